From an optimization exercise on the open Yosys and OpenROAD flow, aimed at small area and a short achievable clock period; shortcuts taken in it are not production practice.
In this exercise RTL edits were held to simulation tests only and were not proved equivalent to the original.
Runs are listed by start time; runs that overlapped did not see each other's results, and the first one shown may already differ from the original design.
Not every run is shown, and edits may drop behaviour that the tests do not exercise.
Power is estimated from default activity; no workload was simulated.

File: design/flow/constraint.sdc
create_clock -name core_clock -period 11.0 [get_ports {clk}]
set_input_delay 2.2000 -clock core_clock [delete_from_list [all_inputs] [get_ports {clk}]]
set_output_delay 2.2000 -clock core_clock [all_outputs]
set_load 0.01 [all_outputs]
File: design/flow/design.v
package pio_pkg;
  typedef union packed {
    struct packed {
      logic [2:0] op;
      logic [4:0] delay;
      logic [2:0] op1;           
      logic [4:0] op2;           
    } gen;
    struct packed {
      logic [2:0] op;
      logic [4:0] delay;
      logic [2:0] dest;
      logic [1:0] mov_op;        
      logic [2:0] mov_src;
    } mov;
  } instr_t;
endpackage
module sm_exec (
  input  logic                   clk,
  input  logic                   rst_n,
  input  logic                   en,
  input  logic [15:0]            instr,
  input  logic [32-1:0] input_pins,
  input  logic                   empty,
  input  logic                   full,
  input  logic                   jmp_pin,
  input  logic [4:0]             pins_in_base,
  input  logic [4:0]             osr_threshold,
  input  logic [32-1:0] din,
  output logic                   push,
  output logic                   pull,
  output logic [32-1:0] dout,
  input  logic [32-1:0]  bus_x,
  input  logic [32-1:0]  bus_y,
  input  logic [32-1:0]  bus_isr,
  input  logic [6-1:0] bus_isr_count,
  input  logic [32-1:0]  bus_osr,
  input  logic [6-1:0] bus_osr_count,
  input  logic [32-1:0]  bus_out_data,
  output logic [32-1:0]  bus_new_val,
  output logic [4:0]              bus_shift_n,
  output logic                    bus_wr_x,
  output logic                    bus_wr_y,
  output logic                    bus_dec_x,
  output logic                    bus_dec_y,
  output logic                    bus_wr_isr,
  output logic                    bus_shift_isr,
  output logic                    bus_wr_osr,
  output logic                    bus_shift_osr,
  output logic                    bus_wr_pc,
  output logic                    bus_advance,
  output logic                    bus_wr_out_pins,
  output logic                    bus_wr_out_dirs,
  output logic                    bus_wr_set_pins,
  output logic                    bus_wr_set_dirs
);
  pio_pkg::instr_t           iw;
  logic [4:0]                delay_cnt;
  logic                      waiting, fire, jmp_take;
  logic [4:0]                rel_pin;
  logic [2:0]                src_sel;
  logic [2*32-1:0]  pins_dbl;
  logic [32-1:0]    in_pins, src_val, mov_val, op2_ext;
  function automatic logic [32-1:0] bit_op(input logic [32-1:0] v,
                                                    input logic [1:0] op);
    logic [32-1:0] r;
    r = v;
    if (op == 2'd1) r = ~v;
    else if (op == 2'd2) begin
      for (int i = 0; i < 32; i++) begin
        r[i] = v[32-1-i];
      end
    end
    bit_op = r;
  endfunction
  assign iw       = instr;
  assign pins_dbl = {input_pins, input_pins} >> pins_in_base;
  assign in_pins  = pins_dbl[32-1:0];       
  assign rel_pin  = pins_in_base + iw.gen.op2;
  assign op2_ext  = {{(32-5){1'b0}}, iw.gen.op2};
  assign src_sel  = (iw.gen.op == 3'd5) ? iw.mov.mov_src : iw.gen.op1;
  assign mov_val  = bit_op(src_val, iw.mov.mov_op);
  assign fire     = en && (delay_cnt == '0) && !waiting;
  assign bus_shift_n = iw.gen.op2;
  assign bus_advance = fire && !bus_wr_pc;
  assign dout     = push ? bus_isr : '0;
  always_comb begin
    case (src_sel)
      3'd0: src_val = in_pins;
      3'd1:    src_val = bus_x;
      3'd2:    src_val = bus_y;
      3'd6:  src_val = bus_isr;
      3'd7:  src_val = bus_osr;
      default:   src_val = '0;                       
    endcase
  end
  always_comb begin
    case (iw.gen.op1)
      3'd0:    jmp_take = 1'b1;
      3'd1:    jmp_take = (bus_x == '0);
      3'd2:    jmp_take = (bus_x != '0);              
      3'd3:    jmp_take = (bus_y == '0);
      3'd4:    jmp_take = (bus_y != '0);              
      3'd5:    jmp_take = (bus_x != bus_y);
      3'd6:    jmp_take = jmp_pin;
      default: jmp_take = (bus_osr_count < {1'b0, osr_threshold});  
    endcase
  end
  always_comb begin
    waiting = 1'b0;
    if (iw.gen.op == 3'd1) begin
      if (iw.gen.op1[1:0] == 2'd0) waiting = (input_pins[iw.gen.op2] != iw.gen.op1[2]);
      else if (iw.gen.op1[1:0] == 2'd1) waiting = (input_pins[rel_pin] != iw.gen.op1[2]);
    end else if (iw.gen.op == 3'd4) begin
      waiting = iw.gen.op1[0] && (iw.gen.op1[2] ? empty : full);
    end
  end
  always_comb begin
    bus_new_val = '0;
    {bus_wr_x, bus_wr_y, bus_dec_x, bus_dec_y} = '0;
    {bus_wr_isr, bus_shift_isr, bus_wr_osr, bus_shift_osr, bus_wr_pc} = '0;
    {bus_wr_out_pins, bus_wr_out_dirs, bus_wr_set_pins, bus_wr_set_dirs} = '0;
    push = 1'b0;
    pull = 1'b0;
    if (fire) begin
      case (iw.gen.op)
        3'd0: begin
          bus_new_val = op2_ext;
          bus_wr_pc   = jmp_take;
          bus_dec_x   = (iw.gen.op1 == 3'd2) && (bus_x != '0);
          bus_dec_y   = (iw.gen.op1 == 3'd4) && (bus_y != '0);
        end
        3'd2: begin
          bus_new_val   = src_val;
          bus_shift_isr = (src_sel != 3'd4) && (src_sel != 3'd5);
        end
        3'd3: begin
          bus_new_val   = bus_out_data;
          bus_shift_osr = 1'b1;
          bus_wr_out_pins = (iw.gen.op1 == 3'd0);
          bus_wr_x        = (iw.gen.op1 == 3'd1);
          bus_wr_y        = (iw.gen.op1 == 3'd2);
          bus_wr_out_dirs = (iw.gen.op1 == 3'd4);
          bus_wr_pc       = (iw.gen.op1 == 3'd5);
          bus_wr_isr      = (iw.gen.op1 == 3'd6);
        end
        3'd4: begin
          if (!iw.gen.op1[2]) begin
            bus_wr_isr = 1'b1;                        
            push       = !full;
          end else begin
            bus_wr_osr  = 1'b1;
            pull        = !empty;
            bus_new_val = empty ? bus_x : din;        
          end
        end
        3'd5: begin
          bus_new_val     = mov_val;
          bus_wr_out_pins = (iw.mov.dest == 3'd0);
          bus_wr_x        = (iw.mov.dest == 3'd1);
          bus_wr_y        = (iw.mov.dest == 3'd2);
          bus_wr_pc       = (iw.mov.dest == 3'd5);
          bus_wr_isr      = (iw.mov.dest == 3'd6);
          bus_wr_osr      = (iw.mov.dest == 3'd7);
        end
        3'd7: begin
          bus_new_val     = op2_ext;
          bus_wr_set_pins = (iw.gen.op1 == 3'd0);
          bus_wr_x        = (iw.gen.op1 == 3'd1);
          bus_wr_y        = (iw.gen.op1 == 3'd2);
          bus_wr_set_dirs = (iw.gen.op1 == 3'd4);
        end
        default: ;                                    
      endcase
    end
  end
  always_ff @(posedge clk or negedge rst_n) begin
    if (!rst_n) begin
      delay_cnt <= '0;
    end else if (en) begin
      if (delay_cnt != '0) delay_cnt <= delay_cnt - 1'b1;
      else if (fire) delay_cnt <= iw.gen.delay;       
    end
  end
endmodule
module sm_pc (
  input  logic                   clk,
  input  logic                   rst_n,
  input  logic [4:0]             pend,
  input  logic [4:0]             wrap_target,
  input  logic [32-1:0]  bus_new_val,
  input  logic                    bus_wr_pc,
  input  logic                    bus_advance,
  output logic [5-1:0] pc
);
  always_ff @(posedge clk or negedge rst_n) begin
    if (!rst_n) begin
      pc <= '0;
    end else if (bus_wr_pc) begin
      pc <= bus_new_val[5-1:0];           
    end else if (bus_advance) begin
      pc <= (pc == pend) ? wrap_target : pc + 1'b1;
    end
  end
endmodule
module sm_scratch (
  input  logic       clk,
  input  logic       rst_n,
  input  logic [32-1:0]  bus_new_val,
  input  logic                    bus_wr_x,
  input  logic                    bus_wr_y,
  input  logic                    bus_dec_x,
  input  logic                    bus_dec_y,
  output logic [32-1:0]  bus_x,
  output logic [32-1:0]  bus_y
);
  logic [32-1:0] regs [2];                 
  logic [1:0]             wr, dec;
  assign wr  = {bus_wr_y, bus_wr_x};
  assign dec = {bus_dec_y, bus_dec_x};
  always_ff @(posedge clk or negedge rst_n) begin
    if (!rst_n) begin
      for (int i = 0; i < 2; i++) begin
        regs[i] <= '0;
      end
    end else begin
      for (int i = 0; i < 2; i++) begin
        if (wr[i]) regs[i] <= bus_new_val;
        else if (dec[i]) regs[i] <= regs[i] - 1'b1;
      end
    end
  end
  assign bus_x = regs[0];
  assign bus_y = regs[1];
endmodule
module sm_shift_in (
  input  logic        clk,
  input  logic        rst_n,
  input  logic        in_shift_dir,                 
  input  logic [32-1:0]  bus_new_val,
  input  logic [4:0]              bus_shift_n,
  input  logic                    bus_wr_isr,
  input  logic                    bus_shift_isr,
  output logic [32-1:0]  bus_isr,
  output logic [6-1:0] bus_isr_count
);
  logic [6-1:0]  n;
  logic [6:0]    sum;
  logic [2*32-1:0] left_cat, right_cat;
  assign n   = (bus_shift_n == '0) ? 6'(32) : {1'b0, bus_shift_n};
  assign sum = bus_isr_count + n;
  assign left_cat  = {bus_isr, bus_new_val << (32 - n)} << n;
  assign right_cat = {bus_new_val, bus_isr} >> n;
  always_ff @(posedge clk or negedge rst_n) begin
    if (!rst_n) begin
      bus_isr       <= '0;
      bus_isr_count <= '0;
    end else if (bus_wr_isr) begin
      bus_isr       <= bus_new_val;
      bus_isr_count <= '0;
    end else if (bus_shift_isr) begin
      bus_isr       <= in_shift_dir ? right_cat[32-1:0]
                                    : left_cat[2*32-1:32];
      bus_isr_count <= (sum > 32) ? 6'(32)
                                           : sum[6-1:0];
    end
  end
endmodule
module sm_shift_out (
  input  logic         clk,
  input  logic         rst_n,
  input  logic         out_shift_dir,               
  input  logic [32-1:0]  bus_new_val,
  input  logic [4:0]              bus_shift_n,
  input  logic                    bus_wr_osr,
  input  logic                    bus_shift_osr,
  output logic [32-1:0]  bus_osr,
  output logic [6-1:0] bus_osr_count,
  output logic [32-1:0]  bus_out_data
);
  logic [6-1:0]  n;
  logic [6:0]    sum;
  logic [2*32-1:0] shl, shr, mask_wide;
  assign n   = (bus_shift_n == '0) ? 6'(32) : {1'b0, bus_shift_n};
  assign sum = bus_osr_count + n;
  assign shl       = {{32{1'b0}}, bus_osr} << n;   
  assign shr       = {bus_osr, {32{1'b0}}} >> n;
  assign mask_wide = ({{(2*32-1){1'b0}}, 1'b1} << n) - 1'b1;
  assign bus_out_data = out_shift_dir ? (bus_osr & mask_wide[32-1:0])
                                      : shl[2*32-1:32];
  always_ff @(posedge clk or negedge rst_n) begin
    if (!rst_n) begin
      bus_osr       <= '0;
      bus_osr_count <= 6'(32);   
    end else if (bus_wr_osr) begin
      bus_osr       <= bus_new_val;
      bus_osr_count <= '0;
    end else if (bus_shift_osr) begin
      bus_osr       <= out_shift_dir ? shr[2*32-1:32]
                                     : shl[32-1:0];
      bus_osr_count <= (sum > 32) ? 6'(32)
                                           : sum[6-1:0];
    end
  end
endmodule
module sm_pins (
  input  logic                   clk,
  input  logic                   rst_n,
  input  logic [4:0]             pins_out_base,
  input  logic [5:0]             pins_out_count,
  input  logic [4:0]             pins_set_base,
  input  logic [2:0]             pins_set_count,
  input  logic [32-1:0]  bus_new_val,
  input  logic                    bus_wr_out_pins,
  input  logic                    bus_wr_out_dirs,
  input  logic                    bus_wr_set_pins,
  input  logic                    bus_wr_set_dirs,
  output logic [32-1:0] output_pins,
  output logic [32-1:0] pin_directions
);
  logic                     set_sel;
  logic [4:0]               base;
  logic [5:0]               count;
  logic [2*32-1:0] mask_wide, mask_rot, data_rot;
  logic [32-1:0]   wmask, wdata;
  assign set_sel   = bus_wr_set_pins || bus_wr_set_dirs;
  assign base      = set_sel ? pins_set_base : pins_out_base;
  assign count     = set_sel ? {3'b000, pins_set_count} : pins_out_count;
  assign mask_wide = ({{(2*32-1){1'b0}}, 1'b1} << count) - 1'b1;
  assign mask_rot  = {mask_wide[32-1:0], mask_wide[32-1:0]} << base;
  assign data_rot  = {bus_new_val, bus_new_val} << base;
  assign wmask     = mask_rot[2*32-1:32];
  assign wdata     = data_rot[2*32-1:32];
  always_ff @(posedge clk or negedge rst_n) begin
    if (!rst_n) begin
      output_pins    <= '0;
      pin_directions <= '0;
    end else begin
      if (bus_wr_out_pins || bus_wr_set_pins)
        output_pins <= (output_pins & ~wmask) | (wdata & wmask);
      if (bus_wr_out_dirs || bus_wr_set_dirs)
        pin_directions <= (pin_directions & ~wmask) | (wdata & wmask);
    end
  end
endmodule
module pio_sm_top (
  input  logic                   clk,
  input  logic                   rst_n,
  input  logic                   en,                
  input  logic [15:0]            instr,
  input  logic [32-1:0] input_pins,
  input  logic [32-1:0] din,               
  input  logic                   empty,
  input  logic                   full,
  input  logic                   jmp_pin,
  input  logic [4:0]             pend,
  input  logic [4:0]             wrap_target,
  input  logic [4:0]             pins_out_base,
  input  logic [5:0]             pins_out_count,
  input  logic [4:0]             pins_set_base,
  input  logic [2:0]             pins_set_count,
  input  logic [4:0]             pins_in_base,
  input  logic                   out_shift_dir,     
  input  logic                   in_shift_dir,      
  input  logic [4:0]             osr_threshold,
  output logic [5-1:0] pc,
  output logic                   push,
  output logic                   pull,
  output logic [32-1:0] dout,              
  output logic [32-1:0] output_pins,
  output logic [32-1:0] pin_directions
);
  logic [32-1:0]  bus_new_val;
  logic [4:0]              bus_shift_n;
  logic                    bus_wr_x;
  logic                    bus_wr_y;
  logic                    bus_dec_x;
  logic                    bus_dec_y;
  logic                    bus_wr_isr;
  logic                    bus_shift_isr;
  logic                    bus_wr_osr;
  logic                    bus_shift_osr;
  logic                    bus_wr_pc;
  logic                    bus_advance;
  logic                    bus_wr_out_pins;
  logic                    bus_wr_out_dirs;
  logic                    bus_wr_set_pins;
  logic                    bus_wr_set_dirs;
  logic [32-1:0]  bus_x;
  logic [32-1:0]  bus_y;
  logic [32-1:0]  bus_isr;
  logic [6-1:0] bus_isr_count;
  logic [32-1:0]  bus_osr;
  logic [6-1:0] bus_osr_count;
  logic [32-1:0]  bus_out_data;
  sm_exec u_exec (
    .clk           (clk),
    .rst_n         (rst_n),
    .en            (en),
    .instr         (instr),
    .input_pins    (input_pins),
    .empty         (empty),
    .full          (full),
    .jmp_pin       (jmp_pin),
    .pins_in_base  (pins_in_base),
    .osr_threshold (osr_threshold),
    .din           (din),
    .push          (push),
    .pull          (pull),
    .dout          (dout),
    .bus_new_val   (bus_new_val),
    .bus_shift_n   (bus_shift_n),
    .bus_wr_x      (bus_wr_x),
    .bus_wr_y      (bus_wr_y),
    .bus_dec_x     (bus_dec_x),
    .bus_dec_y     (bus_dec_y),
    .bus_wr_isr    (bus_wr_isr),
    .bus_shift_isr (bus_shift_isr),
    .bus_wr_osr    (bus_wr_osr),
    .bus_shift_osr (bus_shift_osr),
    .bus_wr_pc     (bus_wr_pc),
    .bus_advance   (bus_advance),
    .bus_wr_out_pins(bus_wr_out_pins),
    .bus_wr_out_dirs(bus_wr_out_dirs),
    .bus_wr_set_pins(bus_wr_set_pins),
    .bus_wr_set_dirs(bus_wr_set_dirs),
    .bus_x         (bus_x),
    .bus_y         (bus_y),
    .bus_isr       (bus_isr),
    .bus_isr_count (bus_isr_count),
    .bus_osr       (bus_osr),
    .bus_osr_count (bus_osr_count),
    .bus_out_data  (bus_out_data)
  );
  sm_pc u_pc (
    .clk         (clk),
    .rst_n       (rst_n),
    .pend        (pend),
    .wrap_target (wrap_target),
    .bus_new_val   (bus_new_val),
    .bus_wr_pc     (bus_wr_pc),
    .bus_advance   (bus_advance),
    .pc          (pc)
  );
  sm_scratch u_scratch (
    .clk          (clk),
    .rst_n        (rst_n),
    .bus_new_val   (bus_new_val),
    .bus_wr_x      (bus_wr_x),
    .bus_wr_y      (bus_wr_y),
    .bus_dec_x     (bus_dec_x),
    .bus_dec_y     (bus_dec_y),
    .bus_x         (bus_x),
    .bus_y         (bus_y)
  );
  sm_shift_in u_isr (
    .clk          (clk),
    .rst_n        (rst_n),
    .in_shift_dir (in_shift_dir),
    .bus_new_val   (bus_new_val),
    .bus_shift_n   (bus_shift_n),
    .bus_wr_isr    (bus_wr_isr),
    .bus_shift_isr (bus_shift_isr),
    .bus_isr       (bus_isr),
    .bus_isr_count (bus_isr_count)
  );
  sm_shift_out u_osr (
    .clk           (clk),
    .rst_n         (rst_n),
    .out_shift_dir (out_shift_dir),
    .bus_new_val   (bus_new_val),
    .bus_shift_n   (bus_shift_n),
    .bus_wr_osr    (bus_wr_osr),
    .bus_shift_osr (bus_shift_osr),
    .bus_osr       (bus_osr),
    .bus_osr_count (bus_osr_count),
    .bus_out_data  (bus_out_data)
  );
  sm_pins u_pins (
    .clk            (clk),
    .rst_n          (rst_n),
    .pins_out_base  (pins_out_base),
    .pins_out_count (pins_out_count),
    .pins_set_base  (pins_set_base),
    .pins_set_count (pins_set_count),
    .bus_new_val   (bus_new_val),
    .bus_wr_out_pins(bus_wr_out_pins),
    .bus_wr_out_dirs(bus_wr_out_dirs),
    .bus_wr_set_pins(bus_wr_set_pins),
    .bus_wr_set_dirs(bus_wr_set_dirs),
    .output_pins    (output_pins),
    .pin_directions (pin_directions)
  );
endmodule
File: design/flow/config.mk
export PLATFORM = sky130hd
export DESIGN_NAME = pio_sm_top
export DESIGN_NICKNAME = pio_sm_top
export VERILOG_FILES = /design/flow/design.v
export SDC_FILE = /design/flow/constraint.sdc
export NUM_CORES = 4
export LEC_CHECK = 0
export CAP_MARGIN = 40
export CORE_MARGIN = 2
export CORE_UTILIZATION = 30
export PLACE_DENSITY = 0.5
export SLEW_MARGIN = 40
File: design/flow/run.sh
#!/bin/bash
# synth_recipe.tcl (not shown) runs the flow's synth.tcl, then flattens the netlist and writes it again
# the make line also repeats each setting of config.mk as NAME=value (left out here)
make -C /OpenROAD-flow-scripts/flow DESIGN_CONFIG=/design/flow/config.mk WORK_HOME=/design/flow/orfs CLKGATE_MAP_FILE= SYNTH_SCRIPT=/design/flow/synth_recipe.tcl finish
==> impl_metrics.yaml, run 1 <==
outcome:
  outcome: "finished clean"
yosys:
  synthTopCellsByArea: "dfrtp_1 13%, mux2i_1 10%, nand2_1 6.2%"
  synth_area_per_cell_sq_um: 7.128
  synth_edf_count: 0
  syn_nets: 5650
  syn-instance-count: 5496
  synth_flop_cell: "dfrtp_1"
  netlist_area_sq_mm: 0.03917
  ys_seq_area_frac: 0.1329
  yosysWarnings: 7
  synth_top_area_share: 0.1322
  ys_types: 141
  async_flop_share: 1.000
  ys_ff_latch: 208
  yosys.area.top_type: "dfrtp_1"
clocking:
  hold_buffers: 0
  cts_root_buffer: "clkbuf_16"
  cts_tree: "done"
  clockBufferDepth: 3
  cts_sinks: 208
  cts_setup_buffers: 0
  cts.reportedPaths.clkPinSlew_ps: 60
  numCtsBuffers: 28
  cts_resized: 0
  cts.htree.levels: 1
  clock_latency_ps: 630
floorplan:
  ioPinCount: 230
  die_x_um: 365.4
  die_h_um: 365.4
  row_count: 132
  start_util: 0.3025
  die-area_sq_mm: 0.1335
  coreArea_sq_mm: 0.1295
min_path:
  hp-start: "u_osr.bus_osr_count[5]"
  min_path_type: "reg2reg"
  hold_depth: 2
critical_path:
  cp.required_ps: 8800
  path_buf_inv: 2
  crit_slowest_cell: "nor4_1"
  ff2ff_path_depth: 18
  cp_max_fo: 11
  crit_family: "buffers and inverters"
  path_cells: "clkdlybuf4s50_1, ha_1, fa_1, mux4_2, mux4_2, mux2i_1, a211o_1, and3b_1, o21ai_2, nor4_1, clkdlybuf4s50_1"
  endpoint_kind: "primary output"
  ff2ff_setup_slack_ps: 4010
  critPathLaunch: "pins_in_base[0]"
  cp.depth: 11
  worstSetupStartpointType: "primary input"
  cp.arrival_ps: 7650
  cp_slowest_stage_delay_ps: 820
  crit_type: "in2out"
  worstReg2RegStart: "u_exec.delay_cnt[0]"
pwr:
  intPower_uw: 2455
  seq_power_share: 0.260
  p_leak_uw: 0.01711
  finalPower_uw: 5284
  power.density_mw_per_mm2: 118.6
  netSwitchingPower_uw: 2829
  p_clk_frac: 0.197
  combPwrFrac: 0.543
  peakVddDrop_uv: 136.3
  switching_share: 0.5354
route:
  vias: 50900
  via_per_inst: 7.032
  ant_nets: 0
  dr.pass1.iters: 7
  totalWireLength_mm: 287.3
  detail_route.iter0.violations: 8037
  drc: 0
  wl_per_cell_um: 39.70
grt:
  antenna_found_initial: 28
  grt_pass1_vias: 46950
  overflow: 0
  grt_pass1_wl_mm: 391.5
  grt.total_usage: 0.4150
  grt_max_degree: 115
timing:
  max_freq_ghz: 0.1015
  slew_viol_final: 0
  final-setup-viol-count: 0
  rsz0062_at_grt: "no"
  whs_ps: 496.5
  hold_viol: 0
  setup_tns_ps: 0
  min_period_ps: 9854
  period_share: 0.8958
  finClkSkew_ps: 53.95
  relSlewSlack: 0.2901
  tightest_slew_ps: 1064
finish:
  final_nets: 5610
  final-instance-count-excl-fill: 7238
  area_delta_synth_final_pct: 13.73
  layout-drive-gt1-share: 0.1336
  fin_area_sq_mm: 0.04455
placement:
  dp_hpwl_mm: 219.0
  dpl.cell_count: 7165
  placed_area_sq_mm: 0.04337
  routabilityCongestion: 1.149
  port_buffers: 229
flow_run:
  maxCapViolations: 0
cell families (layout without fill, tap and decap cells):
logic type,Yosys count,in the layout,synth area share
muxes,621,621,0.1844
adders and majority gates,31,31,0.01003
DFF,208,208,0.1329
AOI/OAI and AO/OA,1953,1953,0.3451
xor gates and xnor gates,119,119,0.02661
buffers and inverters,596,577,0.06631
other,0,19,0
and+or+nand+nor,1968,1968,0.2346
cell usage after synthesis (all sizes together), types with 64 or more instances:
cell type,n
xor2,72
a221oi,64
nand3,132
and2,92
o21ai,473
a22oi,73
mux2i,414
mux2,146
nand2,650
nor3,144
dfrtp,207
buf,191
a21oi,408
clkbuf,343
nor2,585
o211ai,108
a211oi,98
o22ai,85
cells in the final DEF, fill, tap and decap left out, types with 70 or more instances in the layout:
| master | netlist | final |
|---|---|---|
| nand2_1 | 649 | 642 |
| nor2_1 | 582 | 563 |
| o21ai_0 | 439 | 431 |
| mux2i_1 | 407 | 398 |
| a21oi_1 | 399 | 395 |
| buf_4 | 17 | 229 |
| clkdlybuf4s50_1 | 0 | 219 |
| dfrtp_1 | 207 | 206 |
| nor3_1 | 142 | 138 |
| mux2_2 | 132 | 131 |
| nand3_1 | 129 | 128 |
| o211ai_1 | 98 | 98 |
| a211oi_1 | 92 | 90 |
| and2_1 | 91 | 89 |
| o22ai_1 | 84 | 83 |
| xor2_1 | 72 | 72 |
| a22oi_1 | 70 | 70 |
power by group through the flow:
stage / Sequential, uW / Combinational, uW / Clock, uW
6_report: 1370 / 2870 / 1040
5_1_grt: 1340 / 2960 / 1080
4_1_cts: 1320 / 2720 / 1050
3_5_place_dp: 1330 / 2710 / 0
3_3_place_gp: 1330 / 2700 / 0
2_1_floorplan: 1020 / 1690 / 0
routing by layer:
metal,wire (um),global-route usage
met1,109100,0.5123
met2,114100,0.5872
met3,37610,0.1511
met4,26360,0.3072
met5,145,0.003631
through the flow:
stage	utilization	worst slack, ps
3_5_place_dp	0.3350	1330
2_1_floorplan	-	2365
4_1_cts	0.3429	1313
3_3_place_gp	0.3336	1433
6_report	0.3441	1146
5_1_grt	0.3438	1158
worst min-delay path: cells and delay by family (launching register included):
kind            cells  cell delay (ps)
flops               1              370
compound gates      1               70
simple gates        1               40
worst paths after layout:
path	endpoint
hold / removal	u_osr.bus_osr_count[5]
max in group asynchronous	u_osr.bus_osr[31]
setup / recovery	pull
setup reg to reg	u_isr.bus_isr[5]
min in group asynchronous	asynchronous set/reset pin
hold reg to reg	u_osr.bus_osr_count[5]
final cells by class:
cell class	count	area (sq um)
tap	1742	2180
timing repair buffer	464	4093
multi-input combinational	4692	31750
inverter	62	246.5
antenna	19	47.55
fill	14140	84930
clock inverter	12	224.0
clock buffer	39	802.0
sequential	208	5207
==> run 2, diff against run 1 <==
==> design/flow/design.v (replaced) <==
package pio_pkg;
  typedef union packed {
    struct packed {
      logic [2:0] op;
      logic [4:0] delay;
      logic [2:0] op1;           
      logic [4:0] op2;           
    } gen;
    struct packed {
      logic [2:0] op;
      logic [4:0] delay;
      logic [2:0] dest;
      logic [1:0] mov_op;        
      logic [2:0] mov_src;
    } mov;
  } instr_t;
endpackage
module pio_sm_top (
  input  logic                   clk,
  input  logic                   rst_n,
  input  logic                   en,                
  input  logic [15:0]            instr,
  input  logic [32-1:0] input_pins,
  input  logic [32-1:0] din,               
  input  logic                   empty,
  input  logic                   full,
  input  logic                   jmp_pin,
  input  logic [4:0]             pend,
  input  logic [4:0]             wrap_target,
  input  logic [4:0]             pins_out_base,
  input  logic [5:0]             pins_out_count,
  input  logic [4:0]             pins_set_base,
  input  logic [2:0]             pins_set_count,
  input  logic [4:0]             pins_in_base,
  input  logic                   out_shift_dir,     
  input  logic                   in_shift_dir,      
  input  logic [4:0]             osr_threshold,
  output logic [5-1:0] pc,
  output logic                   push,
  output logic                   pull,
  output logic [32-1:0] dout,              
  output logic [32-1:0] output_pins,
  output logic [32-1:0] pin_directions
);
  logic [2:0] op, op1;
  logic [4:0] dly, op2;
  logic [1:0] mov_op;
  logic [2:0] mov_src;
  assign {op, dly, op1, op2} = instr;
  assign mov_op  = instr[4:3];
  assign mov_src = instr[2:0];
  logic [31:0] x, y, isr, osr;
  logic [5:0]  osr_cnt;
  logic [4:0]  dcnt;
  logic is_jmp, is_wait, is_in, is_out, is_pp, is_mov, is_set;
  assign is_jmp  = (op == 3'd0);
  assign is_wait = (op == 3'd1);
  assign is_in   = (op == 3'd2);
  assign is_out  = (op == 3'd3);
  assign is_pp   = (op == 3'd4);
  assign is_mov  = (op == 3'd5);
  assign is_set  = (op == 3'd7);
  logic       go, waiting, fire, wpin;
  logic [4:0] wp_idx;
  assign go      = en && (dcnt == 5'd0);
  assign wp_idx  = op2 + (op1[0] ? pins_in_base : 5'd0);
  assign wpin    = input_pins[wp_idx];
  assign waiting = (is_wait && !op1[1] && (wpin != op1[2])) ||
                   (is_pp && op1[0] && (op1[2] ? empty : full));
  assign fire    = go && !waiting;
  logic [31:0] lm, hm;
  logic [4:0]  nneg;
  always_comb begin
    for (int i = 0; i < 32; i++) begin
      lm[i]      = (op2 == 5'd0) || (op2 > 5'(i));
      hm[31-i]   = lm[i];
    end
  end
  assign nneg = 5'd0 - op2;
  logic [4:0]  r1_amt;
  logic [31:0] r1_in, r1;
  logic [31:0] r1_s [6];
  assign r1_amt  = is_out ? (out_shift_dir ? op2 : nneg) : pins_in_base;
  assign r1_in   = is_out ? osr : input_pins;
  assign r1_s[0] = r1_in;
  for (genvar k = 0; k < 5; k++) begin : g_r1
    assign r1_s[k+1] = r1_amt[k] ? {r1_s[k][(1<<k)-1:0], r1_s[k][31:(1<<k)]} : r1_s[k];
  end
  assign r1 = r1_s[5];
  logic [31:0] out_data, osr_sh;
  always_comb begin
    for (int i = 0; i < 32; i++) begin
      out_data[i] = lm[i] && (out_shift_dir ? osr[i] : r1[i]);
      osr_sh[i]   = r1[i] && !(out_shift_dir ? hm[i] : lm[i]);
    end
  end
  logic [2:0]  src_sel;
  logic [31:0] sv, mv, nv;
  assign src_sel = is_mov ? mov_src : op1;
  always_comb begin
    case (src_sel)
      3'd0: sv = r1;
      3'd1:    sv = x;
      3'd2:    sv = y;
      3'd6:  sv = isr;
      3'd7:  sv = osr;
      default:   sv = '0;
    endcase
  end
  always_comb begin
    mv = sv;
    if (is_mov && mov_op == 2'd1) mv = ~sv;
    else if (is_mov && mov_op == 2'd2)
      for (int i = 0; i < 32; i++) mv[i] = sv[31-i];
  end
  always_comb begin
    case (op)
      3'd3:      nv = out_data;
      3'd4: nv = op1[2] ? (empty ? x : din) : 32'd0;
      3'd0,
      3'd7:      nv = {27'd0, op2};
      default:      nv = mv;
    endcase
  end
  logic [4:0]  pbase, r2_amt;
  logic [31:0] r2_in, r2, isr_sh;
  logic [31:0] r2_s [6];
  assign pbase  = is_set ? pins_set_base : pins_out_base;
  assign r2_amt = is_in ? (in_shift_dir ? nneg : op2) : pbase;
  always_comb begin
    for (int i = 0; i < 32; i++)
      r2_in[i] = (is_in && !(in_shift_dir && lm[i])) ? isr[i] : nv[i];
  end
  assign r2_s[0] = r2_in;
  for (genvar k = 0; k < 5; k++) begin : g_r2
    assign r2_s[k+1] = r2_amt[k] ? {r2_s[k][31-(1<<k):0], r2_s[k][31:32-(1<<k)]} : r2_s[k];
  end
  assign r2 = r2_s[5];
  always_comb begin
    for (int i = 0; i < 32; i++)
      isr_sh[i] = (!in_shift_dir && lm[i]) ? nv[i] : r2[i];
  end
  logic [5:0]  pcnt, psum;
  logic [31:0] wmask;
  assign pcnt = is_set ? {3'd0, pins_set_count} : pins_out_count;
  assign psum = {1'b0, pbase} + {1'b0, pcnt[4:0]};
  always_comb begin
    for (int i = 0; i < 32; i++) begin
      if (pcnt[5])      wmask[i] = 1'b1;
      else if (psum[5]) wmask[i] = (5'(i) >= pbase) || (5'(i) < psum[4:0]);
      else              wmask[i] = (5'(i) >= pbase) && (5'(i) < psum[4:0]);
    end
  end
  logic x_nz, y_nz, jmp_take;
  assign x_nz = (x != 32'd0);
  assign y_nz = (y != 32'd0);
  always_comb begin
    case (op1)
      3'd0:    jmp_take = 1'b1;
      3'd1:    jmp_take = !x_nz;
      3'd2:    jmp_take = x_nz;
      3'd3:    jmp_take = !y_nz;
      3'd4:    jmp_take = y_nz;
      3'd5:    jmp_take = (x != y);
      3'd6:    jmp_take = jmp_pin;
      default: jmp_take = (osr_cnt < {1'b0, osr_threshold});
    endcase
  end
  logic wr_dst, wr_x, wr_y, dec_x, dec_y, ld_isr, sh_isr, ld_osr, sh_osr;
  logic wr_pc, wr_pins, wr_dirs;
  assign wr_dst  = fire && (is_out || is_mov || is_set);
  assign wr_x    = wr_dst && (op1 == 3'd1);
  assign wr_y    = wr_dst && (op1 == 3'd2);
  assign wr_pins = wr_dst && (op1 == 3'd0);
  assign wr_dirs = fire && (is_out || is_set) && (op1 == 3'd4);
  assign dec_x   = fire && is_jmp && (op1 == 3'd2) && x_nz;
  assign dec_y   = fire && is_jmp && (op1 == 3'd4) && y_nz;
  assign ld_isr  = fire && (((is_out || is_mov) && op1 == 3'd6) || (is_pp && !op1[2]));
  assign sh_isr  = fire && is_in && (op1 != 3'd4) && (op1 != 3'd5);
  assign ld_osr  = fire && ((is_mov && op1 == 3'd7) || (is_pp && op1[2]));
  assign sh_osr  = fire && is_out;
  assign wr_pc   = fire && ((is_jmp && jmp_take) || ((is_out || is_mov) && op1 == 3'd5));
  assign push = go && is_pp && !op1[2] && !full;
  assign pull = go && is_pp && op1[2] && !empty;
  assign dout = push ? isr : 32'd0;
  logic [5:0] osr_sum, osr_cnt_sh;
  assign osr_sum    = osr_cnt + {1'b0, op2};
  assign osr_cnt_sh = ((op2 == 5'd0) || (osr_sum > 6'd32)) ? 6'd32 : osr_sum;
  always_ff @(posedge clk or negedge rst_n) begin
    if (!rst_n) begin
      x              <= '0;
      y              <= '0;
      isr            <= '0;
      osr            <= '0;
      osr_cnt        <= 6'd32;
      dcnt           <= '0;
      pc             <= '0;
      output_pins    <= '0;
      pin_directions <= '0;
    end else begin
      if (wr_x)       x <= nv;
      else if (dec_x) x <= x - 1'b1;
      if (wr_y)       y <= nv;
      else if (dec_y) y <= y - 1'b1;
      if (ld_isr)      isr <= nv;
      else if (sh_isr) isr <= isr_sh;
      if (ld_osr) begin
        osr     <= nv;
        osr_cnt <= '0;
      end else if (sh_osr) begin
        osr     <= osr_sh;
        osr_cnt <= osr_cnt_sh;
      end
      if (en) begin
        if (dcnt != 5'd0) dcnt <= dcnt - 1'b1;
        else if (fire)    dcnt <= dly;
      end
      if (wr_pc)     pc <= nv[4:0];
      else if (fire) pc <= (pc == pend) ? wrap_target : pc + 1'b1;
      for (int i = 0; i < 32; i++) begin
        if (wr_pins && wmask[i]) output_pins[i]    <= r2[i];
        if (wr_dirs && wmask[i]) pin_directions[i] <= r2[i];
      end
    end
  end
endmodule
==> run 2 against run 1 <==
  * Sequential share of layout area up 5.7 points
  * Still clean
  * Design area decreased by 33%
  * Critical path type is now in2reg
  * Count of clock-buffer cells in the layout stayed put
  * Synthesized area fell by 37%
  * First-iteration DRC count fell by 43%
  * Sequential power barely moved
  * Clock skew is 14 ps lower
  * Wire length is 34% lower
==> impl_metrics.yaml, run 2 <==
outcome:
  outcome: "finished clean"
floorplan:
  die-area_sq_mm: 0.08486
  die_h_um: 291.3
  ioPinCount: 230
  die_x_um: 291.3
  coreArea_sq_mm: 0.08185
  start_util: 0.3026
  row_count: 105
finish:
  final_cell_mix: "313 x nand2_1, 312 x nor2_1, 222 x o21ai_0, 222 x clkdlybuf4s50_1, 213 x a21oi_1"
  layout-drive-gt1-share: 0.1319
  final_common_cell: "nand2_1"
  area_delta_synth_final_pct: 21.06
  final_nets: 3608
  fillers: 8659
critical_path:
  regToRegEndpoint: "pin_directions[25]"
  crit_end: "pin_directions[25]"
  critPathMostFrequentCell: "o21ai_0"
  crit_type: "in2reg"
  ff2ff_path_depth: 13
  worstReg2RegStart: "osr[6]"
  cp_max_fo: 21
  cp.arrival_ps: 9280
  ff2ff_setup_slack_ps: 4880
  cp.required_ps: 11540
  worstSetupStartpointType: "primary input"
  crit_slowest_cell: "nand2_1"
  critPathLaunch: "instr[1]"
  endpoint_kind: "register"
  cp_slowest_stage_delay_ps: 800
  path_cells: "clkdlybuf4s50_1, inv_1, ha_1, or3_1, buf_4, a211oi_2, nor4_2, a22oi_1, nand2_1, o221a_2, nand3_1, o21ai_0, a21oi_1, a31oi_1, o211ai_1, o21ai_0, mux2_2"
clocking:
  cts_sinks: 208
  clock_latency_ps: 630
  cts_tree: "done"
  cts_resized: 0
  numCtsBuffers: 30
  cts_setup_buffers: 0
  cts.htree.levels: 1
  cts_root_buffer: "clkbuf_16"
  clockBufferDepth: 3
  cts.reportedPaths.clkPinSlew_ps: 60
  hold_buffers: 0
pwr:
  peakVddDrop_uv: 129.2
  p_leak_uw: 0.01164
  intPower_uw: 2249
  switching_share: 0.5141
  netSwitchingPower_uw: 2380
  power.density_mw_per_mm2: 154.4
  seq_power_share: 0.303
  combPwrFrac: 0.466
  p_clk_frac: 0.232
grt:
  grt_pass1_vias: 29540
  antenna_found_initial: 18
  grt_max_degree: 64
  grt_pass1_wl_mm: 254.5
  overflow: 0
  grt.total_usage: 0.4280
route:
  drc: 0
  totalWireLength_mm: 188.4
  wl_per_cell_um: 41.33
  vias: 31670
  via_per_inst: 6.946
  dr.pass1.iters: 9
  ant_nets: 0
  detail_route.iter0.violations: 4600
yosys:
  ys_seq_area_frac: 0.2102
  ys_ff_latch: 208
  async_flop_share: 1.000
  synth_commonest_cells: "320 x nor2_1, 315 x nand2_1, 230 x o21ai_0"
  netlist_area_sq_mm: 0.02476
  synth.most_common_cell: "nor2_1"
  syn_nets: 3466
  ys_types: 99
  synth_top_area_share: 0.2092
  synth_edf_count: 0
  synth_area_per_cell_sq_um: 7.484
  syn-instance-count: 3309
  yosysWarnings: 3
  yosys.area.top_type: "dfrtp_1"
  synth_flop_cell: "dfrtp_1"
  synthTopCellsByArea: "dfrtp_1 21%, mux2i_1 6.3%, nor2_1 4.9%"
min_path:
  min_path_type: "reg2reg"
timing:
  min_period_ps: 8736
  whs_ps: 509.7
  relSlewSlack: 0.3427
  final-setup-viol-count: 0
  max_freq_ghz: 0.1145
  slew_viol_final: 0
  rsz0062_at_grt: "no"
  period_share: 0.7941
  setup_tns_ps: 0
  tightest_slew_ps: 975.6
  hold_viol: 0
  finClkSkew_ps: 39.61
flow_run:
  maxCapViolations: 0
placement:
  port_buffers: 229
  routabilityCongestion: 1.081
  dp_hpwl_mm: 147.1
-- run 2: changes by cell type in the layout (fill, tap and decap cells not counted), sizes merged, moves of 37 or more --
cell and change:
o22ai -57, buf -77, nand2 -335, nor2 -265
a211oi -37, mux2i -258, a221oi -45, a21oi -190
mux4 -50, nor3 -39, o21ai -234, mux2 -76
xor2 -38
-- run 2: power by group through the flow --
stage | registers, uW | logic [uW] | clock network [uW]
after floorplan | 1080 | 1130 | 0
after global placement | 1380 | 2050 | 0
after detailed placement | 1370 | 2050 | 0
after CTS | 1360 | 2060 | 1080
after global routing | 1370 | 2220 | 1110
final | 1400 | 2160 | 1070
-- run 2: per-layer routing --
| metal | up-vias | track usage | part of all wire |
|---|---|---|---|
| met4 | 12 | 0.2589 | 0.072 |
| li1 | 13060 | - | - |
| met3 | 524 | 0.1214 | 0.11 |
| met1 | 15760 | 0.5621 | 0.40 |
| met2 | 2310 | 0.6179 | 0.41 |
| met5 | - | 0 | 0.00040 |
-- run 2: how the worst min path moves through the flow --
stage	startpoint	end	slack, ps	cells past startpoint
2_1_floorplan	osr_cnt[4]	osr_cnt[4]	470	2
3_3_place_gp	output_pins[16]	output_pins[16]	480	2
3_5_place_dp	pin_directions[25]	pin_directions[25]	490	1
4_1_cts	pin_directions[4]	pin_directions[4]	510	1
5_1_grt	pin_directions[27]	pin_directions[27]	530	1
6_report	output_pins[21]	output_pins[21]	510	1
-- run 2: final cells by class --
type | instances | area, sq um | share of cell area
antenna | 16 | 40.04 | 0.001336
clock buffer | 39 | 844.6 | 0.02817
clock inverter | 15 | 202.7 | 0.006761
inverter | 59 | 221.5 | 0.007387
multi-input combinational | 2764 | 18580 | 0.6197
sequential | 208 | 5206 | 0.1737
tap | 1070 | 1339 | 0.04466
timing repair buffer | 388 | 3548 | 0.1184
-- run 2: worst max-delay path: cells and delay by family --
family / cells / cell delay, ps
adder cells (fa/ha/maj): 1 / 470
AND/OR/NAND/NOR: 4 / 2350
multiplexers: 1 / 270
AO/OA/AOI/OAI: 8 / 3100
buffers and inverters: 3 / 870
-- run 2: metrics by stage --
step | power [uW] | std cells | area, sq um | setup WS [ps] | util
2_1_floorplan | 2207 | 3309 | 24760 | 3620 | -
3_3_place_gp | 3428 | 4476 | 28460 | 1836 | 0.3477
3_5_place_dp | 3417 | 4485 | 28800 | 1918 | 0.3519
4_1_cts | 4497 | 4539 | 29850 | 2526 | 0.3647
5_1_grt | 4708 | 4543 | 29940 | 2059 | 0.3658
6_report | 4629 | 4559 | 29980 | 2264 | 0.3663
-- run 2: kinds of logic after synthesis --
logic type,share of synthesized area
multiplexers,0.1049
XOR/XNOR,0.03961
AO/OA/AOI/OAI,0.3380
AND/OR/NAND/NOR,0.2285
adder cells (fa/ha/maj),0.01971
flip-flops,0.2102
buffers and inverters,0.05906
==> run 3, diff against run 2 <==
--- a/design/flow/design.v
+++ b/design/flow/design.v
@@ -94,33 +94,30 @@
       osr_sh[i]   = r1[i] && !(out_shift_dir ? hm[i] : lm[i]);
     end
   end
-  logic [2:0]  src_sel;
-  logic [31:0] sv, mv, nv;
-  assign src_sel = is_mov ? mov_src : op1;
-  always_comb begin
-    case (src_sel)
-      3'd0: sv = r1;
-      3'd1:    sv = x;
-      3'd2:    sv = y;
-      3'd6:  sv = isr;
-      3'd7:  sv = osr;
-      default:   sv = '0;
-    endcase
-  end
-  always_comb begin
-    mv = sv;
-    if (is_mov && mov_op == 2'd1) mv = ~sv;
-    else if (is_mov && mov_op == 2'd2)
-      for (int i = 0; i < 32; i++) mv[i] = sv[31-i];
-  end
-  always_comb begin
-    case (op)
-      3'd3:      nv = out_data;
-      3'd4: nv = op1[2] ? (empty ? x : din) : 32'd0;
-      3'd0,
-      3'd7:      nv = {27'd0, op2};
-      default:      nv = mv;
-    endcase
+  logic        src_in, src_mov, rev, inv;
+  logic        s_pins, s_x, s_y, s_isr, s_osr, s_din, s_op2;
+  logic [31:0] nv;
+  assign src_in  = is_in;
+  assign src_mov = is_mov;
+  assign rev     = is_mov && (mov_op == 2'd2);
+  assign inv     = is_mov && (mov_op == 2'd1);
+  assign s_pins  = (src_in && op1 == 3'd0) || (src_mov && mov_src == 3'd0);
+  assign s_x     = (src_in && op1 == 3'd1)    || (src_mov && mov_src == 3'd1) ||
+                   (is_pp && op1[2] && empty);
+  assign s_y     = (src_in && op1 == 3'd2)    || (src_mov && mov_src == 3'd2);
+  assign s_isr   = (src_in && op1 == 3'd6)  || (src_mov && mov_src == 3'd6);
+  assign s_osr   = (src_in && op1 == 3'd7)  || (src_mov && mov_src == 3'd7);
+  assign s_din   = is_pp && op1[2] && !empty;
+  assign s_op2   = is_jmp || is_set;
+  always_comb begin
+    for (int i = 0; i < 32; i++) begin
+      nv[i] = inv ^ (
+        (!rev && ((s_pins && r1[i])    || (s_x && x[i])    || (s_y && y[i]) ||
+                  (s_isr && isr[i])    || (s_osr && osr[i]))) ||
+        (rev  && ((s_pins && r1[31-i]) || (s_x && x[31-i]) || (s_y && y[31-i]) ||
+                  (s_isr && isr[31-i]) || (s_osr && osr[31-i]))) ||
+        (is_out && out_data[i]) || (s_din && din[i]) || (s_op2 && i < 5 && op2[i % 5]));
+    end
   end
   logic [4:0]  pbase, r2_amt;
   logic [31:0] r2_in, r2, isr_sh;
@@ -151,6 +148,17 @@
       else              wmask[i] = (5'(i) >= pbase) && (5'(i) < psum[4:0]);
     end
   end
+  logic [31:0] x_dec, y_dec, x_low0, y_low0;
+  always_comb begin
+    x_low0[0] = 1'b1;
+    y_low0[0] = 1'b1;
+    for (int i = 1; i < 32; i++) begin
+      x_low0[i] = x_low0[i-1] && !x[i-1];
+      y_low0[i] = y_low0[i-1] && !y[i-1];
+    end
+  end
+  assign x_dec = x ^ x_low0;
+  assign y_dec = y ^ y_low0;
   logic x_nz, y_nz, jmp_take;
   assign x_nz = (x != 32'd0);
   assign y_nz = (y != 32'd0);
@@ -199,9 +207,9 @@
       pin_directions <= '0;
     end else begin
       if (wr_x)       x <= nv;
-      else if (dec_x) x <= x - 1'b1;
+      else if (dec_x) x <= x_dec;
       if (wr_y)       y <= nv;
-      else if (dec_y) y <= y - 1'b1;
+      else if (dec_y) y <= y_dec;
       if (ld_isr)      isr <= nv;
       else if (sh_isr) isr <= isr_sh;
       if (ld_osr) begin
==> design/flow/config.mk (replaced) <==
export PLATFORM = sky130hd
export DESIGN_NAME = pio_sm_top
export DESIGN_NICKNAME = pio_sm_top
export VERILOG_FILES = /design/flow/design.v
export SDC_FILE = /design/flow/constraint.sdc
export NUM_CORES = 4
export LEC_CHECK = 0
export ABC_AREA = 1
export CAP_MARGIN = 20
export CORE_MARGIN = 2
export CORE_UTILIZATION = 45
export CTS_BUF_LIST = sky130_fd_sc_hd__clkbuf_4 sky130_fd_sc_hd__clkbuf_8
export PLACE_DENSITY = 0.62
export SETUP_SLACK_MARGIN = 4.5
export SLEW_MARGIN = 20
==> run 3 against run 2 <==
  * Still clean on timing, DRC and antenna
  * Maximum frequency up 33%
  * Design area down 1.8%
  * Clock skew down 11 ps
  * Clock power down 11%
  * Synthesized area down 3.7%
  * Cell count up 7.8%
  * Sequential share of layout area up 0.31 points
  * Largest cell class unchanged
==> impl_metrics.yaml, run 3 <==
clocking:
  cts_tree: "done"
  clock_latency_ps: 640
  hold_buffers: 0
  cts_root_buffer: "clkbuf_8"
  cts_sinks: 208
  cts.reportedPaths.clkPinSlew_ps: 60
  cts.htree.levels: 2
  numCtsBuffers: 42
  clockBufferDepth: 3
critical_path:
  endpoint_kind: "register"
  cp_slowest_stage_delay_ps: 640
  crit_slowest_cell: "a211oi_2"
  cp.depth: 19
  worstSetupStartpointType: "primary input"
  cp_max_fo: 32
  critPathLaunch: "instr[0]"
  cp.required_ps: 11500
  worstReg2RegStart: "x[0]"
  crit_type: "in2reg"
  critPathMostFrequentCell: "nand3_1"
  ff2ff_path_depth: 35
  path_cells: "clkdlybuf4s50_1, buf_6, clkinvlp_4, ha_1, a32oi_2, buf_4, o21ai_0, a211oi_2, nand3_1, nand2_1, nand3_2, nand3_1, nand3_1, nand3_1, nand3_2, nand3_1, nand3_2, nand2_2, a21oi_1"
  cp.arrival_ps: 7060
  path_buf_inv: 4
  ff2ff_setup_slack_ps: 4670
  crit_family: "simple AND/OR/NAND/NOR gates"
grt:
  grt.total_usage: 0.4966
  grt_pass1_wl_mm: 196.3
  overflow: 0
  grt_max_degree: 104
  antenna_found_initial: 7
  grt_pass1_vias: 28530
route:
  dr.pass1.iters: 12
  via_per_inst: 6.602
  detail_route.iter0.violations: 6192
  ant_nets: 0
  totalWireLength_mm: 141.7
  drc: 0
  wl_per_cell_um: 28.83
  vias: 32460
placement:
  port_buffers: 229
  placed_area_sq_mm: 0.02659
  dp_hpwl_mm: 107.2
  routabilityCongestion: 1.131
  dpl.cell_count: 4777
pwr:
  combPwrFrac: 0.499
  intPower_uw: 2113
  seq_power_share: 0.272
  p_leak_uw: 0.01482
  p_clk_frac: 0.229
  power.density_mw_per_mm2: 140.5
  switching_share: 0.4895
  netSwitchingPower_uw: 2026
  peakVddDrop_uv: 142.1
yosys:
  synth.most_common_cell: "nand3_1"
  ys_ff_latch: 208
  synth_top_area_share: 0.2190
  yosys.area.top_type: "nand3_1"
  syn_nets: 4239
  async_flop_share: 1.000
  synth_area_per_cell_sq_um: 5.926
  synth_edf_count: 0
  netlist_area_sq_mm: 0.02384
  ys_types: 51
  ys_seq_area_frac: 0.2184
  synthTopCellsByArea: "nand3_1 22%, dfrtp_1 22%, nand2_1 14%"
  yosysWarnings: 3
  syn-instance-count: 4023
  synth_commonest_cells: "1,043 x nand3_1, 903 x nand2_1, 442 x inv_1"
  synth_flop_cell: "dfrtp_1"
flow_run:
  maxCapViolations: 0
floorplan:
  coreArea_sq_mm: 0.05245
  die_h_um: 234.2
  die-area_sq_mm: 0.05484
  row_count: 84
  die_x_um: 234.2
  start_util: 0.4546
  ioPinCount: 230
finish:
  final_nets: 4411
  area_delta_synth_final_pct: 23.53
  finalCoreUtilization: 0.5615
  final-instance-count-excl-fill: 4916
  final_cell_mix: "949 x nand3_1, 843 x nand2_1, 432 x inv_1, 335 x nor2_1, 207 x dfrtp_1"
  final_common_cell: "nand3_1"
  layout-drive-gt1-share: 0.1167
  fillers: 5458
  fin_area_sq_mm: 0.02945
min_path:
  min_path_type: "reg2reg"
  hp-start: "isr[21]"
  hold_depth: 2
timing:
  slew_viol_final: 0
  final-setup-viol-count: 0
  period_share: 0.5964
  tightest_slew_ps: 1362
  max_freq_ghz: 0.1524
  relSlewSlack: 0.09125
  finClkSkew_ps: 28.65
  hold_viol: 0
  setup_tns_ps: 0
  min_period_ps: 6560
  rsz0062_at_grt: "yes"
outcome:
  outcome: "finished clean"
-- run 3: metal layers --
layer | routed length (um) | up-vias | track usage
met5 | 47 | - | 0
li1 | - | 14130 | -
met4 | 12740 | 6 | 0.3360
met2 | 54020 | 2807 | 0.6716
met3 | 21770 | 663 | 0.1797
met1 | 53150 | 14850 | 0.6532
-- run 3: what timing repair did --
action,CTS,global route
setup endpoints to repair,231,190
setup buffers,22,24
pin swaps,10,25
endpoints found under the hold margin,0,0
gates cloned,4,11
resized for setup,140,228
-- run 3: through the flow --
| step | power (uW) | worst slack, ps | hold slack [ps] |
|---|---|---|---|
| final | 4139 | 4440 | 502.7 |
| after global routing | 4277 | 4411 | 515.6 |
| after CTS | 3912 | 4505 | 497.4 |
| after detailed placement | 2932 | 2040 | 476.0 |
| after global placement | 2930 | 1917 | 470.8 |
| after floorplan | 2139 | 4997 | 448.8 |
-- run 3: final timing paths --
check,endpoint
setup / recovery,pin_directions[28]
hold / removal,isr[21]
hold reg to reg,isr[21]
min in group asynchronous,dcnt[0]
setup reg to reg,x[31]
max in group asynchronous,pin_directions[2]
-- run 3: kinds of logic (layout without fill, tap and decap cells) --
logic type / Yosys count / after routing / share of synthesized area
AOI/OAI and AO/OA: 585 / 586 / 0.1561
xor gates and xnor gates: 44 / 44 / 0.01616
adders and majority gates: 89 / 89 / 0.04765
buffers and inverters: 682 / 881 / 0.1133
DFF: 208 / 208 / 0.2184
muxes: 2 / 2 / 0.0009446
other: 0 / 3 / 0
and+or+nand+nor: 2413 / 2415 / 0.4475
-- run 3: final cells by class --
type	count	area [sq um]	share of cell area
Antenna cell	3	7.507	0.0002549
Clock buffer	64	812.0	0.02757
Sequential cell	208	5206	0.1768
Clock inverter	10	133.9	0.004546
Timing Repair inverter	5	41.29	0.001402
Multi-Input combinational cell	3136	17180	0.5835
Inverter	453	1773	0.06020
Tap cell	688	860.8	0.02923
Timing Repair Buffer	349	3432	0.1165
-- run 3: power groups by stage --
stage | Combinational, uW | Clock, uW | Sequential (uW)
5_1_grt | 2170 | 978 | 1130
4_1_cts | 1850 | 949 | 1110
2_1_floorplan | 1080 | 0 | 1060
3_5_place_dp | 1810 | 0 | 1120
6_report | 2070 | 947 | 1120
3_3_place_gp | 1810 | 0 | 1120
-- run 3: worst reg2reg max path, delay by kind of cell, from the launching register on --
kind | cells | cell delay, ps
compound gates | 1 | 130
fa+ha+maj | 30 | 5570
buf+inv | 3 | 170
flops | 1 | 340
simple gates | 1 | 50
==> run 4, diff against run 3 <==
--- a/design/flow/design.v
+++ b/design/flow/design.v
@@ -109,15 +109,16 @@
   assign s_osr   = (src_in && op1 == 3'd7)  || (src_mov && mov_src == 3'd7);
   assign s_din   = is_pp && op1[2] && !empty;
   assign s_op2   = is_jmp || is_set;
-  always_comb begin
-    for (int i = 0; i < 32; i++) begin
-      nv[i] = inv ^ (
-        (!rev && ((s_pins && r1[i])    || (s_x && x[i])    || (s_y && y[i]) ||
-                  (s_isr && isr[i])    || (s_osr && osr[i]))) ||
-        (rev  && ((s_pins && r1[31-i]) || (s_x && x[31-i]) || (s_y && y[31-i]) ||
-                  (s_isr && isr[31-i]) || (s_osr && osr[31-i]))) ||
-        (is_out && out_data[i]) || (s_din && din[i]) || (s_op2 && i < 5 && op2[i % 5]));
-    end
+  logic [31:0] sv, mv;
+  always_comb begin
+    for (int i = 0; i < 32; i++)
+      sv[i] = (s_pins && r1[i]) || (s_x && x[i]) || (s_y && y[i]) || (s_isr && isr[i]) ||
+              (s_osr && osr[i]);
+    for (int i = 0; i < 32; i++)
+      mv[i] = rev ? sv[31-i] : sv[i];
+    for (int i = 0; i < 32; i++)
+      nv[i] = inv ^ (mv[i] || (is_out && out_data[i]) || (s_din && din[i]) ||
+                     (s_op2 && i < 5 && op2[i % 5]));
   end
   logic [4:0]  pbase, r2_amt;
   logic [31:0] r2_in, r2, isr_sh;
==> design/flow/flow/run.sh (new file) <==
#!/bin/bash
set -euo pipefail
bash standard.sh 'BUFFER_PORTS_ARGS=-buffer_cell sky130_fd_sc_hd__buf_2' finish > flow_make.log 2>&1
==> design/flow/standard.sh (new file) <==
#!/bin/bash
# synth_recipe.tcl (not shown) runs the flow's synth.tcl, then flattens the netlist and writes it again
# the make line also repeats each setting of config.mk as NAME=value (left out here)
make -C /OpenROAD-flow-scripts/flow DESIGN_CONFIG=/design/flow/config.mk WORK_HOME=/design/flow/orfs CLKGATE_MAP_FILE= SYNTH_SCRIPT=/design/flow/synth_recipe.tcl "${@:-finish}"
--- a/design/flow/config.mk
+++ b/design/flow/config.mk
@@ -11,5 +11,5 @@
 export CORE_UTILIZATION = 45
 export CTS_BUF_LIST = sky130_fd_sc_hd__clkbuf_4 sky130_fd_sc_hd__clkbuf_8
 export PLACE_DENSITY = 0.62
-export SETUP_SLACK_MARGIN = 4.5
+export SETUP_SLACK_MARGIN = 5
 export SLEW_MARGIN = 20
removed: design/flow/run.sh
==> run 4 against run 3 <==
  * Utilization shrank 2.3 points
  * Largest cell class unchanged
  * Worst setup slack gained 500 ps
  * Critical path type unchanged
  * Cell count shrank 6.6%
  * Clock power shrank 9.0%
==> impl_metrics.yaml, run 4 <==
floorplan:
  ioPinCount: 230
  coreArea_sq_mm: 0.04905
  start_util: 0.4570
  row_count: 81
  die_x_um: 227.2
  die_h_um: 227.2
  die-area_sq_mm: 0.05162
finish:
  seqCellArea_sq_mm: 0.005207
  area_delta_synth_final_pct: 17.83
  final_common_cell: "nand3_1"
  layout-drive-gt1-share: 0.1639
  final_nets: 4109
  finalCoreUtilization: 0.5385
  final-instance-count-excl-fill: 4590
  fillers: 5242
  final_cell_mix: "807 x nand3_1, 775 x nand2_1, 458 x inv_1, 261 x nor2_1, 226 x buf_2"
  multiInputGateArea_sq_mm: 0.01560
route:
  wl_per_cell_um: 27.38
  totalWireLength_mm: 125.7
  detail_route.iter0.violations: 5165
  via_per_inst: 6.348
  ant_nets: 0
  vias: 29140
  dr.pass1.iters: 9
  drc: 0
timing:
  rsz0062_at_grt: "yes"
  whs_ps: 488.4
  min_period_ps: 6056
  period_share: 0.5505
  tightest_slew_ps: 1240
  max_freq_ghz: 0.1651
  final-setup-viol-count: 0
  slew_viol_final: 0
  relSlewSlack: 0.1668
  setup_tns_ps: 0
  hold_viol: 0
  finClkSkew_ps: 43.63
grt:
  antenna_found_initial: 3
  grt_pass1_wl_mm: 178.1
  grt_max_degree: 89
  grt_pass1_vias: 26120
  grt.total_usage: 0.4771
  overflow: 0
critical_path:
  path_cells: "clkbuf_4, ha_1, nand2_1, inv_1, a22oi_2, buf_4, inv_1, nand2_1, o21ai_0, a211oi_2, buf_4, nand3_1, nand2_1, nand2_1, nand2_1, nand3_1, nand3_1, nand3_1, nand3_1, nand3_1, nand3_1, nand2_2, o21ai_1"
  worstSetupStartpointType: "primary input"
  crit_type: "in2reg"
  crit_family: "simple AND/OR/NAND/NOR gates"
  cp_max_fo: 30
  critPathMostFrequentCell: "nand3_1"
  crit_slowest_cell: "buf_4"
  path_buf_inv: 5
  endpoint_kind: "register"
  cp.arrival_ps: 6600
  cp_slowest_stage_delay_ps: 440
  cp.required_ps: 11540
clocking:
  clockBufferDepth: 3
  cts_sinks: 208
  numCtsBuffers: 42
  cts_tree: "done"
  cts.reportedPaths.clkPinSlew_ps: 60
  cts_root_buffer: "clkbuf_8"
  hold_buffers: 0
  clock_latency_ps: 650
  cts.htree.levels: 2
outcome:
  outcome: "finished clean"
pwr:
  p_leak_uw: 0.01342
  power.density_mw_per_mm2: 142.3
  peakVddDrop_uv: 112.7
yosys:
  synth.most_common_cell: "nand3_1"
  syn_nets: 3922
  yosys.area.top_type: "dfrtp_1"
  yosysWarnings: 3
  synth_commonest_cells: "827 x nand3_1, 799 x nand2_1, 472 x inv_1"
  ys_ff_latch: 208
  synthTopCellsByArea: "dfrtp_1 23%, nand3_1 18%, nand2_1 13%"
  synth_flop_cell: "dfrtp_1"
  ys_seq_area_frac: 0.2323
  syn-instance-count: 3706
  async_flop_share: 1.000
  synth_area_per_cell_sq_um: 6.049
  netlist_area_sq_mm: 0.02242
  synth_edf_count: 0
  ys_types: 54
  synth_top_area_share: 0.2311
placement:
  dp_hpwl_mm: 96.89
  routabilityCongestion: 1.139
  port_buffers: 229
  dpl.cell_count: 4462
flow_run:
  maxCapViolations: 0
min_path:
  min_path_type: "reg2reg"
==> run 4: cell types whose count changed after synthesis, moves of 33 or more <==
cell | previous run | this run
o21ai_0 | 104 | 144
nor2_1 | 346 | 272
o21ai_1 | 11 | 44
nand3_1 | 1043 | 827
nand2_1 | 903 | 799
buf_2 | 61 | 26
==> run 4: cells by family after synthesis <==
kind of cell | Yosys count | share of synthesized area
AOI/OAI and AO/OA | 651 | 0.1800
adders and majority gates | 93 | 0.05247
and+or+nand+nor | 2033 | 0.4013
muxes | 4 | 0.002009
xor gates and xnor gates | 39 | 0.01524
DFF | 208 | 0.2323
buffers and inverters | 678 | 0.1168
==> run 4: worst register-to-register path: cells and delay by family (launching register included) <==
family | cells | cell delay (ps)
compound gates | 2 | 220
buf+inv | 1 | 70
fa+ha+maj | 30 | 5020
xor+xnor | 1 | 130
flops | 1 | 380
==> run 4: worst paths after layout <==
check / from / endpoint / slack (ps) / depth (start not counted)
worst max register to register: y[0] / y[31] / 5080 / 34
worst max-delay path: instr[0] / pin_directions[1] / 4940 / 23
worst min-delay path: pin_directions[30] / pin_directions[30] / 490 / 2
min in group asynchronous: rst_n / x[18] / 1540 / 1
max in group asynchronous: rst_n / pin_directions[11] / 7250 / 3
worst min register to register: pin_directions[30] / pin_directions[30] / 490 / 2
==> run 4: final cells by class <==
class / count / share of cell area
Sequential cell: 208 / 0.1972
Timing Repair Buffer: 335 / 0.07717
Multi-Input combinational cell: 2820 / 0.5907
Clock inverter: 12 / 0.002984
Timing Repair inverter: 4 / 0.001042
Tap cell: 664 / 0.03145
Clock buffer: 61 / 0.02894
Inverter: 482 / 0.07016
Antenna cell: 4 / 0.0003790
==> run 4: what timing repair did <==
action,in CTS,in global routing
resized for setup,120,109
cloned,4,0
endpoints found under the setup margin,185,202
pin swaps,10,8
setup buffers,26,20
==> run 4: metal layers <==
layer | global-route usage | wire length, um | vias to the layer above
met5 | 0 | 27 | -
met4 | 0.2711 | 8837 | 4
met3 | 0.1714 | 18560 | 415
met2 | 0.6403 | 47860 | 2187
met1 | 0.6538 | 50390 | 13490
li1 | - | - | 13050
==> run 4: power by group <==
part	internal (uW)	switching, uW
combinational	509	1310
clock	449	413
sequential	932	144
total	1890	1870
==> run 4: metrics by stage <==
step           area (sq um)  setup slack, ps  power [uW]
3_5_place_dp          24140             3132        2714
2_1_floorplan         22420             5007        2028
5_1_grt               26410             4897        3906
4_1_cts               25690             5006        3607
3_3_place_gp          24140             3247        2717
6_report              26410             4944        3759
==> run 5, diff against run 4 <==
--- a/design/flow/design.v
+++ b/design/flow/design.v
@@ -115,9 +115,9 @@
       sv[i] = (s_pins && r1[i]) || (s_x && x[i]) || (s_y && y[i]) || (s_isr && isr[i]) ||
               (s_osr && osr[i]);
     for (int i = 0; i < 32; i++)
-      mv[i] = rev ? sv[31-i] : sv[i];
-    for (int i = 0; i < 32; i++)
-      nv[i] = inv ^ (mv[i] || (is_out && out_data[i]) || (s_din && din[i]) ||
+      mv[i] = rev ? sv[31-i] : (inv ^ sv[i]);
+    for (int i = 0; i < 32; i++)
+      nv[i] = (mv[i] || (is_out && out_data[i]) || (s_din && din[i]) ||
                      (s_op2 && i < 5 && op2[i % 5]));
   end
   logic [4:0]  pbase, r2_amt;
==> run 5 against run 4 <==
  * Combinational power fell by 2%
  * Highest routed layer unchanged
  * Still clean on timing, DRC and antenna
  * Largest cell class unchanged
  * Sequential share of layout area rose by 0.41 points
  * Critical endpoint is now pin_directions[13]
  * First-iteration DRC count rose by 0.79%
  * Die area fell by 0.27%
  * Design area fell by 2.0%
==> impl_metrics.yaml, run 5 <==
pwr:
  p_leak_uw: 0.01346
  power.density_mw_per_mm2: 150.2
  peakVddDrop_uv: 87.14
yosys:
  syn-instance-count: 3730
  synth_edf_count: 0
  synth_top_area_share: 0.2317
  ys_types: 56
  yosys.area_share.adder: 0.05127
  synth.most_common_cell: "nand2_1"
  synth_commonest_cells: "953 x nand2_1, 803 x nand3_1, 421 x inv_1"
  synth_xor_area_frac: 0.01724
  yosys.area.top_type: "dfrtp_1"
  synthMuxAreaShare: 0.001511
  synth_comb_area_leader: "simple AND/OR/NAND/NOR gates"
  synth_compound_area_frac: 0.1637
  synth_simple_gate_area_frac: 0.4223
  ys_seq_area_frac: 0.2329
  synthTopCellsByArea: "dfrtp_1 23%, nand3_1 18%, nand2_1 16%"
  syn_nets: 3946
  ys_ff_latch: 208
  synth_flop_cell: "dfrtp_1"
  synth_area_per_cell_sq_um: 5.993
  async_flop_share: 1.000
  yosysWarnings: 3
  netlist_area_sq_mm: 0.02235
min_path:
  holdPathEnd: "isr[25]"
  hp-start: "isr[25]"
  min_path_type: "reg2reg"
  hold_depth: 2
timing:
  max_freq_ghz: 0.1671
  relSlewSlack: 0.1449
  setup_tns_ps: 0
  rsz0062_at_grt: "yes"
  min_period_ps: 5985
  fin_ws_ps: 5015
  finClkSkew_ps: 59.66
  period_share: 0.5441
  slew_viol_final: 0
  final-setup-viol-count: 0
  tightest_slew_ps: 1273
  hold_viol: 0
grt:
  grt_pass1_vias: 26470
  grt.total_usage: 0.4875
  grt_pass1_wl_mm: 180.7
  overflow: 0
  antenna_found_initial: 16
  grt_max_degree: 77
critical_path:
  ff2ff_setup_slack_ps: 5080
  worstSetupStartpointType: "primary input"
  crit_type: "in2reg"
  critPathLaunch: "instr[1]"
  endpoint_kind: "register"
  regToRegEndpoint: "y[30]"
  cp.arrival_ps: 6510
  worstReg2RegStart: "y[0]"
  cp.required_ps: 11530
  cp_max_fo: 31
  ff2ff_path_depth: 32
floorplan:
  start_util: 0.4567
  coreArea_sq_mm: 0.04895
  die_x_um: 226.9
  row_count: 81
  die_h_um: 226.9
  ioPinCount: 230
  die-area_sq_mm: 0.05147
route:
  dr.pass1.iters: 9
  drc: 0
  ant_nets: 0
  via_per_inst: 6.465
  wl_per_cell_um: 27.61
  detail_route.iter0.violations: 5206
  vias: 29650
  totalWireLength_mm: 126.6
finish:
  final_nets: 4093
  layout-drive-gt1-share: 0.1370
  final-instance-count-excl-fill: 4586
  final_common_cell: "nand2_1"
  area_delta_synth_final_pct: 15.78
  final_cell_mix: "946 x nand2_1, 797 x nand3_1, 413 x inv_1, 268 x nor2_1, 226 x buf_2"
clocking:
  numCtsBuffers: 44
  cts_root_buffer: "clkbuf_8"
  clock_latency_ps: 680
  cts.reportedPaths.clkPinSlew_ps: 60
  cts.htree.levels: 2
  cts_tree: "done"
  cts_sinks: 208
  clockBufferDepth: 3
placement:
  dpl.cell_count: 4466
  dp_slack_ps: 3181
  port_buffers: 229
  routabilityCongestion: 1.161
  dp_hpwl_mm: 95.57
outcome:
  outcome: "finished clean"
flow_run:
  maxCapViolations: 0
-- run 5: layout make-up --
cell class                 count  area [sq um]
antenna                       10         25.02
clock buffer                  68         867.1
clock inverter                13         191.4
fill                        5116         23070
inverter                     429          1645
multi-input combinational   2892         15320
sequential                   208          5209
tap                          664         830.8
timing repair buffer         296          1754
timing repair inverter         6         42.54
-- run 5: cells by family (layout without fill, tap and decap cells) --
kind of cell    Yosys count  in the layout
other cells               0             10
mux                       3              3
fa+ha+maj                90             90
xor+xnor                 44             44
simple gates           2159           2160
compound gates          595            595
buf+inv                 631            812
flops                   208            208
-- run 5: how the worst max path moves through the flow --
stage / slack (ps) / endpoint / cells after the start
final: 5020 / pin_directions[13] / 21
after global routing: 4910 / output_pins[18] / 24
after CTS: 5000 / dout[17] / 8
after detailed placement: 3180 / osr[23] / 19
after global placement: 3200 / osr[23] / 19
after floorplan: 5010 / x[31] / 34
-- run 5: metal layers --
metal / up-vias / wire length, um / global-route usage / share of wire
li1: 12960 / - / - / -
met1: 13820 / 48630 / 0.6280 / 0.38
met2: 2288 / 49930 / 0.6702 / 0.39
met3: 573 / 17270 / 0.1758 / 0.14
met4: 12 / 10710 / 0.3410 / 0.085
met5: - / 77 / 0 / 0.00061
-- run 5: worst max-delay path, cell delays in order --
cell and delay (ps):
clkbuf_4 200, ha_1 260, nand2_1 120, inv_1 90, a22oi_2 180, buf_4 400, inv_1 110, nand2_1 120
o21ai_0 240, a211oi_1 810, nand2_1 170, a21oi_1 220, nand3_1 130, nand3_1 110, nand3_1 150, nand3_1 240
nand3_1 130, nand3_1 150, nand2_1 270, nand2_1 130, nand2_1 60
-- run 5: repair_timing --
action,CTS,global route
gates cloned,5,2
pin swaps,4,6
endpoints found under the setup margin,200,203
gates resized for setup,94,74
setup buffers,7,14
hold buffers,0,0
-- run 5: where the power goes --
group	leakage, uW	switching [uW]	internal (uW)
logic	0.0104	1290	487
clock network	0.000556	430	602
registers	0.00249	156	923
total	0.0135	1870	2010
-- run 5: metrics by stage --
step / power, uW / area [sq um] / util / hold slack [ps]
global placement: 2675 / 23870 / 0.4876 / 462.8
global route: 4021 / 25860 / 0.5283 / 495.5
finish: 3886 / 25880 / 0.5287 / 477.9
CTS: 3723 / 25370 / 0.5182 / 481.0
floorplan: 2014 / 22350 / - / 448.8
detailed placement: 2672 / 23870 / 0.4876 / 464.9
==> run 6, diff against run 5 <==
--- a/design/flow/config.mk
+++ b/design/flow/config.mk
@@ -9,7 +9,9 @@
 export CAP_MARGIN = 20
 export CORE_MARGIN = 2
 export CORE_UTILIZATION = 45
-export CTS_BUF_LIST = sky130_fd_sc_hd__clkbuf_4 sky130_fd_sc_hd__clkbuf_8
+export CTS_BUF_LIST = sky130_fd_sc_hd__clkbuf_8
+export CTS_CLUSTER_DIAMETER = 80
+export CTS_CLUSTER_SIZE = 10
 export PLACE_DENSITY = 0.62
 export SETUP_SLACK_MARGIN = 5
 export SLEW_MARGIN = 20
==> run 6 against run 5 <==
  * Still clean
  * Utilization fell by 1.0 points
  * Global-route usage fell by 0.55 points
  * Design area fell by 1.9%
  * Sequential power barely moved
  * Clock skew fell by 33 ps
  * Synthesized cell count did not move
  * Cell count fell by 0.74%
  * Maximum frequency rose by 0.33%
  * Register-to-register slack barely moved
  * Sequential share of layout area rose by 0.39 points
  * Power fell by 11%
  * Highest routed layer unchanged
==> impl_metrics.yaml, run 6 <==
critical_path:
  crit_slowest_cell: "nor4_2"
  endpoint_kind: "primary output"
  path_cells: "buf_2, nor2_2, nand2_1, nor4_2, inv_1, buf_6, nor2_1, buf_2"
  crit_type: "in2out"
  cp_max_fo: 32
  worstSetupStartpointType: "primary input"
  critPathMostFrequentCell: "buf_2"
  cp_slowest_stage_delay_ps: 270
  cp.arrival_ps: 3760
  cp.required_ps: 8800
timing:
  finClkSkew_ps: 26.46
  min_period_ps: 5965
  max_freq_ghz: 0.1676
  tightest_slew_ps: 1217
  hold_viol: 0
  final-setup-viol-count: 0
  rsz0062_at_grt: "yes"
  slew_viol_final: 0
  period_share: 0.5423
  relSlewSlack: 0.1822
  setup_tns_ps: 0
  whs_ps: 482.4
finish:
  final_cell_mix: "943 x nand2_1, 795 x nand3_1, 419 x inv_1, 266 x nor2_1, 226 x buf_2"
  area_delta_synth_final_pct: 13.57
  layout-drive-gt1-share: 0.1297
  multiInputGateArea_sq_mm: 0.01536
  final_common_cell: "nand2_1"
  final_nets: 4079
  final-instance-count-excl-fill: 4552
  seqCellArea_sq_mm: 0.005209
  fillers: 5178
yosys:
  ys_seq_area_frac: 0.2329
  yosys.area.top_type: "dfrtp_1"
  syn_nets: 3946
  async_flop_share: 1.000
  syn-instance-count: 3730
  synth_commonest_cells: "953 x nand2_1, 803 x nand3_1, 421 x inv_1"
  synth_top_area_share: 0.2317
  synth.most_common_cell: "nand2_1"
  yosysWarnings: 3
  ys_types: 56
  synth_area_per_cell_sq_um: 5.993
  synth_edf_count: 0
  synthTopCellsByArea: "dfrtp_1 23%, nand3_1 18%, nand2_1 16%"
  netlist_area_sq_mm: 0.02235
  synth_flop_cell: "dfrtp_1"
  ys_ff_latch: 208
clocking:
  hold_buffers: 0
  numCtsBuffers: 28
  cts.reportedPaths.clkPinSlew_ps: 70
  cts_root_buffer: "clkbuf_8"
  clock_latency_ps: 650
  cts_sinks: 208
  cts_tree: "done"
  cts.htree.levels: 1
  clockBufferDepth: 3
floorplan:
  ioPinCount: 230
  coreArea_sq_mm: 0.04895
  die_h_um: 226.9
  die_x_um: 226.9
  row_count: 81
  die-area_sq_mm: 0.05147
  start_util: 0.4567
grt:
  grt_max_degree: 77
  overflow: 0
  antenna_found_initial: 16
  grt_pass1_vias: 26290
  grt_pass1_wl_mm: 179.2
  grt.total_usage: 0.4820
placement:
  dpl.cell_count: 4466
  port_buffers: 229
  dp_hpwl_mm: 95.57
  routabilityCongestion: 1.161
pwr:
  p_leak_uw: 0.01321
  power.density_mw_per_mm2: 136.6
  peakVddDrop_uv: 79.88
route:
  totalWireLength_mm: 125.7
  drc: 0
  via_per_inst: 6.426
  dr.pass1.iters: 10
  ant_nets: 0
  detail_route.iter0.violations: 5083
  wl_per_cell_um: 27.61
  vias: 29250
flow_run:
  maxCapViolations: 0
outcome:
  outcome: "finished clean"
min_path:
  min_path_type: "reg2reg"
run 6: cell counts after synthesis:
Identical to the previous run, type by type.
run 6: cell families after synthesis:
logic type	after synthesis	share of synthesized area
and+or+nand+nor	2159	0.4223
buffers and inverters	631	0.1110
AOI/OAI and AO/OA	595	0.1637
DFF	208	0.2329
adders and majority gates	90	0.05127
xor gates and xnor gates	44	0.01724
muxes	3	0.001511
run 6: metal layers:
layer | track usage | share of wire | up-vias
li1 | - | - | 12900
met1 | 0.6310 | 0.38 | 13640
met2 | 0.6725 | 0.40 | 2187
met3 | 0.1506 | 0.13 | 512
met4 | 0.3277 | 0.083 | 12
met5 | 0 | 0.00068 | -
run 6: where the power goes:
part           switching, uW  internal, uW  leakage (uW)
logic                   1280           489        0.0104
clock network            361           260      0.000280
registers                154           921       0.00249
run 6: final timing paths:
kind,start,to,slack (ps),cells after the start
max reg2reg,y[0],y[30],5080,32
min reg2reg,isr[8],isr[8],480,2
max in group asynchronous,rst_n,output_pins[20],8090,2
min in group asynchronous,rst_n,dcnt[1],1520,1
min,isr[8],isr[8],480,2
max,instr[13],dout[23],5040,8
run 6: critical path, delay by kind of cell:
family / cells / cell delay, ps
AND/OR/NAND/NOR: 4 / 850
buffers and inverters: 4 / 670
run 6: what timing repair did:
item,in CTS,in global routing
setup buffers,8,17
hold endpoints to repair,0,0
resized for setup,95,87
pin swaps,4,6
endpoints found under the setup margin,200,145
gates cloned,5,1
run 6: metrics by stage:
| stage | setup slack, ps | power [uW] | util | instance area (sq um) |
|---|---|---|---|---|
| after detailed placement | 3181 | 2672 | 0.4876 | 23870 |
| after CTS | 5001 | 3312 | 0.5072 | 24830 |
| after global placement | 3195 | 2675 | 0.4876 | 23870 |
| final | 5035 | 3468 | 0.5186 | 25390 |
| after global routing | 4952 | 3604 | 0.5182 | 25360 |
| after floorplan | 5014 | 2014 | - | 22350 |
run 6: area by class of cell:
type / count / share of cell area
Sequential cell: 208 / 0.2052
Antenna cell: 10 / 0.0009857
Tap cell: 664 / 0.03273
Timing Repair Buffer: 299 / 0.07008
Clock buffer: 31 / 0.01681
Multi-Input combinational cell: 2893 / 0.6052
Clock inverter: 14 / 0.003105
Inverter: 429 / 0.06481
Timing Repair inverter: 4 / 0.001084
==> run 7, diff against run 6 <==
--- a/design/flow/config.mk
+++ b/design/flow/config.mk
@@ -8,10 +8,10 @@
 export ABC_AREA = 1
 export CAP_MARGIN = 20
 export CORE_MARGIN = 2
-export CORE_UTILIZATION = 45
+export CORE_UTILIZATION = 55
 export CTS_BUF_LIST = sky130_fd_sc_hd__clkbuf_8
 export CTS_CLUSTER_DIAMETER = 80
 export CTS_CLUSTER_SIZE = 10
-export PLACE_DENSITY = 0.62
+export PLACE_DENSITY = 0.7
 export SETUP_SLACK_MARGIN = 5
 export SLEW_MARGIN = 20
==> run 7 against run 6 <==
  * Cell count down 2.9%
  * Synthesized area did not move
  * Hold slack worse by 1.2 ps
  * Combinational power rose by 4%
  * Worst setup slack worse by 170 ps
  * Global-route usage rose by 10 points
  * Synthesized cell count stayed put
  * Largest cell class unchanged
  * Maximum frequency decreased by 2.8%
  * Still clean
  * Wire length is essentially flat
  * Power increased by 0.64%
  * Sequential share of layout area barely moved
==> impl_metrics.yaml, run 7 <==
pwr:
  combPwrFrac: 0.526
  seq_power_share: 0.305
  peakVddDrop_uv: 91.43
  intPower_uw: 1654
  netSwitchingPower_uw: 1836
  p_clk_frac: 0.169
  switching_share: 0.5261
  p_leak_uw: 0.01323
  power.density_mw_per_mm2: 137.6
grt:
  grt.total_usage: 0.5838
  antenna_found_initial: 22
  grt_max_degree: 88
  use_met3: 0.3432
  busiest_layer: "met2"
  grt_pass1_vias: 27860
  overflow: 0
  grt_pass1_wl_mm: 180.0
  grtUsageMet1: 0.6691
  grtUsageMet2: 0.7765
floorplan:
  start_util: 0.5600
  die_h_um: 205.6
  die-area_sq_mm: 0.04227
  ioPinCount: 230
  die_x_um: 205.6
  coreArea_sq_mm: 0.03991
  row_count: 73
route:
  totalWireLength_mm: 125.6
  ant_nets: 0
  via_per_inst: 7.003
  dr.pass1.iters: 14
  wl_per_cell_um: 28.44
  detail_route.iter0.violations: 6353
  drc: 0
  vias: 30940
clocking:
  cts_sinks: 208
  clock_latency_ps: 660
  cts.reportedPaths.clkPinSlew_ps: 80
  cts_tree: "done"
  cts.htree.levels: 1
  cts_root_buffer: "clkbuf_8"
  clockBufferDepth: 3
  numCtsBuffers: 27
timing:
  whs_ps: 481.2
  tightest_slew_ps: 1173
  period_share: 0.5580
  finClkSkew_ps: 31.73
  setup_tns_ps: 0
  final-setup-viol-count: 0
  max_freq_ghz: 0.1629
  slew_viol_final: 0
  hold_viol: 0
  rsz0062_at_grt: "yes"
  min_period_ps: 6138
  relSlewSlack: 0.2095
yosys:
  ys_seq_area_frac: 0.2329
  synth_edf_count: 0
  async_flop_share: 1.000
  yosys.area.top_type: "dfrtp_1"
  syn-instance-count: 3730
  synth_top_area_share: 0.2317
  synth_area_per_cell_sq_um: 5.993
  synth_commonest_cells: "953 x nand2_1, 803 x nand3_1, 421 x inv_1"
  ys_ff_latch: 208
  syn_nets: 3946
  synth_flop_cell: "dfrtp_1"
  synthTopCellsByArea: "dfrtp_1 23%, nand3_1 18%, nand2_1 16%"
  netlist_area_sq_mm: 0.02235
  ys_types: 56
  synth.most_common_cell: "nand2_1"
  yosysWarnings: 3
critical_path:
  crit_type: "in2reg"
  endpoint_kind: "register"
  path_cells: "clkbuf_4, ha_1, nand2_1, inv_1, a22oi_2, buf_4, o22ai_1, nor3b_2, nand2_1, a21oi_1, nand3_1, nand3_1, nand3_1, nand3_1, nand3_1, nand3_1, nand3_1, nand2_1, nand2_1"
  crit_slowest_cell: "nor3b_2"
  cp_slowest_stage_delay_ps: 840
  cp_max_fo: 31
  worstSetupStartpointType: "primary input"
  cp.arrival_ps: 6680
  critPathMostFrequentCell: "nand3_1"
  cp.required_ps: 11540
placement:
  dpl.cell_count: 4325
  routabilityCongestion: 1.210
  port_buffers: 229
  dp_hpwl_mm: 91.76
finish:
  final_cell_mix: "942 x nand2_1, 797 x nand3_1, 408 x inv_1, 266 x nor2_1, 225 x buf_2"
  fillers: 3771
  final_common_cell: "nand2_1"
  area_delta_synth_final_pct: 13.46
  layout-drive-gt1-share: 0.1326
  final_nets: 4085
  final-instance-count-excl-fill: 4418
outcome:
  outcome: "finished clean"
flow_run:
  maxCapViolations: 0
min_path:
  min_path_type: "reg2reg"
-- run 7: cell counts after synthesis --
Identical to the previous run, type by type.
-- run 7: final timing paths --
kind | slack (ps) | start | to | cells past startpoint
min in group asynchronous | 1600 | rst_n | dcnt[4] | 1
max reg2reg | 5070 | y[0] | y[31] | 33
min reg2reg | 480 | isr[8] | isr[8] | 2
max | 4860 | instr[1] | isr[11] | 19
max in group asynchronous | 7780 | rst_n | pin_directions[11] | 2
min | 480 | isr[8] | isr[8] | 2
-- run 7: cells by family (layout without fill, tap and decap cells) --
logic type / Yosys count / count (layout) / share of synthesized area
buf+inv: 631 / 777 / 0.1110
xor+xnor: 44 / 44 / 0.01724
flops: 208 / 208 / 0.2329
simple gates: 2159 / 2159 / 0.4223
mux: 3 / 3 / 0.001511
compound gates: 595 / 595 / 0.1637
fa+ha+maj: 90 / 90 / 0.05127
other cells: 0 / 17 / 0
-- run 7: per-stage QoR --
| step | area (sq um) | utilization | total power (uW) | setup WS, ps |
|---|---|---|---|---|
| after floorplan | 22350 | - | 2014 | 5014 |
| after global placement | 23660 | 0.5929 | 2608 | 3421 |
| after detailed placement | 23690 | 0.5934 | 2643 | 3288 |
| after CTS | 24640 | 0.6172 | 3233 | 4943 |
| after global routing | 25350 | 0.6350 | 3572 | 4957 |
| final | 25360 | 0.6354 | 3490 | 4862 |
-- run 7: power groups by stage --
stage	Clock, uW	Sequential (uW)	Combinational (uW)
after floorplan	0	1030	984
after global placement	0	1060	1550
after detailed placement	0	1070	1580
after CTS	571	1050	1610
after global routing	598	1070	1900
final	591	1060	1840
-- run 7: what timing repair did --
action,4_1_cts,5_1_grt
endpoints found under the hold margin,0,0
cloned,5,0
setup endpoints to repair,229,229
setup buffers,14,15
resized for setup,99,91
hold buffers,0,0
pin swaps,3,4
-- run 7: layout make-up --
cell class / count / area, sq um / area share
repair inverters: 5 / 37.54 / 0.001480
multi-input cells: 2891 / 15440 / 0.6089
flip-flops and latches: 208 / 5207 / 0.2053
diodes: 17 / 42.54 / 0.001677
well taps: 525 / 656.9 / 0.02590
clock buffers: 28 / 385.4 / 0.01519
repair buffers: 307 / 1882 / 0.07419
clock inverters: 8 / 51.30 / 0.002023
inverters: 429 / 1657 / 0.06531
-- run 7: metal layers --
metal / up-vias / routed length [um]
met4: 22 / 13020
met3: 951 / 23020
li1: 12920 / -
met2: 3118 / 47350
met1: 13920 / 41620
met5: - / 632
-- run 7: critical path, delay by kind of cell --
kind	cells	cell delay [ps]
adder cells (fa/ha/maj)	1	270
AO/OA/AOI/OAI	3	780
AND/OR/NAND/NOR	12	2620
buffers and inverters	3	790

[re-timing with driven ports]
No port has a modelled driver above. Below, the same layouts with a new extraction and two added sets of constraints.
Step 1 assumes that a clkbuf_16 drives the clock port and a buf_2 every other input.
Step 2 adds t to the input delays and takes it off the output delays; t is the mean of the earliest and latest rising clock arrival at the registers after step 1. Input paths then give back, and output paths get back, about the clock's delay inside the block.
Three values: no drivers, after step 1, after step 2; two values: the first two.
run	shift t [ns]	slack for setup (ns)	latest minus earliest clock arrival (ns)	pins driven straight from the clock port
run 1	0.679	1.146 / 1.124 / 1.124	0.054 / 0.054	1
run 2	0.688	2.264 / 2.316 / 1.628	0.039 / 0.040	1
run 3	0.690	4.440 / 4.476 / 3.786	0.029 / 0.029	1
run 4	0.691	4.944 / 4.986 / 4.296	0.044 / 0.043	1
run 5	0.711	5.015 / 5.056 / 4.346	0.060 / 0.061	1
run 6	0.706	5.035 / 5.016 / 4.418	0.026 / 0.027	1
run 7	0.697	4.862 / 4.897 / 4.200	0.032 / 0.032	1
After both steps setup and hold are still met in every run listed. For run 5, which loses most, drivers alone change the setup slack by +0.041 ns; drivers and shift together by -0.669 ns.
